Source: an optimization exercise on an open RTL-to-GDS flow (aim: small area, a short achievable clock period and few clock cycles per item). Production flows keep margins and buffers that such runs may drop.
In this exercise RTL edits were held to simulation tests only and were not proved equivalent to the original.
The runs stand in the order in which they began. Some may have run side by side, so a run need not build on the results above it, and the first need not be the original design.
Some runs may be left out. An edit can pass the tests and still lose a function that they never use.
No activity file was given, so power comes from the tool's default toggle rates.

$ cat flow/run.sh
#!/bin/bash
# synth_recipe.tcl (not shown) runs the flow's synth.tcl, then flattens the netlist and writes it again
# the make line also repeats each setting of config.mk as NAME=value (left out here)
make -C /OpenROAD-flow-scripts/flow DESIGN_CONFIG=/design/flow/config.mk WORK_HOME=/design/flow/orfs CLKGATE_MAP_FILE= SYNTH_SCRIPT=/design/flow/synth_recipe.tcl finish
$ cat flow/config.mk
export PLATFORM = sky130hd
export DESIGN_NAME = sclane_top
export DESIGN_NICKNAME = sclane_top
export VERILOG_FILES = /design/flow/design.v
export SDC_FILE = /design/flow/constraint.sdc
export NUM_CORES = 4
export LEC_CHECK = 0
export CAP_MARGIN = 20
export CORE_MARGIN = 2
export CORE_UTILIZATION = 40
export SLEW_MARGIN = 20
$ cat flow/constraint.sdc
create_clock -name core_clock -period 12.0 [get_ports {clk}]
set_input_delay 2.4000 -clock core_clock [delete_from_list [all_inputs] [get_ports {clk}]]
set_output_delay 2.4000 -clock core_clock [all_outputs]
set_load 0.01 [all_outputs]
$ cat flow/design.v
`default_nettype none
package sclane_pkg;
  localparam int unsigned TIME_W     = 31;
  localparam int unsigned TEXT_W     = 16;
  localparam int unsigned PLACE_W    = 2;
  localparam int unsigned LANE_IDX_W = 5;
  localparam int unsigned CFG_IDX_W  = 2;
  localparam int unsigned CFG_DATA_W = 16;
  localparam int unsigned WWIDTH_W   = 16;
  localparam int unsigned LCOUNT_W   = 6;
  localparam int unsigned SPAN_W     = 16;
  localparam logic [CFG_IDX_W-1:0] CFG_WINDOW_WIDTH = 2'd0;
  localparam logic [CFG_IDX_W-1:0] CFG_LANE_COUNT   = 2'd1;
  localparam logic [CFG_IDX_W-1:0] CFG_LANE_SPAN    = 2'd2;
  localparam logic [WWIDTH_W-1:0] WWIDTH_RST = 16'd1280;
  localparam logic [LCOUNT_W-1:0] LCOUNT_RST = 6'd12;
  localparam logic [SPAN_W-1:0]   SPAN_RST   = 16'd400;
  localparam logic [PLACE_W-1:0] PLACE_SCROLL = 2'd0;
  localparam logic [PLACE_W-1:0] PLACE_BOTTOM = 2'd1;
  localparam int unsigned MAX_LANES_DEF = 32;
  localparam logic [31:0] ENTRY_MARGIN  = 32'd10;
  localparam int unsigned DIV_NUM_W = 32;
  localparam int unsigned DIV_DEN_W = 17;
  localparam int unsigned DIV_Q_W   = 16;
  localparam int unsigned DIV_STEP  = 4;
  typedef struct packed {
    logic [TIME_W-1:0]  arrival_time;
    logic [TEXT_W-1:0]  text_width;
    logic [PLACE_W-1:0] placement;
  } in_word_t;
  typedef struct packed {
    logic [LANE_IDX_W-1:0] lane_index;
    logic                  half_offset;
  } out_word_t;
  typedef struct packed {
    logic load_item;
    logic mul_item;
    logic lane_load;
    logic div_start;
    logic cap_catch;
    logic lane_inc;
    logic fin_hit;
    logic fin_zero;
    logic fin_best;
    logic wr;
    logic out_load;
  } cmd_t;
  typedef struct packed {
    logic bottom;
    logic div_done;
    logic bot_hit;
    logic scr_hit;
    logic last_lane;
    logic out_free;
  } sts_t;
endpackage
`default_nettype wire
`default_nettype none
module sclane_ram #(
  parameter int unsigned WIDTH = 8,
  parameter int unsigned DEPTH = 32,
  localparam int unsigned AW = (DEPTH > 1) ? $clog2(DEPTH) : 1
) (
  input  wire logic                 clk,
  input  wire logic                 we,
  input  wire logic [AW-1:0]        waddr,
  input  wire logic [WIDTH-1:0]     wdata,
  input  wire logic [AW-1:0]        raddr,
  output logic      [WIDTH-1:0]     rdata
);
  logic [WIDTH-1:0] mem [DEPTH];
  logic [WIDTH-1:0] rdata_r;
  always_ff @(posedge clk) begin
    if (we) begin
      mem[waddr] <= wdata;
    end
    rdata_r <= mem[raddr];
  end
  assign rdata = rdata_r;
endmodule
`default_nettype wire
`default_nettype none
module sclane_div (
  input  wire logic                                 clk,
  input  wire logic                                 rst_n,
  input  wire logic                                 start,
  input  wire logic [sclane_pkg::DIV_NUM_W-1:0]     num,
  input  wire logic [sclane_pkg::DIV_DEN_W-1:0]     den,
  output logic                                      done,
  output logic      [sclane_pkg::DIV_Q_W-1:0]       quot
);
  localparam int unsigned NW    = sclane_pkg::DIV_NUM_W;
  localparam int unsigned DW    = sclane_pkg::DIV_DEN_W;
  localparam int unsigned QW    = sclane_pkg::DIV_Q_W;
  localparam int unsigned STEP  = sclane_pkg::DIV_STEP;
  localparam int unsigned ITERS = QW / STEP;
  localparam int unsigned CW    = (ITERS > 1) ? $clog2(ITERS) : 1;
  logic [DW-1:0] rem_r, rem_nxt;
  logic [QW-1:0] lo_r, lo_nxt;
  logic [QW-1:0] q_r, q_nxt;
  logic [DW-1:0] den_r;
  logic          zero_r;
  logic          busy_r;
  logic          done_r;
  logic [CW-1:0] cnt_r;
  always_comb begin
    logic [DW:0] trial;
    logic        qbit;
    rem_nxt = rem_r;
    lo_nxt  = lo_r;
    q_nxt   = q_r;
    for (int i = 0; i < STEP; i++) begin
      trial  = {rem_nxt, lo_nxt[QW-1]};
      lo_nxt = {lo_nxt[QW-2:0], 1'b0};
      qbit   = 1'b0;
      if (trial >= {1'b0, den_r}) begin
        trial = trial - {1'b0, den_r};
        qbit  = 1'b1;
      end
      rem_nxt = trial[DW-1:0];
      q_nxt   = {q_nxt[QW-2:0], qbit};
    end
  end
  always_ff @(posedge clk) begin
    if (!rst_n) begin
      busy_r <= 1'b0;
      done_r <= 1'b0;
      cnt_r  <= '0;
    end else begin
      done_r <= 1'b0;
      if (start) begin
        busy_r <= 1'b1;
        cnt_r  <= '0;
      end else if (busy_r) begin
        cnt_r <= cnt_r + 1'b1;
        if (cnt_r == CW'(ITERS - 1)) begin
          busy_r <= 1'b0;
          done_r <= 1'b1;
        end
      end
    end
  end
  always_ff @(posedge clk) begin
    if (start) begin
      rem_r  <= DW'(num[NW-1:QW]);
      lo_r   <= num[QW-1:0];
      den_r  <= den;
      zero_r <= (den == '0);
      q_r    <= '0;
    end else if (busy_r) begin
      rem_r <= rem_nxt;
      lo_r  <= lo_nxt;
      q_r   <= q_nxt;
    end
  end
  assign done = done_r;
  assign quot = zero_r ? '0 : q_r;
endmodule
`default_nettype wire
`default_nettype none
module sclane_ctrl (
  input  wire logic               clk,
  input  wire logic               rst_n,
  input  wire logic               in_valid,
  output logic                    in_ready,
  input  wire sclane_pkg::sts_t   sts,
  output sclane_pkg::cmd_t        cmd
);
  localparam logic [3:0] ST_IDLE  = 4'd0;
  localparam logic [3:0] ST_DISP  = 4'd1;
  localparam logic [3:0] ST_IDIV  = 4'd2;
  localparam logic [3:0] ST_IWAIT = 4'd3;
  localparam logic [3:0] ST_SRD   = 4'd4;
  localparam logic [3:0] ST_SLD   = 4'd5;
  localparam logic [3:0] ST_SDIV  = 4'd6;
  localparam logic [3:0] ST_SWAIT = 4'd7;
  localparam logic [3:0] ST_BRD   = 4'd8;
  localparam logic [3:0] ST_BCHK  = 4'd9;
  localparam logic [3:0] ST_WR    = 4'd10;
  localparam logic [3:0] ST_OUT   = 4'd11;
  logic [3:0] state_r, state_nxt;
  assign in_ready = (state_r == ST_IDLE);
  always_comb begin
    state_nxt = state_r;
    cmd       = '0;
    unique case (state_r)
      ST_IDLE: begin
        if (in_valid) begin
          cmd.load_item = 1'b1;
          state_nxt     = ST_DISP;
        end
      end
      ST_DISP: begin
        if (sts.bottom) begin
          state_nxt = ST_BRD;
        end else begin
          cmd.mul_item = 1'b1;
          state_nxt    = ST_IDIV;
        end
      end
      ST_IDIV: begin
        cmd.div_start = 1'b1;
        state_nxt     = ST_IWAIT;
      end
      ST_IWAIT: begin
        if (sts.div_done) begin
          cmd.cap_catch = 1'b1;
          state_nxt     = ST_SRD;
        end
      end
      ST_SRD: begin
        state_nxt = ST_SLD;
      end
      ST_SLD: begin
        cmd.lane_load = 1'b1;
        state_nxt     = ST_SDIV;
      end
      ST_SDIV: begin
        cmd.div_start = 1'b1;
        state_nxt     = ST_SWAIT;
      end
      ST_SWAIT: begin
        if (sts.div_done) begin
          if (sts.scr_hit) begin
            cmd.fin_hit = 1'b1;
            state_nxt   = ST_WR;
          end else if (sts.last_lane) begin
            cmd.fin_best = 1'b1;
            state_nxt    = ST_WR;
          end else begin
            cmd.lane_inc = 1'b1;
            state_nxt    = ST_SRD;
          end
        end
      end
      ST_BRD: begin
        state_nxt = ST_BCHK;
      end
      ST_BCHK: begin
        if (sts.bot_hit) begin
          cmd.fin_hit = 1'b1;
          state_nxt   = ST_WR;
        end else if (sts.last_lane) begin
          cmd.fin_zero = 1'b1;
          state_nxt    = ST_WR;
        end else begin
          cmd.lane_inc = 1'b1;
          state_nxt    = ST_BRD;
        end
      end
      ST_WR: begin
        cmd.wr    = 1'b1;
        state_nxt = ST_OUT;
      end
      ST_OUT: begin
        if (sts.out_free) begin
          cmd.out_load = 1'b1;
          state_nxt    = ST_IDLE;
        end
      end
      default: begin
        state_nxt = ST_IDLE;
      end
    endcase
  end
  always_ff @(posedge clk) begin
    if (!rst_n) begin
      state_r <= ST_IDLE;
    end else begin
      state_r <= state_nxt;
    end
  end
endmodule
`default_nettype wire
`default_nettype none
module sclane_dpath #(
  parameter int unsigned MAX_LANES = sclane_pkg::MAX_LANES_DEF
) (
  input  wire logic                                  clk,
  input  wire logic                                  rst_n,
  input  wire sclane_pkg::in_word_t                  in_data,
  input  wire logic                                  cfg_valid,
  input  wire logic [sclane_pkg::CFG_IDX_W-1:0]      cfg_index,
  input  wire logic [sclane_pkg::CFG_DATA_W-1:0]     cfg_data,
  input  wire sclane_pkg::cmd_t                      cmd,
  output sclane_pkg::sts_t                           sts,
  output logic                                       out_valid,
  input  wire logic                                  out_ready,
  output sclane_pkg::out_word_t                      out_data
);
  localparam int unsigned LW  = (MAX_LANES > 1) ? $clog2(MAX_LANES) : 1;
  localparam int unsigned TW  = sclane_pkg::TIME_W;
  localparam int unsigned XW  = sclane_pkg::TEXT_W;
  localparam int unsigned SW  = sclane_pkg::SPAN_W;
  localparam int unsigned CNW = sclane_pkg::LCOUNT_W;
  localparam int unsigned QW  = sclane_pkg::DIV_Q_W;
  localparam int unsigned NW  = sclane_pkg::DIV_NUM_W;
  localparam int unsigned DW  = sclane_pkg::DIV_DEN_W;
  logic [sclane_pkg::WWIDTH_W-1:0] ww_r;
  logic [CNW-1:0]                  lc_r;
  logic [SW-1:0]                   span_r;
  logic [TW-1:0]     t_r;
  logic [XW-1:0]     w_r;
  logic              bot_r;
  logic [LW-1:0]     nlast_r, nlast_nxt;
  logic [LW-1:0]     j_r;
  logic [LW-1:0]     best_r;
  logic [TW-1:0]     best_t_r;
  logic [TW:0]       catch_r;
  logic [NW-1:0]     num_r;
  logic [DW-1:0]     den_r;
  logic [TW-1:0]     pt_r;
  logic [LW-1:0]     res_lane_r;
  logic              res_half_r;
  logic [MAX_LANES-1:0] sv_r;
  logic [MAX_LANES-1:0] bv_r;
  logic              vld_r;
  logic              out_vld_r;
  sclane_pkg::out_word_t out_data_r;
  logic [TW+XW-1:0]  s_rdata;
  logic [TW-1:0]     b_rdata;
  logic [TW-1:0]     s_time, b_time;
  logic [XW-1:0]     s_width;
  logic [CNW-1:0]    lc_m1;
  logic              div_done;
  logic [QW-1:0]     quot;
  logic [TW:0]       bot_lhs, scr_lhs1, scr_lhs2;
  logic              scr_skip;
  always_ff @(posedge clk) begin
    if (!rst_n) begin
      ww_r   <= sclane_pkg::WWIDTH_RST;
      lc_r   <= sclane_pkg::LCOUNT_RST;
      span_r <= sclane_pkg::SPAN_RST;
    end else if (cfg_valid) begin
      unique case (cfg_index)
        sclane_pkg::CFG_WINDOW_WIDTH: ww_r   <= cfg_data;
        sclane_pkg::CFG_LANE_COUNT:   lc_r   <= cfg_data[CNW-1:0];
        sclane_pkg::CFG_LANE_SPAN:    span_r <= cfg_data;
        default: ;
      endcase
    end
  end
  assign lc_m1 = lc_r - 1'b1;
  always_comb begin
    if (lc_r == '0) begin
      nlast_nxt = '0;
    end else if (32'(lc_r) > MAX_LANES) begin
      nlast_nxt = LW'(MAX_LANES - 1);
    end else begin
      nlast_nxt = LW'(lc_m1);
    end
  end
  sclane_ram #(.WIDTH(TW + XW), .DEPTH(MAX_LANES)) u_scroll_ram (
    .clk   (clk),
    .we    (cmd.wr && !bot_r),
    .waddr (res_lane_r),
    .wdata ({t_r, w_r}),
    .raddr (j_r),
    .rdata (s_rdata)
  );
  sclane_ram #(.WIDTH(TW), .DEPTH(MAX_LANES)) u_bottom_ram (
    .clk   (clk),
    .we    (cmd.wr && bot_r),
    .waddr (res_lane_r),
    .wdata (t_r),
    .raddr (j_r),
    .rdata (b_rdata)
  );
  assign s_time  = vld_r ? s_rdata[TW+XW-1:XW] : '0;
  assign s_width = vld_r ? s_rdata[XW-1:0]     : '0;
  assign b_time  = vld_r ? b_rdata             : '0;
  always_ff @(posedge clk) begin
    if (!rst_n) begin
      sv_r <= '0;
      bv_r <= '0;
    end else if (cmd.wr) begin
      if (bot_r) begin
        bv_r[res_lane_r] <= 1'b1;
      end else begin
        sv_r[res_lane_r] <= 1'b1;
      end
    end
  end
  always_ff @(posedge clk) begin
    vld_r <= bot_r ? bv_r[j_r] : sv_r[j_r];
  end
  sclane_div u_div (
    .clk   (clk),
    .rst_n (rst_n),
    .start (cmd.div_start),
    .num   (num_r),
    .den   (den_r),
    .done  (div_done),
    .quot  (quot)
  );
  always_ff @(posedge clk) begin
    if (cmd.load_item) begin
      t_r     <= in_data.arrival_time;
      w_r     <= in_data.text_width;
      bot_r   <= (in_data.placement == sclane_pkg::PLACE_BOTTOM);
      nlast_r <= nlast_nxt;
    end
    if (cmd.mul_item) begin
      num_r <= {16'b0, span_r} * {16'b0, ww_r};
      den_r <= {1'b0, ww_r} + {1'b0, w_r};
    end
    if (cmd.lane_load) begin
      num_r <= {16'b0, span_r} * {16'b0, s_width};
      den_r <= {1'b0, ww_r} + {1'b0, s_width};
      pt_r  <= s_time;
      if (j_r == '0 || s_time < best_t_r) begin
        best_r   <= j_r;
        best_t_r <= s_time;
      end
    end
    if (cmd.cap_catch) begin
      catch_r <= {1'b0, t_r} + (TW+1)'(quot);
    end
    if (cmd.load_item) begin
      j_r <= '0;
    end else if (cmd.lane_inc) begin
      j_r <= j_r + 1'b1;
    end
    if (cmd.fin_hit) begin
      res_lane_r <= j_r;
      res_half_r <= 1'b0;
    end else if (cmd.fin_zero) begin
      res_lane_r <= '0;
      res_half_r <= 1'b0;
    end else if (cmd.fin_best) begin
      res_lane_r <= best_r;
      res_half_r <= 1'b1;
    end
  end
  assign bot_lhs  = {1'b0, b_time} + (TW+1)'(span_r);
  assign scr_lhs1 = {1'b0, pt_r} + (TW+1)'(sclane_pkg::ENTRY_MARGIN) + (TW+1)'(quot);
  assign scr_lhs2 = {1'b0, pt_r} + (TW+1)'(sclane_pkg::ENTRY_MARGIN) + (TW+1)'(span_r);
  assign scr_skip = scr_lhs1 > {1'b0, t_r};
  always_ff @(posedge clk) begin
    if (!rst_n) begin
      out_vld_r <= 1'b0;
    end else if (cmd.out_load) begin
      out_vld_r <= 1'b1;
    end else if (out_ready) begin
      out_vld_r <= 1'b0;
    end
  end
  always_ff @(posedge clk) begin
    if (cmd.out_load) begin
      out_data_r.lane_index  <= sclane_pkg::LANE_IDX_W'(res_lane_r);
      out_data_r.half_offset <= res_half_r;
    end
  end
  assign out_valid = out_vld_r;
  assign out_data  = out_data_r;
  always_comb begin
    sts.bottom    = bot_r;
    sts.div_done  = div_done;
    sts.bot_hit   = bot_lhs < {1'b0, t_r};
    sts.scr_hit   = !scr_skip && (scr_lhs2 < catch_r);
    sts.last_lane = (j_r == nlast_r);
    sts.out_free  = !out_vld_r || out_ready;
  end
endmodule
`default_nettype wire
`default_nettype none
module scrolling_comment_lane_allocator_core #(
  parameter int unsigned MAX_LANES = sclane_pkg::MAX_LANES_DEF
) (
  input  wire logic                                  clk,
  input  wire logic                                  rst_n,
  input  wire logic                                  in_valid,
  output logic                                       in_ready,
  input  wire sclane_pkg::in_word_t                  in_data,
  output logic                                       out_valid,
  input  wire logic                                  out_ready,
  output sclane_pkg::out_word_t                      out_data,
  input  wire logic                                  cfg_valid,
  output logic                                       cfg_ready,
  input  wire logic [sclane_pkg::CFG_IDX_W-1:0]      cfg_index,
  input  wire logic [sclane_pkg::CFG_DATA_W-1:0]     cfg_data
);
  sclane_pkg::cmd_t cmd;
  sclane_pkg::sts_t sts;
  assign cfg_ready = 1'b1;
  sclane_ctrl u_ctrl (
    .clk      (clk),
    .rst_n    (rst_n),
    .in_valid (in_valid),
    .in_ready (in_ready),
    .sts      (sts),
    .cmd      (cmd)
  );
  sclane_dpath #(.MAX_LANES(MAX_LANES)) u_dpath (
    .clk       (clk),
    .rst_n     (rst_n),
    .in_data   (in_data),
    .cfg_valid (cfg_valid),
    .cfg_index (cfg_index),
    .cfg_data  (cfg_data),
    .cmd       (cmd),
    .sts       (sts),
    .out_valid (out_valid),
    .out_ready (out_ready),
    .out_data  (out_data)
  );
endmodule
`default_nettype wire
`default_nettype none
module sclane_top (
  input  wire logic        clk,
  input  wire logic        rst_n,
  input  wire logic        in_valid,
  output logic             in_ready,
  input  wire logic [48:0] in_data,
  output logic             out_valid,
  input  wire logic        out_ready,
  output logic [5:0]       out_data,
  input  wire logic        cfg_valid,
  output logic             cfg_ready,
  input  wire logic [1:0]  cfg_index,
  input  wire logic [15:0] cfg_data
);
  sclane_pkg::in_word_t  in_w;
  sclane_pkg::out_word_t out_w;
  assign in_w     = in_data;
  assign out_data = out_w;
  scrolling_comment_lane_allocator_core u_core (
    .clk       (clk),
    .rst_n     (rst_n),
    .in_valid  (in_valid),
    .in_ready  (in_ready),
    .in_data   (in_w),
    .out_valid (out_valid),
    .out_ready (out_ready),
    .out_data  (out_w),
    .cfg_valid (cfg_valid),
    .cfg_ready (cfg_ready),
    .cfg_index (cfg_index),
    .cfg_data  (cfg_data)
  );
endmodule
`default_nettype wire
==> results of run 1 <==
cells by family after synthesis:
logic type	after synthesis	synth area share (%)
simple gates	1817	6.04
flops	2971	62.0
xor+xnor	252	1.57
fa+ha+maj	886	10.0
mux	970	12.0
compound gates	1123	5.42
other cells	1	0.00267
buf+inv	1076	2.90
registers in the layout (all words and copies together), names as in the netlist, 32 cells and up:
signal                               cells
u_core.u_dpath.num_r                    32
u_core.u_dpath.sv_r                     32
u_core.u_dpath.bv_r                     32
u_core.u_dpath.u_scroll_ram.mem       1504
u_core.u_dpath.u_bottom_ram.mem        992
u_core.u_dpath.u_scroll_ram.rdata_r     47
u_core.u_dpath.catch_r                  32
path summary, 6_finish.rpt:
check,startpoint,to,slack [ns],cells past startpoint
setup / recovery,u_core.u_dpath.u_div.lo_r[15],u_core.u_dpath.u_div.rem_r[10],0.76,45
hold / removal,u_core.u_dpath.bv_r[30],u_core.u_dpath.bv_r[30],0.46,1
setup reg to reg,u_core.u_dpath.u_div.lo_r[15],u_core.u_dpath.u_div.rem_r[10],0.76,45
hold reg to reg,u_core.u_dpath.bv_r[30],u_core.u_dpath.bv_r[30],0.46,1
report_power, final:
part / switching, uW / internal, uW
logic: 7510 / 6220
registers: 325 / 12200
clock network: 4170 / 5680
total: 12000 / 24100
worst max-delay path: cells and delay by family, from the launching register on:
kind | cells | cell delay, ns
multiplexers | 1 | 0.34
AND/OR/NAND/NOR | 5 | 0.91
buffers and inverters | 6 | 0.87
adder cells (fa/ha/maj) | 5 | 1.83
AO/OA/AOI/OAI | 28 | 6.59
flip-flops | 1 | 0.40
through the flow:
step                      hold WS, ns  power [uW]
after floorplan                 0.406       21300
after CTS                       0.467       36300
after global placement          0.441       26400
after detailed placement        0.451       26400
after global routing            0.484       38000
final                           0.465       36100
area by class of cell:
class                           count  area, um2
Clock inverter                    174       1960
Clock buffer                      405       8450
Antenna cell                        2       5.00
Inverter                          646       2430
Multi-Input combinational cell   5049      49700
Tap cell                         4599       5750
Fill cell                       30000     191000
Sequential cell                  2971      87100
Timing Repair Buffer              377       3280
synth_stat cells, types with 7 or more instances:
library cell / instances / area share, %
fa_1: 397 / 5.7
nand3b_1: 8 / 0.043
or2_2: 16 / 0.071
a21boi_0: 42 / 0.22
nor3_1: 69 / 0.25
and3_1: 110 / 0.49
clkbuf_1: 346 / 0.93
a22o_1: 7 / 0.044
a211oi_1: 36 / 0.19
mux4_2: 565 / 9.1
nor3b_1: 10 / 0.053
a211o_1: 8 / 0.050
nor2_1: 304 / 0.81
ha_1: 487 / 4.3
nor4_1: 32 / 0.14
o221ai_1: 191 / 1.2
o21ai_0: 187 / 0.67
xnor2_1: 169 / 1.1
inv_1: 642 / 1.7
edfxtp_1: 2758 / 59
buf_1: 74 / 0.20
nor2b_1: 82 / 0.37
dfxtp_1: 213 / 3.0
o31ai_1: 10 / 0.053
o21a_1: 90 / 0.48
o21bai_1: 35 / 0.19
xor2_1: 83 / 0.52
nand2b_1: 37 / 0.16
mux2_2: 62 / 0.50
a21o_1: 90 / 0.48
and2_1: 165 / 0.74
mux2i_1: 343 / 2.4
a31oi_1: 27 / 0.12
nand3_1: 91 / 0.32
nand4_1: 45 / 0.20
a21oi_1: 263 / 0.94
nand2_1: 802 / 2.1
o22ai_1: 48 / 0.21
o31a_1: 7 / 0.044
or3_1: 23 / 0.10
cell usage in the layout, fill, tap and decap left out, drive strengths merged, types with 71 or more instances in the layout:
cell type	count
buf	299
nand3	91
a21oi	263
xnor2	169
and3	110
o221ai	191
mux4	565
inv	666
clkdlybuf4s50	78
nor2	304
o21a	90
ha	487
dfxtp	213
nand2	802
nor2b	82
mux2i	343
edfxtp	2758
clkbuf	405
and2	165
xor2	83
o21ai	193
clkinv	109
fa	397
nor3	71
a21o	90
metal layers:
layer | track usage (%) | vias to the layer above | wire, um
met1 | 31.2 | 42800 | 171000
met3 | 3.07 | 608 | 29100
met4 | 6.56 | 4 | 12000
met5 | 0 | - | 26
met2 | 36.5 | 3302 | 192000
li1 | - | 34900 | -
==> summary.txt, run 1 <==
Status -> finished clean
Total GRT Usage -> 22.3%
#FFs+latches synth -> 2971
Core Area -> 0.349 mm2
Port buffer count -> 79
Register area share after synthesis -> 62.0%
# rows -> 217
Max IR drop VDD -> 0.983 mV
Fin. Hold Viols -> 0
Syn Area/Cell -> 15.4 um2
Worst-margin pin slew -> 1.11 ns
Drt drc -> 0
Max stage delay on crit path -> 0.50 ns
Final core utilization -> 45.4%
Syn Inst Count -> 9096
Cell Count, Final, Fillers Out -> 14200
Top-Level Pins -> 81
DR iter-0 viols -> 8799
Pin count of the biggest net entering global routing -> 113
Placer congestion estimate -> 0.895
Mapped Area -> 0.140 mm2
Cell mode on critical path -> a21oi_1
Post-DP HPWL -> 242000 um
Peak Freq -> 89.0 MHz
Power per cell area -> 228 mW/mm2
CTS Sinks -> 2971
CTS Hold Buffers Added -> 0
Worst EP required -> 12.61 ns
Die width -> 596 um
Distinct cells, synth -> 85
Period utilization -> 93.7%
Worst path arrival time -> 11.85 ns
First-pass GRT wire length -> 581000 um
Final min period -> 11.24 ns
Setup WS post-layout -> 0.759 ns
Worst setup EP type -> register
Syn. warnings -> 5
Cts bufs inserted -> 316
Leakage -> 0.0545 uW
Post-Syn Nets -> 10100
Setup crit start kind -> register
Post-route cell area -> 0.159 mm2
Detail Route Antenna Nets -> 0
Share of cells above drive strength 1 -> 15.7%
Clock latency (worst-skew pair) -> 0.94 ns
Relative slew slack -> 25.7%
DP Area -> 0.148 mm2
Dpl ws -> 0.695 ns
Die area -> 0.356 mm2
Slowest cell on crit path -> a222oi_1
H-tree depth -> 5
Root buffer cell -> clkbuf_16
Vias -> 81600
Max-slew violations -> 0
Drt wl/cell -> 28.4 um
Die height -> 596 um
Max-cap violations -> 0
Bufs on Longest Clock Path -> 4
Vias in the first global route -> 82300
Final setup violation count -> 0
Area added between synthesis and finish -> 13.1%
Layout Skew -> 0.0826 ns
Unrepaired setup endpoints after global routing -> no
Synth async-reset ratio -> 0%
CTS tree -> done
EDFF count, synth -> 2758
Final net count -> 10300
Routed WL -> 404000 um
Post-synth top flop -> edfxtp_1
Initial core utilization -> 40.2%
DRT Pass-1 Iters -> 7
Dpl cells -> 13600
Hold Path Class -> reg -> reg
Critical path class -> reg -> reg
Fin Setup TNS -> 0 ns
Critical-path maximum fanout -> 11
Initial antenna violation count -> 14
GR Overflow Total -> 0
Clock slew at reported path FFs -> 0.06 ns
Buffer count from post-CTS setup fixing -> 0
# resized after CTS -> 0
Vias/cell -> 5.73
Testbench counts, summed over its fixed seeds: cycles 283,912, items 4,800.
==> run 2: changes to the inputs <==
==> flow/design.v (replaced) <==
`default_nettype none
package sclane_pkg;
  localparam int unsigned NLANES     = 32;
  localparam int unsigned TIME_W     = 31;
  localparam int unsigned TEXT_W     = 16;
  localparam int unsigned SPAN_W     = 16;
  localparam logic [15:0] WWIDTH_RST = 16'd1280;
  localparam logic [5:0]  LCOUNT_RST = 6'd12;
  localparam logic [15:0] SPAN_RST   = 16'd400;
  localparam int unsigned ENTRY_MARGIN = 10;
endpackage
`default_nettype wire
`default_nettype none
module scrolling_comment_lane_allocator_core (
  input  wire logic        clk,
  input  wire logic        rst_n,
  input  wire logic        in_valid,
  output logic             in_ready,
  input  wire logic [48:0] in_data,
  output logic             out_valid,
  input  wire logic        out_ready,
  output logic [5:0]       out_data,
  input  wire logic        cfg_valid,
  output logic             cfg_ready,
  input  wire logic [1:0]  cfg_index,
  input  wire logic [15:0] cfg_data
);
  localparam int NL = 32;
  function automatic logic [64:0] addc(input logic [31:0] a, input logic [31:0] b,
                                       input logic cin);
    logic [31:0] g, p, gg, pp;
    logic [32:0] c;
    g  = a & b;
    p  = a ^ b;
    gg = g;
    pp = p;
    gg[0] = g[0] | (p[0] & cin);
    for (int l = 0; l < 5; l++)
      for (int i = 0; i < 32; i++)
        if (((i >> l) & 1) == 1) begin
          gg[i] = gg[i] | (pp[i] & gg[((i >> (l + 1)) << (l + 1)) + (1 << l) - 1]);
          pp[i] = pp[i] & pp[((i >> (l + 1)) << (l + 1)) + (1 << l) - 1];
        end
    c = {gg, cin};
    addc = {c, p ^ c[31:0]};
  endfunction
  function automatic logic le32(input logic [31:0] x, input logic [31:0] y);
    logic [31:0] g, p;
    g = x & ~y;
    p = x | ~y;
    for (int s = 1; s < 32; s = s * 2)
      for (int i = 0; i < 32; i += 2 * s) begin
        g[i] = g[i + s] | (p[i + s] & g[i]);
        p[i] = p[i + s] & p[i];
      end
    le32 = !g[0];
  endfunction
  function automatic logic sum_le(input logic [30:0] t0, input logic [15:0] sh0,
                                  input logic [30:0] key);
    logic [31:0] a, b, k, s, c, g, p;
    a = {1'b0, t0};
    b = {16'b0, sh0};
    k = ~{1'b0, key};
    s = a ^ b ^ k;
    c = (a & b) | (a & k) | (b & k);
    g = s & {c[30:0], 1'b0};
    p = s | {c[30:0], 1'b0};
    for (int st = 1; st < 32; st = st * 2)
      for (int i = 0; i < 32; i += 2 * st) begin
        g[i] = g[i + st] | (p[i + st] & g[i]);
        p[i] = p[i + st] & p[i];
      end
    sum_le = !(g[0] | c[31]);
  endfunction
  function automatic logic [17:0] dstep(input logic [16:0] rem, input logic nb,
                                        input logic [16:0] den);
    logic [64:0] r;
    logic [17:0] tr;
    tr = {rem, nb};
    r  = addc({14'b0, tr}, {14'b0, ~{1'b0, den}}, 1'b1);
    if (r[50]) dstep = {1'b1, r[16:0]};
    else       dstep = {1'b0, tr[16:0]};
  endfunction
  function automatic logic [NL-1:0] first_one(input logic [NL-1:0] x);
    logic [NL-1:0] p;   
    p = {x[NL-2:0], 1'b0};
    for (int s = 1; s < NL; s = s * 2) p = p | (p << s);
    first_one = x & ~p;
  endfunction
  function automatic logic [4:0] enc(input logic [NL-1:0] oh);
    enc = '0;
    for (int i = 0; i < NL; i++) if (oh[i]) enc = enc | 5'(i);
  endfunction
  assign cfg_ready = 1'b1;
  logic        cfg_v_r;
  logic [1:0]  cfg_i_r;
  logic [15:0] cfg_d_r;
  logic [15:0] ww_r, sp_r;
  logic [5:0]  lc_r;
  logic [16:0] ks_r;      
  logic [16:0] kb_r;      
  logic        chg;
  always_ff @(posedge clk) begin
    cfg_v_r <= cfg_valid & rst_n;
    cfg_i_r <= cfg_index;
    cfg_d_r <= cfg_data;
    ks_r    <= {1'b0, sp_r} + 17'd10;
    kb_r    <= {1'b0, sp_r} + 17'd1;
  end
  assign chg = cfg_v_r && ((cfg_i_r == 2'd0 && cfg_d_r != ww_r) ||
                           (cfg_i_r == 2'd2 && cfg_d_r != sp_r));
  always_ff @(posedge clk) begin
    if (!rst_n) begin
      ww_r <= sclane_pkg::WWIDTH_RST;
      lc_r <= sclane_pkg::LCOUNT_RST;
      sp_r <= sclane_pkg::SPAN_RST;
    end else if (cfg_v_r) begin
      if (cfg_i_r == 2'd0) ww_r <= cfg_d_r;
      if (cfg_i_r == 2'd1) lc_r <= cfg_d_r[5:0];
      if (cfg_i_r == 2'd2) sp_r <= cfg_d_r;
    end
  end
  logic [NL-1:0] amask;
  always_comb begin
    for (int j = 0; j < NL; j++)
      amask[j] = (j == 0) || (lc_r > 6'(j));
  end
  logic [31:0] sw_r;
  logic        mbusy;
  logic [1:0]  mcnt;
  logic [3:0]  sbits;
  logic [31:0] madd;
  always_comb begin
    sbits = sp_r[15 - 4 * mcnt -: 4];
    madd  = {sw_r[27:0], 4'b0} + {12'b0, 20'(ww_r) * 20'(sbits)};
  end
  always_ff @(posedge clk) begin
    if (!rst_n) begin
      sw_r  <= 32'd512000;
      mbusy <= 1'b0;
      mcnt  <= '0;
    end else if (chg) begin
      sw_r  <= '0;
      mbusy <= 1'b1;
      mcnt  <= '0;
    end else if (mbusy) begin
      sw_r  <= madd;
      mcnt  <= mcnt + 1'b1;
      if (mcnt == 2'd3) mbusy <= 1'b0;
    end
  end
  logic [30:0] lt [NL];    
  logic [15:0] lx [NL];    
  logic [15:0] lsh[NL];    
  logic [30:0] lb [NL];    
  logic stall;             
  logic outstall_r;
  typedef enum logic [2:0] {B_IDLE, B_PA, B_PB, B_INC, B_FINAL, B_WRITE} bst_t;
  bst_t        bst;
  logic [4:0]  bcnt;
  logic [31:0] bval;
  logic        anyp_r;
  logic        probe;
  logic [NL-1:0] rcp;      
  logic [NL-1:0] lnz;
  logic [NL-1:0] rc_oh;
  logic          rc_go;
  logic [15:0]   rc_x;
  always_comb begin
    for (int j = 0; j < NL; j++) lnz[j] = |lx[j];
    rc_oh = first_one(rcp);
    rc_go = !mbusy && (rcp != '0);
    rc_x  = '0;
    for (int j = 0; j < NL; j++) if (rc_oh[j]) rc_x = rc_x | lx[j];
  end
  always_ff @(posedge clk) begin
    if (!rst_n)     rcp <= '0;
    else if (chg)   rcp <= lnz;
    else if (rc_go) rcp <= rcp & ~rc_oh;
  end
  logic        s0_v, s0_rc, sk_v;
  logic [48:0] s0_d, sk_d;
  logic        in_ready_r;
  logic        acc, s0_en;
  assign acc      = in_valid && in_ready_r;
  assign in_ready = in_ready_r;
  assign s0_en    = !stall || !s0_v;
  logic sk_v_n;
  always_comb begin
    sk_v_n = sk_v;
    if (s0_en)    sk_v_n = 1'b0;
    else if (acc) sk_v_n = 1'b1;
  end
  always_ff @(posedge clk) begin
    if (!rst_n) begin
      s0_v <= 1'b0;
      sk_v <= 1'b0;
      in_ready_r <= 1'b0;
    end else begin
      if (s0_en) s0_v <= sk_v || acc || rc_go;
      sk_v <= sk_v_n;
      in_ready_r <= !sk_v_n && !cfg_valid && !chg &&
                    !(mbusy && mcnt != 2'd3) &&
                    ((rcp == '0) || (rc_go && (rcp & ~rc_oh) == '0));
    end
  end
  always_ff @(posedge clk) begin
    if (s0_en) begin
      s0_rc <= !sk_v && rc_go;
      if (sk_v)       s0_d <= sk_d;
      else if (rc_go) s0_d <= {26'b0, enc(rc_oh), rc_x, 2'b0};
      else            s0_d <= in_data;
    end
    if (stall && s0_v && !sk_v) sk_d <= in_data;
  end
  logic        d1_v, d1_rc, d1_bot;
  logic [30:0] d1_t;
  logic [16:0] d1_den, d1_rem;
  logic [0:0]  d1_q;
  logic [16:0] d1_den_n;
  logic [17:0] d1_st;
  logic [64:0] d1_add;
  always_comb begin
    d1_add   = addc({16'b0, ww_r}, {16'b0, s0_d[17:2]}, 1'b0);
    d1_den_n = d1_add[16:0];
    d1_st    = dstep({1'b0, sw_r[31:16]}, sw_r[15], d1_den_n);
  end
  always_ff @(posedge clk) begin
    if (!rst_n) d1_v <= 1'b0;
    else if (!stall) d1_v <= s0_v;
    if (!stall) begin
      d1_rc  <= s0_rc;
      d1_bot <= (s0_d[1:0] == 2'd1) && !s0_rc;
      d1_t   <= s0_d[48:18];
      d1_den <= d1_den_n;
      d1_rem <= d1_st[16:0];
      d1_q   <= d1_st[17];
    end
  end
  logic        d2_v, d2_rc, d2_bot;
  logic [30:0] d2_t;
  logic [16:0] d2_den, d2_rem;
  logic [2:0] d2_q;
  logic [17:0] d2_st0, d2_st1;
  always_comb begin
    d2_st0 = dstep(d1_rem, sw_r[14], d1_den);
    d2_st1 = dstep(d2_st0[16:0], sw_r[13], d1_den);
  end
  always_ff @(posedge clk) begin
    if (!rst_n) d2_v <= 1'b0;
    else if (!stall) d2_v <= d1_v;
    if (!stall) begin
      d2_rc  <= d1_rc;
      d2_bot <= d1_bot;
      d2_t   <= d1_t;
      d2_den <= d1_den;
      d2_rem <= d2_st1[16:0];
      d2_q   <= {d1_q, d2_st0[17], d2_st1[17]};
    end
  end
  logic        d3_v, d3_rc, d3_bot;
  logic [30:0] d3_t;
  logic [16:0] d3_den, d3_rem;
  logic [4:0] d3_q;
  logic [17:0] d3_st0, d3_st1;
  always_comb begin
    d3_st0 = dstep(d2_rem, sw_r[12], d2_den);
    d3_st1 = dstep(d3_st0[16:0], sw_r[11], d2_den);
  end
  always_ff @(posedge clk) begin
    if (!rst_n) d3_v <= 1'b0;
    else if (!stall) d3_v <= d2_v;
    if (!stall) begin
      d3_rc  <= d2_rc;
      d3_bot <= d2_bot;
      d3_t   <= d2_t;
      d3_den <= d2_den;
      d3_rem <= d3_st1[16:0];
      d3_q   <= {d2_q, d3_st0[17], d3_st1[17]};
    end
  end
  logic        d4_v, d4_rc, d4_bot;
  logic [30:0] d4_t;
  logic [16:0] d4_den, d4_rem;
  logic [6:0] d4_q;
  logic [17:0] d4_st0, d4_st1;
  always_comb begin
    d4_st0 = dstep(d3_rem, sw_r[10], d3_den);
    d4_st1 = dstep(d4_st0[16:0], sw_r[9], d3_den);
  end
  always_ff @(posedge clk) begin
    if (!rst_n) d4_v <= 1'b0;
    else if (!stall) d4_v <= d3_v;
    if (!stall) begin
      d4_rc  <= d3_rc;
      d4_bot <= d3_bot;
      d4_t   <= d3_t;
      d4_den <= d3_den;
      d4_rem <= d4_st1[16:0];
      d4_q   <= {d3_q, d4_st0[17], d4_st1[17]};
    end
  end
  logic        d5_v, d5_rc, d5_bot;
  logic [30:0] d5_t;
  logic [16:0] d5_den, d5_rem;
  logic [8:0] d5_q;
  logic [17:0] d5_st0, d5_st1;
  always_comb begin
    d5_st0 = dstep(d4_rem, sw_r[8], d4_den);
    d5_st1 = dstep(d5_st0[16:0], sw_r[7], d4_den);
  end
  always_ff @(posedge clk) begin
    if (!rst_n) d5_v <= 1'b0;
    else if (!stall) d5_v <= d4_v;
    if (!stall) begin
      d5_rc  <= d4_rc;
      d5_bot <= d4_bot;
      d5_t   <= d4_t;
      d5_den <= d4_den;
      d5_rem <= d5_st1[16:0];
      d5_q   <= {d4_q, d5_st0[17], d5_st1[17]};
    end
  end
  logic        d6_v, d6_rc, d6_bot;
  logic [30:0] d6_t;
  logic [16:0] d6_den, d6_rem;
  logic [10:0] d6_q;
  logic [17:0] d6_st0, d6_st1;
  always_comb begin
    d6_st0 = dstep(d5_rem, sw_r[6], d5_den);
    d6_st1 = dstep(d6_st0[16:0], sw_r[5], d5_den);
  end
  always_ff @(posedge clk) begin
    if (!rst_n) d6_v <= 1'b0;
    else if (!stall) d6_v <= d5_v;
    if (!stall) begin
      d6_rc  <= d5_rc;
      d6_bot <= d5_bot;
      d6_t   <= d5_t;
      d6_den <= d5_den;
      d6_rem <= d6_st1[16:0];
      d6_q   <= {d5_q, d6_st0[17], d6_st1[17]};
    end
  end
  logic        d7_v, d7_rc, d7_bot;
  logic [30:0] d7_t;
  logic [16:0] d7_den, d7_rem;
  logic [12:0] d7_q;
  logic [17:0] d7_st0, d7_st1;
  always_comb begin
    d7_st0 = dstep(d6_rem, sw_r[4], d6_den);
    d7_st1 = dstep(d7_st0[16:0], sw_r[3], d6_den);
  end
  always_ff @(posedge clk) begin
    if (!rst_n) d7_v <= 1'b0;
    else if (!stall) d7_v <= d6_v;
    if (!stall) begin
      d7_rc  <= d6_rc;
      d7_bot <= d6_bot;
      d7_t   <= d6_t;
      d7_den <= d6_den;
      d7_rem <= d7_st1[16:0];
      d7_q   <= {d6_q, d7_st0[17], d7_st1[17]};
    end
  end
  logic        d8_v, d8_rc, d8_bot;
  logic [30:0] d8_t;
  logic [16:0] d8_den, d8_rem;
  logic [14:0] d8_q;
  logic [17:0] d8_st0, d8_st1;
  always_comb begin
    d8_st0 = dstep(d7_rem, sw_r[2], d7_den);
    d8_st1 = dstep(d8_st0[16:0], sw_r[1], d7_den);
  end
  always_ff @(posedge clk) begin
    if (!rst_n) d8_v <= 1'b0;
    else if (!stall) d8_v <= d7_v;
    if (!stall) begin
      d8_rc  <= d7_rc;
      d8_bot <= d7_bot;
      d8_t   <= d7_t;
      d8_den <= d7_den;
      d8_rem <= d8_st1[16:0];
      d8_q   <= {d7_q, d8_st0[17], d8_st1[17]};
    end
  end
  logic [17:0] p_st;
  logic [15:0] p_q;
  logic        p_rnz, p_zero;
  logic [64:0] p_key, p_ks, p_k2, p_w;
  always_comb begin
    p_st   = dstep(d8_rem, sw_r[0], d8_den);
    p_zero = (d8_den == '0);
    p_q    = p_zero ? 16'd0 : {d8_q, p_st[17]};
    p_rnz  = (p_st[16:0] != '0);
    p_key  = addc({1'b0, d8_t}, ~(d8_bot ? {15'b0, kb_r} : 32'd10), 1'b1);
    p_ks   = addc({1'b0, d8_t}, ~{15'b0, ks_r}, 1'b1);
    p_k2   = addc(p_ks[31:0], {16'b0, p_q}, 1'b0);
    p_w    = addc({16'b0, d8_den[15:0]}, ~{16'b0, ww_r}, 1'b1);
  end
  logic        c_v, c_rc, c_bot, c_none, c_none2, c_rnz, c_zero;
  logic [30:0] c_t, c_key;
  logic [31:0] c_k2;
  logic [15:0] c_q, c_w;
  always_ff @(posedge clk) begin
    if (!rst_n) c_v <= 1'b0;
    else if (!stall) c_v <= d8_v;
    if (!stall) begin
      c_rc    <= d8_rc;
      c_bot   <= d8_bot;
      c_t     <= d8_t;
      c_key   <= p_key[30:0];
      c_none  <= !p_key[64];
      c_k2    <= p_k2[31:0];
      c_none2 <= !p_key[64] || (!p_ks[64] && !p_k2[64]);
      c_q     <= p_q;
      c_rnz   <= p_rnz;
      c_zero  <= p_zero;
      c_w     <= p_w[15:0];
    end
  end
  logic          s_v, s_bot;
  logic [30:0]   s_t;
  logic [15:0]   s_w, s_sh;
  logic [NL-1:0] s_fit, s_fixoh;
  logic          s_fnew;
  logic [64:0] c_sh_add;
  logic [15:0] c_sh;
  always_comb begin
    c_sh_add = addc({16'b0, sp_r}, {16'b0, ~c_q}, !c_rnz);
    c_sh     = c_zero ? 16'd0 : c_sh_add[15:0];
  end
  logic [31:0] pk, lowm;
  always_comb begin
    for (int i = 0; i < 32; i++) lowm[i] = (i < bcnt);
    pk = (bst == B_PA) ? (bval & ~lowm) : bval;
  end
  assign probe = (bst == B_PA) || (bst == B_FINAL);
  logic [31:0] k2_eff;
  logic        none2_eff;
  assign k2_eff    = probe ? pk : c_k2;
  assign none2_eff = c_none2 && !probe;
  logic [NL-1:0] c1, c2, fb, fs, fbm, fit;
  logic          fnew;
  always_comb begin
    for (int j = 0; j < NL; j++) begin
      c1[j] = sum_le(lt[j], lsh[j], c_key);
      c2[j] = !le32(k2_eff, {1'b0, lt[j]});
      fb[j] = le32({1'b0, lb[j]}, {1'b0, c_key});
      fs[j]  = amask[j] && c2[j] && !none2_eff && ((c1[j] && !c_none) || probe);
      fbm[j] = amask[j] && fb[j] && !c_none;
    end
    fit  = (c_bot && !probe) ? fbm : fs;
    if (c_bot) fnew = !c_none && le32({1'b0, s_t}, {1'b0, c_key});
    else       fnew = !c_none && !c_none2 && sum_le(s_t, s_sh, c_key) &&
                      !le32(c_k2, {1'b0, s_t});
  end
  logic [NL-1:0] fitp, oh, we_oh;
  logic          anyf, nf, sel_go;
  logic [5:0]    res;
  always_comb begin
    fitp   = (s_fit & ~s_fixoh) | (s_fixoh & {NL{s_fnew}});
    anyf   = |fitp;
    nf     = s_v && !s_bot && !anyf && (bst == B_IDLE);
    stall  = outstall_r || nf || (bst != B_IDLE && bst != B_WRITE);
    sel_go = s_v && !stall;
    oh     = first_one(fitp);
    oh[0]  = oh[0] | !anyf;
    we_oh  = sel_go ? oh : '0;
    res    = {enc(oh), (bst == B_WRITE)};
  end
  always_ff @(posedge clk) begin
    if (!rst_n) s_v <= 1'b0;
    else if (!stall) s_v <= c_v && !c_rc;
    if (!stall) begin
      s_bot   <= c_bot;
      s_t     <= c_t;
      s_w     <= c_w;
      s_sh    <= c_sh;
      s_fit   <= fit;
      s_fixoh <= (s_bot == c_bot) ? we_oh : '0;
      s_fnew  <= fnew;
    end else if (bst == B_FINAL) begin
      s_fit   <= fs;
      s_fixoh <= '0;
    end
  end
  always_ff @(posedge clk) begin
    if (!rst_n) begin
      bst <= B_IDLE;
    end else begin
      case (bst)
        B_IDLE: if (nf) begin
          bst  <= B_PA;
          bval <= {1'b0, {31{1'b1}}};
          bcnt <= 5'd30;
        end
        B_PA: begin
          anyp_r <= |fs;
          bst    <= B_PB;
        end
        B_PB: begin
          if (anyp_r) bval[bcnt] <= 1'b0;
          bcnt <= bcnt - 1'b1;
          bst  <= (bcnt == 5'd0) ? B_INC : B_PA;
        end
        B_INC: begin
          bval <= bval + 32'd1;
          bst  <= B_FINAL;
        end
        B_FINAL: bst <= B_WRITE;
        default: if (sel_go) bst <= B_IDLE;
      endcase
    end
  end
  logic        rc_wr;
  logic [30:0] wd_t;
  logic [15:0] wd_w, wd_sh;
  assign rc_wr = c_v && c_rc;
  assign wd_t  = rst_n ? s_t : '0;
  assign wd_w  = rst_n ? s_w : '0;
  assign wd_sh = !rst_n ? '0 : (rc_wr ? c_sh : s_sh);
  always_ff @(posedge clk) begin
    for (int j = 0; j < NL; j++) begin
      if (!rst_n || (we_oh[j] && !s_bot)) begin
        lt[j] <= wd_t;
        lx[j] <= wd_w;
      end
      if (!rst_n || (we_oh[j] && !s_bot) || (rc_wr && c_t[4:0] == 5'(j)))
        lsh[j] <= wd_sh;
      if (!rst_n || (we_oh[j] && s_bot)) lb[j] <= wd_t;
    end
  end
  logic       o_v, ob_v;
  logic [5:0] o_d, ob_d;
  logic       pop;
  logic       o_v_n, ob_v_n;
  assign pop = o_v && out_ready;
  always_comb begin
    o_v_n  = o_v;
    ob_v_n = ob_v;
    if (!o_v || pop) begin
      if (ob_v) begin
        o_v_n  = 1'b1;
        ob_v_n = sel_go;
      end else begin
        o_v_n  = sel_go;
      end
    end else if (sel_go) begin
      ob_v_n = 1'b1;
    end
  end
  always_ff @(posedge clk) begin
    if (!rst_n) begin
      o_v <= 1'b0;
      ob_v <= 1'b0;
      outstall_r <= 1'b0;
    end else begin
      o_v <= o_v_n;
      ob_v <= ob_v_n;
      outstall_r <= o_v_n && ob_v_n;
    end
    if (!o_v || pop) o_d <= ob_v ? ob_d : res;
    if (sel_go && (ob_v || !(!o_v || pop))) ob_d <= res;
  end
  assign out_valid = o_v;
  assign out_data  = o_d;
endmodule
`default_nettype wire
`default_nettype none
module sclane_top (
  input  wire logic        clk,
  input  wire logic        rst_n,
  input  wire logic        in_valid,
  output logic             in_ready,
  input  wire logic [48:0] in_data,
  output logic             out_valid,
  input  wire logic        out_ready,
  output logic [5:0]       out_data,
  input  wire logic        cfg_valid,
  output logic             cfg_ready,
  input  wire logic [1:0]  cfg_index,
  input  wire logic [15:0] cfg_data
);
  scrolling_comment_lane_allocator_core u_core (
    .clk       (clk),
    .rst_n     (rst_n),
    .in_valid  (in_valid),
    .in_ready  (in_ready),
    .in_data   (in_data),
    .out_valid (out_valid),
    .out_ready (out_ready),
    .out_data  (out_data),
    .cfg_valid (cfg_valid),
    .cfg_ready (cfg_ready),
    .cfg_index (cfg_index),
    .cfg_data  (cfg_data)
  );
endmodule
`default_nettype wire
--- a/flow/config.mk
+++ b/flow/config.mk
@@ -8,4 +8,6 @@
 export CAP_MARGIN = 20
 export CORE_MARGIN = 2
 export CORE_UTILIZATION = 40
+export SETUP_SLACK_MARGIN = 5
 export SLEW_MARGIN = 20
+export TNS_END_PERCENT = 100
==> summary.txt, run 2 <==
Status -> finished clean (unchanged)
NetSw -> 28800 uW (was 12000 uW)
Final min period -> 7.00 ns (was 11.24 ns)
Initial antenna violation count -> 87 (was 14)
CTS Hold Buffers Added -> 0 (unchanged)
Critical path class -> reg -> reg (unchanged)
Final net count -> 20400 (was 10300)
Dominant cells by area after synthesis -> edfxtp_1 (54%), fa_1 (5.7%), ha_1 (5.0%) (was edfxtp_1 (59%), mux4_2 (9.1%), fa_1 (5.7%))
Vias/cell -> 6.23 (was 5.73)
Area added between synthesis and finish -> 13.3% (was 13.1%)
Fin Setup TNS -> 0 ns (unchanged)
Logic pwr share -> 49.1% (was 38.0%)
Worst setup EP type -> register (unchanged)
Period utilization -> 58.4% (was 93.7%)
Clock slew at reported path FFs -> 0.06 ns (about the same)
DR iter-0 viols -> 25200 (was 8799)
Clk pwr share -> 20.7% (was 27.3%)
# rows -> 273 (was 217)
Pin count of the biggest net entering global routing -> 176 (was 113)
Detail Route Antenna Nets -> 0 (unchanged)
Synth async-reset ratio -> 0% (unchanged)
#FFs+latches synth -> 4195 (was 2971)
FF/Latch Area -> 0.124 mm2 (was 0.0871 mm2)
Drt wl/cell -> 30.6 um (was 28.4 um)
Die area -> 0.562 mm2 (was 0.356 mm2)
Hold Path Class -> reg -> reg (unchanged)
Vias in the first global route -> 157000 (was 82300)
Distinct cells, synth -> 105 (was 85)
Root buffer cell -> clkbuf_16 (unchanged)
Clock latency (worst-skew pair) -> 1.10 ns (was 0.94 ns)
Final setup violation count -> 0 (unchanged)
Area leader, netlist -> edfxtp_1 (unchanged)
Count leader, synth -> edfxtp_1 (unchanged)
GR Overflow Total -> 0 (unchanged)
First-pass GRT wire length -> 1130000 um (was 581000 um)
Power per cell area -> 275 mW/mm2 (was 228 mW/mm2)
Relative slew slack -> 17.1% (was 25.7%)
Register area share after synthesis -> 55.8% (was 62.0%)
Bufs on Longest Clock Path -> 4 (unchanged)
Cts bufs inserted -> 455 (was 316)
Core Area -> 0.553 mm2 (was 0.349 mm2)
Most frequent cells in the layout -> edfxtp_1 (4018), inv_1 (1593), nand2_1 (1192), nor2_1 (1048), ha_1 (890) (was edfxtp_1 (2758), nand2_1 (800), inv_1 (642), mux4_2 (565), ha_1 (487))
CTS tree -> done (unchanged)
Worst-case reg-to-reg path depth -> 15 (was 45)
Critical-path maximum fanout -> 56 (was 11)
Port buffer count -> 79 (unchanged)
Max-cap violations -> 0 (unchanged)
Sw Share -> 41.6% (was 33.2%)
Post-DP HPWL -> 557000 um (was 242000 um)
Worst EP required -> 12.67 ns (was 12.61 ns)
Routed WL -> 810000 um (was 404000 um)
Pint -> 40500 uW (was 24100 uW)
Layout Skew -> 0.119 ns (was 0.0826 ns)
H-tree depth -> 5 (unchanged)
Syn Area/Cell -> 12.1 um2 (was 15.4 um2)
Setup crit start kind -> register (unchanged)
Most instantiated cells after synthesis -> edfxtp_1 (4018), inv_1 (1610), nand2_1 (1202), nor2_1 (1098), o21ai_0 (951) (was edfxtp_1 (2758), nand2_1 (802), inv_1 (642), mux4_2 (565), ha_1 (487))
Worst-margin pin slew -> 1.24 ns (was 1.11 ns)
Die width -> 750 um (was 596 um)
Top-Level Pins -> 81 (unchanged)
Sequential group share of total power -> 30.2% (was 34.8%)
Worst path arrival time -> 7.68 ns (was 11.85 ns)
Post-Syn Nets -> 19900 (was 10100)
Placer congestion estimate -> 1.02 (was 0.895)
Share of cells above drive strength 1 -> 9.94% (was 15.7%)
Drt drc -> 0 (unchanged)
CTS Sinks -> 4195 (was 2971)
Commonest non-fill, non-tap cell in the layout -> edfxtp_1 (unchanged)
DRT Pass-1 Iters -> 10 (was 7)
Leakage -> 0.0931 uW (was 0.0545 uW)
Total power -> 69300 uW (was 36100 uW)
Multi-input logic area -> 0.0917 mm2 (was 0.0497 mm2)
Post-synth top flop -> edfxtp_1 (unchanged)
Vias -> 165000 (was 81600)
Initial core utilization -> 40.2% (about the same)
Final core utilization -> 45.6% (was 45.4%)
Die height -> 750 um (was 596 um)
Reg2Reg Setup Slack -> 5.00 ns (was 0.76 ns)
Syn Inst Count -> 18400 (was 9096)
Unrepaired setup endpoints after global routing -> yes (was no)
Total GRT Usage -> 27.8% (was 22.3%)
Mapped Area -> 0.223 mm2 (was 0.140 mm2)
Hold Crit Depth -> 0 (was 1)
Fillers -> 49700 (was 30000)
Yosys top cell area share -> 54.2% (was 59.0%)
Max IR drop VDD -> 0.404 mV (was 0.983 mV)
Largest regs -> u_core.lb x992, u_core.lt x992 (was u_core.u_dpath.u_scroll_ram.mem x1504, u_core.u_dpath.u_bottom_ram.mem x992, u_core.u_dpath.u_scroll_ram.rdata_r x47)
Syn. warnings -> 5 (unchanged)
Peak Freq -> 143 MHz (was 89.0 MHz)
Fin. Hold Viols -> 0 (unchanged)
Max-slew violations -> 0 (unchanged)
EDFF count, synth -> 4018 (was 2758)
==> run 2: changes by cell type in the layout (fill, tap and decap cells not counted), moves of 295 or more <==
cell,before,now
o22ai_1,48,536
mux4_2,565,4
ha_1,487,890
o21ai_0,187,842
a21oi_1,263,823
edfxtp_1,2758,4018
nor2_1,248,1048
nand2_1,800,1192
inv_1,642,1593
maj3_1,2,792
a22oi_1,1,296
==> run 2: final cells by class <==
class,count,area share (%)
diodes,36,0.0357
clock buffers,588,4.89
clock inverters,253,1.10
inverters,1623,2.45
multi-input cells,11800,36.4
flip-flops and latches,4195,49.2
well taps,7287,3.61
repair buffers,663,2.32
repair inverters,1,0.00198
==> run 2: worst paths after layout <==
path / startpoint / to
worst max-delay path: u_core.bst[1] / u_core.anyp_r
worst min-delay path: u_core.d6_q[4] / u_core.d7_q[6]
worst max register to register: u_core.bst[1] / u_core.anyp_r
worst min register to register: u_core.d6_q[4] / u_core.d7_q[6]
==> run 2: repair_timing <==
action	in CTS	in global routing
setup buffers	19	38
resized for setup	82	97
cloned	4	2
endpoints found under the hold margin	0	0
pin swaps	13	51
setup endpoints to repair	129	173
==> run 2: stage by stage <==
stage               instances  hold slack (ns)  instance area [um2]  worst slack [ns]
CTS                     26400            0.350               251000              5.00
global placement        25500            0.400               235000              3.65
finish                  26500            0.354               252000              5.00
global route            26400            0.362               252000              4.89
floorplan               18400            0.400               223000              4.44
detailed placement      25500            0.405               235000              3.74
==> run 2: kinds of logic after synthesis <==
| kind of cell | count (synthesis) | synth area share, % |
|---|---|---|
| AO/OA/AOI/OAI | 4826 | 14.7 |
| XOR/XNOR | 316 | 1.24 |
| flip-flops | 4195 | 55.8 |
| other | 1 | 0.00169 |
| adder cells (fa/ha/maj) | 2333 | 14.3 |
| buffers and inverters | 2330 | 3.96 |
| AND/OR/NAND/NOR | 4130 | 8.87 |
| multiplexers | 220 | 1.10 |
==> run 2: layer usage <==
| metal | GRT usage [%] | routed length, um | part of all wire (%) | up-vias |
|---|---|---|---|---|
| li1 | - | - | - | 70700 |
| met1 | 35.5 | 302000 | 37 | 81900 |
| met2 | 43.5 | 359000 | 44 | 10100 |
| met3 | 6.08 | 90800 | 11 | 2215 |
| met4 | 16.3 | 58100 | 7.2 | 28 |
| met5 | 0 | 199 | 0.025 | - |
==> run 2: power by group through the flow <==
stage | combinational, uW | clock [uW] | sequential, uW
floorplan | 20800 | 0 | 20800
global placement | 31300 | 0 | 21200
detailed placement | 31700 | 0 | 21200
CTS | 32700 | 14500 | 20900
global route | 36600 | 15000 | 21100
finish | 34000 | 14300 | 20900
==> run 2: worst max-delay path, cell delays in order (launching register included) <==
cell and delay (ns):
dfxtp_2 0.52, buf_4 0.37, nand4bb_2 0.62, a311oi_1 0.66
o21a_2 0.64, buf_12 0.42, or2_2 0.67, o21ai_0 0.18
a31oi_1 0.20, nor2b_1 0.09, o41a_1 0.70, nor4_1 0.60
nand4_1 0.16, nor3_1 0.18, and4_1 0.24, nand4_1 0.28
Testbench counts for the RTL of run 2, summed over its fixed seeds: cycles 5,350, items 4,800.
==> run 3: changes to the inputs <==
--- a/flow/design.v
+++ b/flow/design.v
@@ -81,6 +81,19 @@
     if (r[50]) dstep = {1'b1, r[16:0]};
     else       dstep = {1'b0, tr[16:0]};
   endfunction
+  function automatic logic [18:0] r4step(input logic [16:0] rem, input logic [1:0] nb,
+                                         input logic [16:0] den, input logic [18:0] den3);
+    logic [18:0] tr;
+    logic [64:0] a1, a2, a3;
+    tr = {rem, nb};
+    a1 = addc({13'b0, tr}, {13'b0, ~{2'b0, den}}, 1'b1);
+    a2 = addc({13'b0, tr}, {13'b0, ~{1'b0, den, 1'b0}}, 1'b1);
+    a3 = addc({13'b0, tr}, {13'b0, ~den3}, 1'b1);
+    if (a3[51])      r4step = {2'd3, a3[16:0]};
+    else if (a2[51]) r4step = {2'd2, a2[16:0]};
+    else if (a1[51]) r4step = {2'd1, a1[16:0]};
+    else             r4step = {2'd0, tr[16:0]};
+  endfunction
   function automatic logic [NL-1:0] first_one(input logic [NL-1:0] x);
     logic [NL-1:0] p;   
     p = {x[NL-2:0], 1'b0};
@@ -99,13 +112,15 @@
   logic [5:0]  lc_r;
   logic [16:0] ks_r;      
   logic [16:0] kb_r;      
+  logic [17:0] w3_r;      
   logic        chg;
   always_ff @(posedge clk) begin
     cfg_v_r <= cfg_valid & rst_n;
     cfg_i_r <= cfg_index;
     cfg_d_r <= cfg_data;
-    ks_r    <= {1'b0, sp_r} + 17'd10;
+    ks_r    <= {1'b0, sp_r} + 17'd11;
     kb_r    <= {1'b0, sp_r} + 17'd1;
+    w3_r    <= {2'b0, ww_r} + {1'b0, ww_r, 1'b0};
   end
   assign chg = cfg_v_r && ((cfg_i_r == 2'd0 && cfg_d_r != ww_r) ||
                            (cfg_i_r == 2'd2 && cfg_d_r != sp_r));
@@ -155,10 +170,10 @@
   logic [30:0] lb [NL];    
   logic stall;             
   logic outstall_r;
-  typedef enum logic [2:0] {B_IDLE, B_PA, B_PB, B_INC, B_FINAL, B_WRITE} bst_t;
+  typedef enum logic [2:0] {B_IDLE, B_PA, B_PB, B_FINAL, B_WRITE} bst_t;
   bst_t        bst;
   logic [4:0]  bcnt;
-  logic [31:0] bval;
+  logic [31:0] bval, pk_r;
   logic        anyp_r;
   logic        probe;
   logic [NL-1:0] rcp;      
@@ -216,14 +231,20 @@
   logic        d1_v, d1_rc, d1_bot;
   logic [30:0] d1_t;
   logic [16:0] d1_den, d1_rem;
-  logic [0:0]  d1_q;
+  logic [18:0] d1_den3;
+  logic [1:0]  d1_q;
   logic [16:0] d1_den_n;
-  logic [17:0] d1_st;
-  logic [64:0] d1_add;
+  logic [18:0] d1_st;
+  logic [64:0] d1_add, d1_add3;
+  logic [18:0] d1_s3, d1_c3;
   always_comb begin
     d1_add   = addc({16'b0, ww_r}, {16'b0, s0_d[17:2]}, 1'b0);
     d1_den_n = d1_add[16:0];
-    d1_st    = dstep({1'b0, sw_r[31:16]}, sw_r[15], d1_den_n);
+    d1_s3    = {1'b0, w3_r} ^ {3'b0, s0_d[17:2]} ^ {2'b0, s0_d[17:2], 1'b0};
+    d1_c3    = ({1'b0, w3_r} & {3'b0, s0_d[17:2]}) | ({1'b0, w3_r} & {2'b0, s0_d[17:2], 1'b0}) |
+               ({3'b0, s0_d[17:2]} & {2'b0, s0_d[17:2], 1'b0});
+    d1_add3  = addc({13'b0, d1_s3}, {13'b0, d1_c3[17:0], 1'b0}, 1'b0);
+    d1_st    = r4step({1'b0, sw_r[31:16]}, sw_r[15:14], d1_den_n, d1_add3[18:0]);
   end
   always_ff @(posedge clk) begin
     if (!rst_n) d1_v <= 1'b0;
@@ -233,186 +254,109 @@
       d1_bot <= (s0_d[1:0] == 2'd1) && !s0_rc;
       d1_t   <= s0_d[48:18];
       d1_den <= d1_den_n;
+      d1_den3 <= d1_add3[18:0];
       d1_rem <= d1_st[16:0];
-      d1_q   <= d1_st[17];
+      d1_q   <= d1_st[18:17];
     end
   end
   logic        d2_v, d2_rc, d2_bot;
   logic [30:0] d2_t;
   logic [16:0] d2_den, d2_rem;
-  logic [2:0] d2_q;
-  logic [17:0] d2_st0, d2_st1;
+  logic [18:0] d2_den3;
+  logic [5:0] d2_q;
+  logic [18:0] d2_st0, d2_st1;
   always_comb begin
-    d2_st0 = dstep(d1_rem, sw_r[14], d1_den);
-    d2_st1 = dstep(d2_st0[16:0], sw_r[13], d1_den);
+    d2_st0 = r4step(d1_rem, sw_r[13:12], d1_den, d1_den3);
+    d2_st1 = r4step(d2_st0[16:0], sw_r[11:10], d1_den, d1_den3);
   end
   always_ff @(posedge clk) begin
     if (!rst_n) d2_v <= 1'b0;
     else if (!stall) d2_v <= d1_v;
     if (!stall) begin
-      d2_rc  <= d1_rc;
-      d2_bot <= d1_bot;
-      d2_t   <= d1_t;
-      d2_den <= d1_den;
-      d2_rem <= d2_st1[16:0];
-      d2_q   <= {d1_q, d2_st0[17], d2_st1[17]};
+      d2_rc   <= d1_rc;
+      d2_bot  <= d1_bot;
+      d2_t    <= d1_t;
+      d2_den  <= d1_den;
+      d2_den3 <= d1_den3;
+      d2_rem  <= d2_st1[16:0];
+      d2_q    <= {d1_q, d2_st0[18:17], d2_st1[18:17]};
     end
   end
   logic        d3_v, d3_rc, d3_bot;
   logic [30:0] d3_t;
   logic [16:0] d3_den, d3_rem;
-  logic [4:0] d3_q;
-  logic [17:0] d3_st0, d3_st1;
+  logic [18:0] d3_den3;
+  logic [9:0] d3_q;
+  logic [18:0] d3_st0, d3_st1;
   always_comb begin
-    d3_st0 = dstep(d2_rem, sw_r[12], d2_den);
-    d3_st1 = dstep(d3_st0[16:0], sw_r[11], d2_den);
+    d3_st0 = r4step(d2_rem, sw_r[9:8], d2_den, d2_den3);
+    d3_st1 = r4step(d3_st0[16:0], sw_r[7:6], d2_den, d2_den3);
   end
   always_ff @(posedge clk) begin
     if (!rst_n) d3_v <= 1'b0;
     else if (!stall) d3_v <= d2_v;
     if (!stall) begin
-      d3_rc  <= d2_rc;
-      d3_bot <= d2_bot;
-      d3_t   <= d2_t;
-      d3_den <= d2_den;
-      d3_rem <= d3_st1[16:0];
-      d3_q   <= {d2_q, d3_st0[17], d3_st1[17]};
+      d3_rc   <= d2_rc;
+      d3_bot  <= d2_bot;
+      d3_t    <= d2_t;
+      d3_den  <= d2_den;
+      d3_den3 <= d2_den3;
+      d3_rem  <= d3_st1[16:0];
+      d3_q    <= {d2_q, d3_st0[18:17], d3_st1[18:17]};
     end
   end
   logic        d4_v, d4_rc, d4_bot;
   logic [30:0] d4_t;
   logic [16:0] d4_den, d4_rem;
-  logic [6:0] d4_q;
-  logic [17:0] d4_st0, d4_st1;
+  logic [18:0] d4_den3;
+  logic [13:0] d4_q;
+  logic [18:0] d4_st0, d4_st1;
   always_comb begin
-    d4_st0 = dstep(d3_rem, sw_r[10], d3_den);
-    d4_st1 = dstep(d4_st0[16:0], sw_r[9], d3_den);
+    d4_st0 = r4step(d3_rem, sw_r[5:4], d3_den, d3_den3);
+    d4_st1 = r4step(d4_st0[16:0], sw_r[3:2], d3_den, d3_den3);
   end
   always_ff @(posedge clk) begin
     if (!rst_n) d4_v <= 1'b0;
     else if (!stall) d4_v <= d3_v;
     if (!stall) begin
-      d4_rc  <= d3_rc;
-      d4_bot <= d3_bot;
-      d4_t   <= d3_t;
-      d4_den <= d3_den;
-      d4_rem <= d4_st1[16:0];
-      d4_q   <= {d3_q, d4_st0[17], d4_st1[17]};
-    end
-  end
-  logic        d5_v, d5_rc, d5_bot;
-  logic [30:0] d5_t;
-  logic [16:0] d5_den, d5_rem;
-  logic [8:0] d5_q;
-  logic [17:0] d5_st0, d5_st1;
-  always_comb begin
-    d5_st0 = dstep(d4_rem, sw_r[8], d4_den);
-    d5_st1 = dstep(d5_st0[16:0], sw_r[7], d4_den);
-  end
-  always_ff @(posedge clk) begin
-    if (!rst_n) d5_v <= 1'b0;
-    else if (!stall) d5_v <= d4_v;
-    if (!stall) begin
-      d5_rc  <= d4_rc;
-      d5_bot <= d4_bot;
-      d5_t   <= d4_t;
-      d5_den <= d4_den;
-      d5_rem <= d5_st1[16:0];
-      d5_q   <= {d4_q, d5_st0[17], d5_st1[17]};
-    end
-  end
-  logic        d6_v, d6_rc, d6_bot;
-  logic [30:0] d6_t;
-  logic [16:0] d6_den, d6_rem;
-  logic [10:0] d6_q;
-  logic [17:0] d6_st0, d6_st1;
-  always_comb begin
-    d6_st0 = dstep(d5_rem, sw_r[6], d5_den);
-    d6_st1 = dstep(d6_st0[16:0], sw_r[5], d5_den);
-  end
-  always_ff @(posedge clk) begin
-    if (!rst_n) d6_v <= 1'b0;
-    else if (!stall) d6_v <= d5_v;
-    if (!stall) begin
-      d6_rc  <= d5_rc;
-      d6_bot <= d5_bot;
-      d6_t   <= d5_t;
-      d6_den <= d5_den;
-      d6_rem <= d6_st1[16:0];
-      d6_q   <= {d5_q, d6_st0[17], d6_st1[17]};
-    end
-  end
-  logic        d7_v, d7_rc, d7_bot;
-  logic [30:0] d7_t;
-  logic [16:0] d7_den, d7_rem;
-  logic [12:0] d7_q;
-  logic [17:0] d7_st0, d7_st1;
-  always_comb begin
-    d7_st0 = dstep(d6_rem, sw_r[4], d6_den);
-    d7_st1 = dstep(d7_st0[16:0], sw_r[3], d6_den);
-  end
-  always_ff @(posedge clk) begin
-    if (!rst_n) d7_v <= 1'b0;
-    else if (!stall) d7_v <= d6_v;
-    if (!stall) begin
-      d7_rc  <= d6_rc;
-      d7_bot <= d6_bot;
-      d7_t   <= d6_t;
-      d7_den <= d6_den;
-      d7_rem <= d7_st1[16:0];
-      d7_q   <= {d6_q, d7_st0[17], d7_st1[17]};
-    end
-  end
-  logic        d8_v, d8_rc, d8_bot;
-  logic [30:0] d8_t;
-  logic [16:0] d8_den, d8_rem;
-  logic [14:0] d8_q;
-  logic [17:0] d8_st0, d8_st1;
-  always_comb begin
-    d8_st0 = dstep(d7_rem, sw_r[2], d7_den);
-    d8_st1 = dstep(d8_st0[16:0], sw_r[1], d7_den);
-  end
-  always_ff @(posedge clk) begin
-    if (!rst_n) d8_v <= 1'b0;
-    else if (!stall) d8_v <= d7_v;
-    if (!stall) begin
-      d8_rc  <= d7_rc;
-      d8_bot <= d7_bot;
-      d8_t   <= d7_t;
-      d8_den <= d7_den;
-      d8_rem <= d8_st1[16:0];
-      d8_q   <= {d7_q, d8_st0[17], d8_st1[17]};
+      d4_rc   <= d3_rc;
+      d4_bot  <= d3_bot;
+      d4_t    <= d3_t;
+      d4_den  <= d3_den;
+      d4_den3 <= d3_den3;
+      d4_rem  <= d4_st1[16:0];
+      d4_q    <= {d3_q, d4_st0[18:17], d4_st1[18:17]};
     end
   end
-  logic [17:0] p_st;
+  logic [18:0] p_st;
   logic [15:0] p_q;
   logic        p_rnz, p_zero;
-  logic [64:0] p_key, p_ks, p_k2, p_w;
+  logic [64:0] p_key, p_ks, p_kv, p_w;
   always_comb begin
-    p_st   = dstep(d8_rem, sw_r[0], d8_den);
-    p_zero = (d8_den == '0);
-    p_q    = p_zero ? 16'd0 : {d8_q, p_st[17]};
+    p_st   = r4step(d4_rem, sw_r[1:0], d4_den, d4_den3);
+    p_zero = (d4_den == '0);
+    p_q    = p_zero ? 16'd0 : {d4_q, p_st[18:17]};
     p_rnz  = (p_st[16:0] != '0);
-    p_key  = addc({1'b0, d8_t}, ~(d8_bot ? {15'b0, kb_r} : 32'd10), 1'b1);
-    p_ks   = addc({1'b0, d8_t}, ~{15'b0, ks_r}, 1'b1);
-    p_k2   = addc(p_ks[31:0], {16'b0, p_q}, 1'b0);
-    p_w    = addc({16'b0, d8_den[15:0]}, ~{16'b0, ww_r}, 1'b1);
+    p_key  = addc({1'b0, d4_t}, ~32'd10, 1'b1);
+    p_ks   = addc({1'b0, d4_t}, ~{15'b0, (d4_bot ? kb_r : ks_r)}, 1'b1);
+    p_kv   = addc(p_ks[31:0], {16'b0, (d4_bot ? 16'd0 : p_q)}, 1'b0);
+    p_w    = addc({16'b0, d4_den[15:0]}, ~{16'b0, ww_r}, 1'b1);
   end
-  logic        c_v, c_rc, c_bot, c_none, c_none2, c_rnz, c_zero;
+  logic        c_v, c_rc, c_bot, c_none, c_nonev, c_rnz, c_zero;
   logic [30:0] c_t, c_key;
-  logic [31:0] c_k2;
+  logic [31:0] c_kv;
   logic [15:0] c_q, c_w;
   always_ff @(posedge clk) begin
     if (!rst_n) c_v <= 1'b0;
-    else if (!stall) c_v <= d8_v;
+    else if (!stall) c_v <= d4_v;
     if (!stall) begin
-      c_rc    <= d8_rc;
-      c_bot   <= d8_bot;
-      c_t     <= d8_t;
+      c_rc    <= d4_rc;
+      c_bot   <= d4_bot;
+      c_t     <= d4_t;
       c_key   <= p_key[30:0];
       c_none  <= !p_key[64];
-      c_k2    <= p_k2[31:0];
-      c_none2 <= !p_key[64] || (!p_ks[64] && !p_k2[64]);
+      c_kv    <= p_kv[31:0];
+      c_nonev <= !p_ks[64] && !p_kv[64];
       c_q     <= p_q;
       c_rnz   <= p_rnz;
       c_zero  <= p_zero;
@@ -430,30 +374,23 @@
     c_sh_add = addc({16'b0, sp_r}, {16'b0, ~c_q}, !c_rnz);
     c_sh     = c_zero ? 16'd0 : c_sh_add[15:0];
   end
-  logic [31:0] pk, lowm;
-  always_comb begin
-    for (int i = 0; i < 32; i++) lowm[i] = (i < bcnt);
-    pk = (bst == B_PA) ? (bval & ~lowm) : bval;
-  end
   assign probe = (bst == B_PA) || (bst == B_FINAL);
-  logic [31:0] k2_eff;
-  logic        none2_eff;
-  assign k2_eff    = probe ? pk : c_k2;
-  assign none2_eff = c_none2 && !probe;
-  logic [NL-1:0] c1, c2, fb, fs, fbm, fit;
-  logic          fnew;
+  logic [31:0] kv_eff;
+  logic        nonev_eff, vbot;
+  assign kv_eff    = probe ? pk_r : c_kv;
+  assign nonev_eff = c_nonev && !probe;
+  assign vbot      = c_bot && !probe;
+  logic [NL-1:0] c1, cv, fit;
+  logic          fnew, c1_off;
+  assign c1_off = c_bot || probe;
   always_comb begin
     for (int j = 0; j < NL; j++) begin
-      c1[j] = sum_le(lt[j], lsh[j], c_key);
-      c2[j] = !le32(k2_eff, {1'b0, lt[j]});
-      fb[j] = le32({1'b0, lb[j]}, {1'b0, c_key});
-      fs[j]  = amask[j] && c2[j] && !none2_eff && ((c1[j] && !c_none) || probe);
-      fbm[j] = amask[j] && fb[j] && !c_none;
-    end
-    fit  = (c_bot && !probe) ? fbm : fs;
-    if (c_bot) fnew = !c_none && le32({1'b0, s_t}, {1'b0, c_key});
-    else       fnew = !c_none && !c_none2 && sum_le(s_t, s_sh, c_key) &&
-                      !le32(c_k2, {1'b0, s_t});
+      c1[j]  = sum_le(lt[j], lsh[j], c_key);
+      cv[j]  = le32({1'b0, (vbot ? lb[j] : lt[j])}, kv_eff);
+      fit[j] = amask[j] && cv[j] && !nonev_eff && (c1_off || (c1[j] && !c_none));
+    end
+    fnew = !c_nonev && le32({1'b0, s_t}, c_kv) &&
+           (c_bot || (!c_none && sum_le(s_t, s_sh, c_key)));
   end
   logic [NL-1:0] fitp, oh, we_oh;
   logic          anyf, nf, sel_go;
@@ -481,10 +418,12 @@
       s_fixoh <= (s_bot == c_bot) ? we_oh : '0;
       s_fnew  <= fnew;
     end else if (bst == B_FINAL) begin
-      s_fit   <= fs;
+      s_fit   <= fit;
       s_fixoh <= '0;
     end
   end
+  logic [31:0] bval_n;
+  assign bval_n = anyp_r ? (bval & ~(32'd1 << bcnt)) : bval;
   always_ff @(posedge clk) begin
     if (!rst_n) begin
       bst <= B_IDLE;
@@ -494,19 +433,17 @@
           bst  <= B_PA;
           bval <= {1'b0, {31{1'b1}}};
           bcnt <= 5'd30;
+          pk_r <= {2'b0, {30{1'b1}}};
         end
         B_PA: begin
-          anyp_r <= |fs;
+          anyp_r <= |fit;
           bst    <= B_PB;
         end
         B_PB: begin
-          if (anyp_r) bval[bcnt] <= 1'b0;
+          bval <= bval_n;
+          pk_r <= (bcnt == 5'd0) ? bval_n : (bval_n & ~(32'd1 << (bcnt - 1'b1)));
           bcnt <= bcnt - 1'b1;
-          bst  <= (bcnt == 5'd0) ? B_INC : B_PA;
-        end
-        B_INC: begin
-          bval <= bval + 32'd1;
-          bst  <= B_FINAL;
+          bst  <= (bcnt == 5'd0) ? B_FINAL : B_PA;
         end
         B_FINAL: bst <= B_WRITE;
         default: if (sel_go) bst <= B_IDLE;
==> summary.txt, run 3 <==
Relative slew slack -> 13.6% (was 17.1%)
GR Overflow Total -> 0 (unchanged)
CTS Hold Buffers Added -> 0 (unchanged)
Sw Share -> 42.9% (was 41.6%)
Core Area -> 0.548 mm2 (was 0.553 mm2)
Share of cells above drive strength 1 -> 9.01% (was 9.94%)
Fillers -> 49500 (was 49700)
Worst-case reg-to-reg path depth -> 14 (was 15)
Cell Count, Final, Fillers Out -> 26400 (was 26500)
Max IR drop VDD -> 0.358 mV (was 0.404 mV)
Unrepaired setup endpoints after global routing -> no (was yes)
Sequential group share of total power -> 28.2% (was 30.2%)
# rows -> 272 (was 273)
Pint -> 40100 uW (was 40500 uW)
Worst Hold Launch -> u_core.d2_q[3] (was u_core.d6_q[4])
Top-Level Pins -> 81 (unchanged)
Final setup violation count -> 0 (unchanged)
DRT Pass-1 Iters -> 9 (was 10)
Pin count of the biggest net entering global routing -> 147 (was 176)
First-pass GRT wire length -> 1110000 um (was 1130000 um)
Dpl cells -> 25500 (about the same)
Reg2Reg Setup Slack -> 4.82 ns (was 5.00 ns)
Post-synth top flop -> edfxtp_1 (unchanged)
Mapped Area -> 0.220 mm2 (was 0.223 mm2)
Commonest non-fill, non-tap cell in the layout -> edfxtp_1 (unchanged)
Most instantiated cells after synthesis -> edfxtp_1 (3825), inv_1 (1477), a21oi_1 (1267), nand2_1 (1191), nor2_1 (1084) (was edfxtp_1 (4018), inv_1 (1610), nand2_1 (1202), nor2_1 (1098), o21ai_0 (951))
Hold Path Class -> reg -> reg (unchanged)
Max-slew violations -> 0 (unchanged)
NetSw -> 30200 uW (was 28800 uW)
Root buffer cell -> clkbuf_16 (unchanged)
Most frequent cells in the layout -> edfxtp_1 (3825), inv_1 (1451), a21oi_1 (1248), nand2_1 (1181) (was edfxtp_1 (4018), inv_1 (1593), nand2_1 (1192), nor2_1 (1048), ha_1 (890))
H-tree depth -> 5 (unchanged)
Drt wl/cell -> 29.8 um (was 30.6 um)
Peak Freq -> 139 MHz (was 143 MHz)
Power per cell area -> 284 mW/mm2 (was 275 mW/mm2)
Total GRT Usage -> 27.2% (was 27.8%)
Max-cap violations -> 0 (unchanged)
Vias -> 161000 (was 165000)
Die height -> 745 um (was 750 um)
Status -> finished clean (unchanged)
Area added between synthesis and finish -> 12.5% (was 13.3%)
Dpl ws -> 3.14 ns (was 3.74 ns)
Register area share after synthesis -> 54.0% (was 55.8%)
Fin. Hold Viols -> 0 (unchanged)
Cts bufs inserted -> 437 (was 455)
Setup WS post-layout -> 4.82 ns (was 5.00 ns)
Clk pwr share -> 19.4% (was 20.7%)
Critical-path maximum fanout -> 58 (was 56)
Hold Crit Depth -> 0 (unchanged)
Reg2Reg Capture Point -> u_core.anyp_r (unchanged)
Post-Syn Nets -> 20200 (was 19900)
Syn. warnings -> 5 (unchanged)
Logic pwr share -> 52.5% (was 49.1%)
Dominant cells by area after synthesis -> edfxtp_1 (52%), fa_1 (6.1%), ha_1 (6.0%) (was edfxtp_1 (54%), fa_1 (5.7%), ha_1 (5.0%))
Initial antenna violation count -> 74 (was 87)
Vias/cell -> 6.12 (was 6.23)
Worst EP required -> 12.91 ns (was 12.67 ns)
Layout Skew -> 0.122 ns (was 0.119 ns)
Synth async-reset ratio -> 0% (unchanged)
Vias in the first global route -> 158000 (was 157000)
Initial core utilization -> 40.1% (was 40.2%)
Distinct cells, synth -> 111 (was 105)
Post-DP HPWL -> 552000 um (was 557000 um)
CTS Sinks -> 4015 (was 4195)
#FFs+latches synth -> 4015 (was 4195)
Largest regs -> u_core.lb x992, u_core.lt x992 (unchanged)
Worst setup EP type -> register (unchanged)
DR iter-0 viols -> 20600 (was 25200)
Period utilization -> 59.9% (was 58.4%)
Die area -> 0.556 mm2 (was 0.562 mm2)
Clock latency (worst-skew pair) -> 1.08 ns (was 1.10 ns)
Reg2reg start -> u_core.bst[0] (was u_core.bst[1])
Final core utilization -> 45.1% (was 45.6%)
Total power -> 70200 uW (was 69300 uW)
Worst-margin pin slew -> 1.29 ns (was 1.24 ns)
Count leader, synth -> edfxtp_1 (unchanged)
Fin Setup TNS -> 0 ns (unchanged)
Bufs on Longest Clock Path -> 4 (unchanged)
Port buffer count -> 79 (unchanged)
Area leader, netlist -> edfxtp_1 (unchanged)
Worst Hold End -> u_core.d3_q[7] (was u_core.d7_q[6])
Detail Route Antenna Nets -> 0 (unchanged)
CTS tree -> done (unchanged)
Placer congestion estimate -> 0.974 (was 1.02)
Final net count -> 20500 (was 20400)
Syn Inst Count -> 18400 (about the same)
Routed WL -> 786000 um (was 810000 um)
Worst path arrival time -> 8.09 ns (was 7.68 ns)
Die width -> 745 um (was 750 um)
Final min period -> 7.18 ns (was 7.00 ns)
Drt drc -> 0 (unchanged)
EDFF count, synth -> 3825 (was 4018)
Clock slew at reported path FFs -> 0.06 ns (about the same)
Setup crit start kind -> register (unchanged)
Syn Area/Cell -> 12.0 um2 (was 12.1 um2)
Yosys top cell area share -> 52.2% (was 54.2%)
Critical path class -> reg -> reg (unchanged)
Leakage -> 0.0951 uW (was 0.0931 uW)
run 3: cell types whose count changed after synthesis, sizes merged, moves of 168 or more:
cell | before | now
clkbuf | 564 | 349
nand3 | 265 | 433
o22ai | 538 | 319
edfxtp | 4018 | 3825
maj3 | 812 | 388
a21oi | 863 | 1267
buf | 143 | 363
mux2i | 66 | 518
run 3: cells by family (layout without fill, tap and decap cells):
kind of cell	Yosys count	count (layout)	share of synthesized area, %
flops	4015	4015	54.0
simple gates	4203	4204	9.09
other cells	1	16	0.00171
fa+ha+maj	2108	2108	13.8
buf+inv	2191	2905	4.11
compound gates	4829	4830	14.4
mux	619	619	2.90
xor+xnor	416	416	1.66
run 3: worst max path at each step:
stage / start / slack (ns) / to / cells after the start
3_3_place_gp: u_core.d1_den[0] / 3.09 / u_core.d2_rem[0] / 28
5_1_grt: u_core.sw_r[8] / 4.95 / u_core.d3_rem[15] / 31
2_1_floorplan: u_core.s_fnew / 0.38 / u_core.lt[21][0] / 14
6_report: u_core.bst[0] / 4.82 / u_core.anyp_r / 14
4_1_cts: u_core.sw_r[12] / 5.01 / u_core.d2_rem[16] / 27
3_5_place_dp: u_core.d1_den[0] / 3.14 / u_core.d2_rem[16] / 27
run 3: cell type report:
class | count | area [um2] | share of cell area [%]
timing repair inverter | 1 | 5.00 | 0.00202
timing repair buffer | 612 | 5150 | 2.08
clock inverter | 274 | 2700 | 1.09
antenna | 15 | 37.5 | 0.0152
tap | 7261 | 9080 | 3.67
clock buffer | 539 | 11500 | 4.65
sequential | 4015 | 119000 | 48.0
inverter | 1479 | 5570 | 2.25
multi-input combinational | 12200 | 94600 | 38.3
run 3: power by group through the flow:
stage | Combinational, uW | Sequential, uW | Clock [uW]
final | 36800 | 19800 | 13600
after global routing | 40000 | 20000 | 14200
after CTS | 35400 | 19800 | 13700
after global placement | 34100 | 20000 | 0
after floorplan | 23000 | 19600 | 0
after detailed placement | 34300 | 20100 | 0
run 3: worst max-delay path: stages (launching register included):
cell and delay, ns:
dfxtp_1 0.69, nand2b_4 0.38, nand2_8 0.56, buf_4 0.66, mux2i_1 0.33, nor2_1 0.08, nor4_1 0.69, o221ai_1 0.59
nor4_1 0.90, o211ai_1 0.63, a311oi_1 0.70, nor4_1 0.10, and4b_1 0.24, and4bb_1 0.20, nand4bb_1 0.16
run 3: timing repair:
| action | in CTS | in global routing |
|---|---|---|
| setup endpoints to repair | 76 | 76 |
| gates resized for setup | 96 | 99 |
| pin swaps | 17 | 32 |
| gates cloned | 4 | 3 |
| setup buffers | 24 | 30 |
run 3: stage by stage:
step                hold WS [ns]  instance area [um2]
floorplan                  0.400               220000
global placement           0.401               232000
detailed placement         0.405               232000
CTS                        0.393               247000
global route               0.415               247000
finish                     0.395               247000
run 3: routing by layer:
layer / vias to the layer above / share of wire, % / global-route usage, %
met1: 80600 / 38 / 35.3
met5: - / 0.035 / 0
met2: 8686 / 45 / 43.3
met4: 22 / 6.5 / 14.9
met3: 1869 / 10 / 5.08
li1: 70200 / - / -
Testbench counts for the RTL of run 3, summed over its fixed seeds: cycles 5,254, items 4,800.
==> run 4: changes to the inputs <==
--- a/flow/design.v
+++ b/flow/design.v
@@ -173,7 +173,7 @@
   typedef enum logic [2:0] {B_IDLE, B_PA, B_PB, B_FINAL, B_WRITE} bst_t;
   bst_t        bst;
   logic [4:0]  bcnt;
-  logic [31:0] bval, pk_r;
+  logic [31:0] bval, pk;
   logic        anyp_r;
   logic        probe;
   logic [NL-1:0] rcp;      
@@ -193,40 +193,32 @@
     else if (chg)   rcp <= lnz;
     else if (rc_go) rcp <= rcp & ~rc_oh;
   end
-  logic        s0_v, s0_rc, sk_v;
-  logic [48:0] s0_d, sk_d;
+  logic        s0_v, s0_rc;
+  logic [48:0] s0_d;
   logic        in_ready_r;
-  logic        acc, s0_en;
+  logic        acc, s0_en, s0_v_n;
+  logic        hold_pred;    
   assign acc      = in_valid && in_ready_r;
   assign in_ready = in_ready_r;
   assign s0_en    = !stall || !s0_v;
-  logic sk_v_n;
-  always_comb begin
-    sk_v_n = sk_v;
-    if (s0_en)    sk_v_n = 1'b0;
-    else if (acc) sk_v_n = 1'b1;
-  end
+  assign s0_v_n   = s0_en ? (acc || rc_go) : s0_v;
   always_ff @(posedge clk) begin
     if (!rst_n) begin
       s0_v <= 1'b0;
-      sk_v <= 1'b0;
       in_ready_r <= 1'b0;
     end else begin
-      if (s0_en) s0_v <= sk_v || acc || rc_go;
-      sk_v <= sk_v_n;
-      in_ready_r <= !sk_v_n && !cfg_valid && !chg &&
+      s0_v <= s0_v_n;
+      in_ready_r <= !(s0_v_n && hold_pred) && !cfg_valid && !chg &&
                     !(mbusy && mcnt != 2'd3) &&
                     ((rcp == '0) || (rc_go && (rcp & ~rc_oh) == '0));
     end
   end
   always_ff @(posedge clk) begin
     if (s0_en) begin
-      s0_rc <= !sk_v && rc_go;
-      if (sk_v)       s0_d <= sk_d;
-      else if (rc_go) s0_d <= {26'b0, enc(rc_oh), rc_x, 2'b0};
-      else            s0_d <= in_data;
+      s0_rc <= rc_go;
+      if (rc_go) s0_d <= {26'b0, enc(rc_oh), rc_x, 2'b0};
+      else       s0_d <= in_data;
     end
-    if (stall && s0_v && !sk_v) sk_d <= in_data;
   end
   logic        d1_v, d1_rc, d1_bot;
   logic [30:0] d1_t;
@@ -375,9 +367,10 @@
     c_sh     = c_zero ? 16'd0 : c_sh_add[15:0];
   end
   assign probe = (bst == B_PA) || (bst == B_FINAL);
+  assign pk    = (bst == B_FINAL) ? bval : (bval & ~(32'd1 << bcnt));
   logic [31:0] kv_eff;
   logic        nonev_eff, vbot;
-  assign kv_eff    = probe ? pk_r : c_kv;
+  assign kv_eff    = probe ? pk : c_kv;
   assign nonev_eff = c_nonev && !probe;
   assign vbot      = c_bot && !probe;
   logic [NL-1:0] c1, cv, fit;
@@ -392,19 +385,22 @@
     fnew = !c_nonev && le32({1'b0, s_t}, c_kv) &&
            (c_bot || (!c_none && sum_le(s_t, s_sh, c_key)));
   end
-  logic [NL-1:0] fitp, oh, we_oh;
-  logic          anyf, nf, sel_go;
+  logic [NL-1:0] fitp, fo, oh, we_oh;
+  logic          anyf, nf, sel_go, go_base;
   logic [5:0]    res;
   always_comb begin
-    fitp   = (s_fit & ~s_fixoh) | (s_fixoh & {NL{s_fnew}});
-    anyf   = |fitp;
-    nf     = s_v && !s_bot && !anyf && (bst == B_IDLE);
-    stall  = outstall_r || nf || (bst != B_IDLE && bst != B_WRITE);
-    sel_go = s_v && !stall;
-    oh     = first_one(fitp);
-    oh[0]  = oh[0] | !anyf;
-    we_oh  = sel_go ? oh : '0;
-    res    = {enc(oh), (bst == B_WRITE)};
+    fitp    = (s_fit & ~s_fixoh) | (s_fixoh & {NL{s_fnew}});
+    anyf    = |fitp;
+    nf      = s_v && !s_bot && !anyf && (bst == B_IDLE);
+    stall   = outstall_r || nf || (bst != B_IDLE && bst != B_WRITE);
+    sel_go  = s_v && !stall;
+    fo      = first_one(fitp);
+    go_base = s_v && !outstall_r && (bst == B_IDLE || bst == B_WRITE);
+    we_oh   = go_base ? fo : '0;
+    we_oh[0] = we_oh[0] | (go_base && s_bot && !anyf);
+    oh      = fo;
+    oh[0]   = oh[0] | !anyf;
+    res     = {enc(oh), (bst == B_WRITE)};
   end
   always_ff @(posedge clk) begin
     if (!rst_n) s_v <= 1'b0;
@@ -433,7 +429,6 @@
           bst  <= B_PA;
           bval <= {1'b0, {31{1'b1}}};
           bcnt <= 5'd30;
-          pk_r <= {2'b0, {30{1'b1}}};
         end
         B_PA: begin
           anyp_r <= |fit;
@@ -441,7 +436,6 @@
         end
         B_PB: begin
           bval <= bval_n;
-          pk_r <= (bcnt == 5'd0) ? bval_n : (bval_n & ~(32'd1 << (bcnt - 1'b1)));
           bcnt <= bcnt - 1'b1;
           bst  <= (bcnt == 5'd0) ? B_FINAL : B_PA;
         end
@@ -500,6 +494,10 @@
     if (!o_v || pop) o_d <= ob_v ? ob_d : res;
     if (sel_go && (ob_v || !(!o_v || pop))) ob_d <= res;
   end
+  logic nf_pred, busy_n;
+  assign nf_pred   = c_v && !c_rc && !c_bot && ((fit & ~we_oh) == '0);
+  assign busy_n    = (bst == B_IDLE && nf) || bst == B_PA || bst == B_PB;
+  assign hold_pred = (o_v_n && ob_v_n) || busy_n || nf_pred;
   assign out_valid = o_v;
   assign out_data  = o_d;
 endmodule
==> summary.txt, run 4 <==
Status -> finished clean (unchanged)
Hold Path Class -> reg -> reg (unchanged)
Area leader, netlist -> edfxtp_1 (unchanged)
Final core utilization -> 45.3% (was 45.1%)
Synth async-reset ratio -> 0% (unchanged)
Reg2reg start -> u_core.bcnt[0] (was u_core.bst[0])
Syn Inst Count -> 18200 (was 18400)
Hold Crit Depth -> 0 (unchanged)
Most frequent cells in the layout -> edfxtp_1 (3744), inv_1 (1456), nand2_1 (1326), a21oi_1 (1058), ha_1 (1050) (was edfxtp_1 (3825), inv_1 (1451), a21oi_1 (1248), nand2_1 (1181))
Dpl cells -> 25300 (was 25500)
Max-cap violations -> 0 (unchanged)
Top routing layer in use -> met5 (unchanged)
Peak Freq -> 140 MHz (was 139 MHz)
Worst path arrival time -> 8.09 ns (about the same)
First-pass GRT wire length -> 1100000 um (was 1110000 um)
# rows -> 270 (was 272)
Syn Area/Cell -> 11.9 um2 (was 12.0 um2)
Layout Skew -> 0.110 ns (was 0.122 ns)
Critical path class -> reg -> reg (unchanged)
CTS Hold Buffers Added -> 0 (unchanged)
Worst-margin pin slew -> 1.26 ns (was 1.29 ns)
H-tree depth -> 5 (unchanged)
Mapped Area -> 0.217 mm2 (was 0.220 mm2)
Logic pwr share -> 53.0% (was 52.5%)
Die width -> 741 um (was 745 um)
Post-DP HPWL -> 557000 um (was 552000 um)
Routed WL -> 779000 um (was 786000 um)
Largest regs -> u_core.lb x992, u_core.lt x992 (unchanged)
CTS Sinks -> 3933 (was 4015)
Drt wl/cell -> 29.7 um (was 29.8 um)
Fillers -> 48800 (was 49500)
EDFF count, synth -> 3744 (was 3825)
Total power -> 70800 uW (was 70200 uW)
Post-synth top flop -> edfxtp_1 (unchanged)
Syn. warnings -> 5 (unchanged)
Initial core utilization -> 40.2% (was 40.1%)
Final min period -> 7.15 ns (was 7.18 ns)
Die height -> 741 um (was 745 um)
NetSw -> 30600 uW (was 30200 uW)
Max-slew violations -> 0 (unchanged)
Period utilization -> 59.6% (was 59.9%)
Final net count -> 20400 (was 20500)
Clk pwr share -> 19.1% (was 19.4%)
Placer congestion estimate -> 0.974 (about the same)
Clock slew at reported path FFs -> 0.06 ns (about the same)
Worst Hold End -> u_core.d2_t[3] (was u_core.d3_q[7])
DR iter-0 viols -> 20400 (was 20600)
Fin Setup TNS -> 0 ns (unchanged)
Share of cells above drive strength 1 -> 9.80% (was 9.01%)
Relative slew slack -> 15.9% (was 13.6%)
Fin. Hold Viols -> 0 (unchanged)
Most instantiated cells after synthesis -> edfxtp_1 (3744), inv_1 (1489), nand2_1 (1331), a21oi_1 (1075), nor2_1 (1062) (was edfxtp_1 (3825), inv_1 (1477), a21oi_1 (1267), nand2_1 (1191), nor2_1 (1084))
Drt drc -> 0 (unchanged)
#FFs+latches synth -> 3933 (was 4015)
DRT Pass-1 Iters -> 9 (unchanged)
Vias in the first global route -> 157000 (was 158000)
CTS tree -> done (unchanged)
Die area -> 0.549 mm2 (was 0.556 mm2)
Worst setup EP type -> register (unchanged)
Initial antenna violation count -> 48 (was 74)
Vias/cell -> 6.11 (was 6.12)
Pint -> 40200 uW (was 40100 uW)
Unrepaired setup endpoints after global routing -> no (unchanged)
Bufs on Longest Clock Path -> 4 (unchanged)
Worst Hold Launch -> u_core.d1_t[3] (was u_core.d2_q[3])
Root buffer cell -> clkbuf_16 (unchanged)
Sequential group share of total power -> 27.9% (was 28.2%)
Setup crit start kind -> register (unchanged)
Register area share after synthesis -> 53.5% (was 54.0%)
Leakage -> 0.0948 uW (was 0.0951 uW)
Post-Syn Nets -> 20000 (was 20200)
GR Overflow Total -> 0 (unchanged)
Cts bufs inserted -> 426 (was 437)
Final setup violation count -> 0 (unchanged)
Sw Share -> 43.2% (was 42.9%)
Cell Count, Final, Fillers Out -> 26200 (was 26400)
Total GRT Usage -> 27.4% (was 27.2%)
Power per cell area -> 289 mW/mm2 (was 284 mW/mm2)
Port buffer count -> 79 (unchanged)
Commonest non-fill, non-tap cell in the layout -> edfxtp_1 (unchanged)
Area added between synthesis and finish -> 12.9% (was 12.5%)
Reg2Reg Capture Point -> u_core.in_ready_r (was u_core.anyp_r)
Vias -> 160000 (was 161000)
Yosys top cell area share -> 51.8% (was 52.2%)
Pin count of the biggest net entering global routing -> 155 (was 147)
Met2 routed WL -> 355000 um (was 354000 um)
Reg2Reg Setup Slack -> 4.85 ns (was 4.82 ns)
Core Area -> 0.541 mm2 (was 0.548 mm2)
Detail Route met3 WL -> 81800 um (was 79500 um)
Dominant cells by area after synthesis -> edfxtp_1 (52%), fa_1 (6.2%), ha_1 (6.1%) (was edfxtp_1 (52%), fa_1 (6.1%), ha_1 (6.0%))
Distinct cells, synth -> 117 (was 111)
Max IR drop VDD -> 0.474 mV (was 0.358 mV)
Count leader, synth -> edfxtp_1 (unchanged)
Worst EP required -> 12.95 ns (was 12.91 ns)
Top-Level Pins -> 81 (unchanged)
Critical-path maximum fanout -> 23 (was 58)
Detail Route Antenna Nets -> 0 (unchanged)
Worst-case reg-to-reg path depth -> 19 (was 14)
Met1 WL -> 298000 um (was 301000 um)
Clock latency (worst-skew pair) -> 1.10 ns (was 1.08 ns)
run 4: changes by cell type in the layout (fill, tap and decap cells not counted), moves of 51 or more:
cell | before | now
buf_4 | 497 | 549
a222oi_1 | 66 | 125
edfxtp_1 | 3825 | 3744
nand2_1 | 1181 | 1326
and3_1 | 141 | 90
nand3_1 | 428 | 363
a21oi_1 | 1248 | 1058
run 4: logic make-up after synthesis:
kind of cell | count (synthesis) | synth area share, %
compound gates | 4591 | 14.0
xor+xnor | 396 | 1.60
fa+ha+maj | 2167 | 14.3
buf+inv | 2194 | 4.13
flops | 3933 | 53.5
mux | 602 | 2.84
other cells | 1 | 0.00173
simple gates | 4354 | 9.63
run 4: area by class of cell:
class | count | area [um2] | area share (%)
Sequential cell | 3933 | 116000 | 47.4
Tap cell | 7208 | 9020 | 3.68
Inverter | 1492 | 5620 | 2.29
Clock inverter | 244 | 2830 | 1.15
Antenna cell | 17 | 42.5 | 0.0173
Clock buffer | 542 | 11300 | 4.62
Multi-Input combinational cell | 12100 | 94400 | 38.5
Timing Repair Buffer | 673 | 5780 | 2.36
run 4: worst max-delay path: stages, from the launching register on:
cell and delay (ns):
edfxtp_1 0.44, inv_1 0.16, ha_1 0.80, inv_1 0.54, nor3_1 0.47, buf_4 0.29, nor2_4 0.10, buf_4 0.27
buf_4 0.31, a22oi_1 0.28, nand3_1 0.12, o211ai_1 0.41, a21oi_1 0.26, maj3_2 0.37, o21a_1 0.19, o211a_1 0.50
a221o_1 0.44, a211o_1 0.28, nor4b_2 0.56, a21oi_1 0.15
run 4: power by group through the flow:
stage / Combinational [uW] / Sequential, uW / Clock (uW)
floorplan: 23400 / 19300 / 0
global placement: 34500 / 19900 / 0
detailed placement: 34700 / 20000 / 0
CTS: 36100 / 19700 / 13600
global route: 40700 / 19900 / 14100
finish: 37500 / 19700 / 13500
run 4: worst max-delay path by stage:
| stage | from | to | slack (ns) | depth (start not counted) |
|---|---|---|---|---|
| final | u_core.bcnt[0] | u_core.in_ready_r | 4.85 | 19 |
| after global routing | u_core.sw_r[4] | u_core.d4_rem[9] | 4.98 | 33 |
| after CTS | u_core.d1_den[2] | u_core.d2_rem[3] | 5.01 | 26 |
| after detailed placement | u_core.d3_den[0] | u_core.d4_rem[14] | 3.32 | 31 |
| after global placement | u_core.d3_den[0] | u_core.d4_rem[14] | 3.36 | 31 |
| after floorplan | u_core.s_fnew | u_core.c_bot | 1.06 | 9 |
run 4: routing by layer:
| layer | global-route usage [%] | vias to the layer above |
|---|---|---|
| li1 | - | 69600 |
| met1 | 35.4 | 80500 |
| met2 | 43.8 | 8394 |
| met3 | 5.78 | 1657 |
| met4 | 13.6 | 12 |
| met5 | 0 | - |
run 4: what timing repair did:
item / 4_1_cts / 5_1_grt
pin swaps: 41 / 80
gates cloned: 7 / 4
setup buffers: 42 / 53
setup endpoints to repair: 79 / 90
gates resized for setup: 129 / 129
run 4: metrics by stage:
step,setup slack (ns),cell area [um2],hold WS (ns)
after floorplan,1.06,217000,0.400
after global placement,3.36,229000,0.400
after detailed placement,3.32,229000,0.405
after CTS,5.01,244000,0.402
after global routing,4.98,245000,0.407
final,4.85,245000,0.394
Testbench counts for the RTL of run 4, summed over its fixed seeds: cycles 5,254, items 4,800.
==> run 5: changes to the inputs <==
--- a/flow/design.v
+++ b/flow/design.v
@@ -323,7 +323,8 @@
   logic [18:0] p_st;
   logic [15:0] p_q;
   logic        p_rnz, p_zero;
-  logic [64:0] p_key, p_ks, p_kv, p_w;
+  logic [64:0] p_key, p_ks, p_kv, p_w, p_sha;
+  logic [15:0] p_sh;
   always_comb begin
     p_st   = r4step(d4_rem, sw_r[1:0], d4_den, d4_den3);
     p_zero = (d4_den == '0);
@@ -333,11 +334,13 @@
     p_ks   = addc({1'b0, d4_t}, ~{15'b0, (d4_bot ? kb_r : ks_r)}, 1'b1);
     p_kv   = addc(p_ks[31:0], {16'b0, (d4_bot ? 16'd0 : p_q)}, 1'b0);
     p_w    = addc({16'b0, d4_den[15:0]}, ~{16'b0, ww_r}, 1'b1);
+    p_sha  = addc({16'b0, sp_r}, {16'b0, ~p_q}, !p_rnz);
+    p_sh   = p_zero ? 16'd0 : p_sha[15:0];
   end
-  logic        c_v, c_rc, c_bot, c_none, c_nonev, c_rnz, c_zero;
+  logic        c_v, c_rc, c_bot, c_none, c_nonev;
   logic [30:0] c_t, c_key;
   logic [31:0] c_kv;
-  logic [15:0] c_q, c_w;
+  logic [15:0] c_sh, c_w;
   always_ff @(posedge clk) begin
     if (!rst_n) c_v <= 1'b0;
     else if (!stall) c_v <= d4_v;
@@ -349,23 +352,14 @@
       c_none  <= !p_key[64];
       c_kv    <= p_kv[31:0];
       c_nonev <= !p_ks[64] && !p_kv[64];
-      c_q     <= p_q;
-      c_rnz   <= p_rnz;
-      c_zero  <= p_zero;
+      c_sh    <= p_sh;
       c_w     <= p_w[15:0];
     end
   end
   logic          s_v, s_bot;
   logic [30:0]   s_t;
   logic [15:0]   s_w, s_sh;
-  logic [NL-1:0] s_fit, s_fixoh;
-  logic          s_fnew;
-  logic [64:0] c_sh_add;
-  logic [15:0] c_sh;
-  always_comb begin
-    c_sh_add = addc({16'b0, sp_r}, {16'b0, ~c_q}, !c_rnz);
-    c_sh     = c_zero ? 16'd0 : c_sh_add[15:0];
-  end
+  logic [NL-1:0] s_fit;
   assign probe = (bst == B_PA) || (bst == B_FINAL);
   assign pk    = (bst == B_FINAL) ? bval : (bval & ~(32'd1 << bcnt));
   logic [31:0] kv_eff;
@@ -385,11 +379,14 @@
     fnew = !c_nonev && le32({1'b0, s_t}, c_kv) &&
            (c_bot || (!c_none && sum_le(s_t, s_sh, c_key)));
   end
+  logic [NL-1:0] fixv, fitx;
+  assign fixv = (s_bot == c_bot) ? we_oh : '0;
+  assign fitx = (fit & ~fixv) | (fixv & {NL{fnew}});
   logic [NL-1:0] fitp, fo, oh, we_oh;
   logic          anyf, nf, sel_go, go_base;
   logic [5:0]    res;
   always_comb begin
-    fitp    = (s_fit & ~s_fixoh) | (s_fixoh & {NL{s_fnew}});
+    fitp    = s_fit;
     anyf    = |fitp;
     nf      = s_v && !s_bot && !anyf && (bst == B_IDLE);
     stall   = outstall_r || nf || (bst != B_IDLE && bst != B_WRITE);
@@ -410,12 +407,9 @@
       s_t     <= c_t;
       s_w     <= c_w;
       s_sh    <= c_sh;
-      s_fit   <= fit;
-      s_fixoh <= (s_bot == c_bot) ? we_oh : '0;
-      s_fnew  <= fnew;
+      s_fit   <= fitx;
     end else if (bst == B_FINAL) begin
       s_fit   <= fit;
-      s_fixoh <= '0;
     end
   end
   logic [31:0] bval_n;
@@ -495,7 +489,7 @@
     if (sel_go && (ob_v || !(!o_v || pop))) ob_d <= res;
   end
   logic nf_pred, busy_n;
-  assign nf_pred   = c_v && !c_rc && !c_bot && ((fit & ~we_oh) == '0);
+  assign nf_pred   = c_v && !c_rc && !c_bot && (fitx == '0);
   assign busy_n    = (bst == B_IDLE && nf) || bst == B_PA || bst == B_PB;
   assign hold_pred = (o_v_n && ob_v_n) || busy_n || nf_pred;
   assign out_valid = o_v;
--- a/flow/config.mk
+++ b/flow/config.mk
@@ -7,7 +7,7 @@
 export LEC_CHECK = 0
 export CAP_MARGIN = 20
 export CORE_MARGIN = 2
-export CORE_UTILIZATION = 40
+export CORE_UTILIZATION = 50
 export SETUP_SLACK_MARGIN = 5
 export SLEW_MARGIN = 20
 export TNS_END_PERCENT = 100
==> summary.txt, run 5 <==
DR iter-0 viols -> 22000 (was 20400)
Power per cell area -> 294 mW/mm2 (was 289 mW/mm2)
Layout Skew -> 0.114 ns (was 0.110 ns)
Post-DP HPWL -> 614000 um (was 557000 um)
Largest regs -> u_core.lb x992, u_core.lt x992 (unchanged)
Hold Path Class -> reg -> reg (unchanged)
Leakage -> 0.0955 uW (was 0.0948 uW)
DRT Pass-1 Iters -> 10 (was 9)
FF/Latch Area -> 0.115 mm2 (was 0.116 mm2)
Clock latency (worst-skew pair) -> 1.08 ns (was 1.10 ns)
Total power -> 71900 uW (was 70800 uW)
Distinct cells, synth -> 112 (was 117)
Dominant cells by area after synthesis -> edfxtp_1 (51%), fa_1 (6.1%), ha_1 (6.0%) (was edfxtp_1 (52%), fa_1 (6.2%), ha_1 (6.1%))
Peak Freq -> 139 MHz (was 140 MHz)
Total GRT Usage -> 37.8% (was 27.4%)
Area added between synthesis and finish -> 12.5% (was 12.9%)
Pin count of the biggest net entering global routing -> 149 (was 155)
Critical-path maximum fanout -> 23 (unchanged)
Max-slew violations -> 0 (unchanged)
H-tree depth -> 5 (unchanged)
Worst path top cell family by delay -> simple AND/OR/NAND/NOR gates (was compound AO/OA/AOI/OAI gates)
Clock slew at reported path FFs -> 0.06 ns (about the same)
Vias -> 167000 (was 160000)
Root buffer cell -> clkbuf_16 (unchanged)
Synth async-reset ratio -> 0% (unchanged)
Initial antenna violation count -> 62 (was 48)
Fillers -> 36800 (was 48800)
Worst path arrival time -> 7.99 ns (was 8.09 ns)
# rows -> 242 (was 270)
Dpl cells -> 24100 (was 25300)
Die area -> 0.441 mm2 (was 0.549 mm2)
Cts bufs inserted -> 430 (was 426)
Fin. Hold Viols -> 0 (unchanged)
Worst EP required -> 12.79 ns (was 12.95 ns)
Critical path class -> reg -> reg (unchanged)
Placer congestion estimate -> 1.01 (was 0.974)
Status -> finished clean (unchanged)
Multi-input logic area -> 0.0969 mm2 (was 0.0944 mm2)
Bufs on Longest Clock Path -> 4 (unchanged)
Relative slew slack -> 15.9% (about the same)
Commonest non-fill, non-tap cell in the layout -> edfxtp_1 (unchanged)
Most instantiated cells after synthesis -> edfxtp_1 (3709), inv_1 (1492), nand2_1 (1255), a21oi_1 (1110), ha_1 (1052) (was edfxtp_1 (3744), inv_1 (1489), nand2_1 (1331), a21oi_1 (1075), nor2_1 (1062))
Setup crit start kind -> register (unchanged)
EDFF count, synth -> 3709 (was 3744)
Vias in the first global route -> 162000 (was 157000)
Die width -> 664 um (was 741 um)
Final setup violation count -> 0 (unchanged)
Yosys top cell area share -> 51.1% (was 51.8%)
CTS tree -> done (unchanged)
Die height -> 664 um (was 741 um)
Worst setup EP type -> register (unchanged)
Syn Inst Count -> 18400 (was 18200)
Slowest cell on crit path -> o21ai_0 (was ha_1)
Max stage delay on crit path -> 0.97 ns (was 0.80 ns)
First-pass GRT wire length -> 1190000 um (was 1100000 um)
Max-cap violations -> 0 (unchanged)
Buf/Inv on CP -> 3 (was 5)
Worst-margin pin slew -> 1.25 ns (was 1.26 ns)
Port buffer count -> 79 (unchanged)
Top-Level Pins -> 81 (unchanged)
Syn Area/Cell -> 11.8 um2 (was 11.9 um2)
Cell Count, Final, Fillers Out -> 25000 (was 26200)
Final net count -> 20700 (was 20400)
Detail Route Antenna Nets -> 0 (unchanged)
Mapped Area -> 0.218 mm2 (was 0.217 mm2)
Crit-path cells -> inv_1 -> ha_1 -> buf_4 -> nand3b_1 -> nor2_4 -> nor2_4 -> buf_4 -> or2_2 -> nand2_1 -> nand2_1 -> maj3_1 -> o21a_1 -> a21oi_2 -> nor2_1 -> o21ai_0 -> o2111ai_1 -> or4_1 (was inv_1 -> ha_1 -> inv_1 -> nor3_1 -> buf_4 -> nor2_4 -> buf_4 -> buf_4 -> a22oi_1 -> nand3_1 -> o211ai_1 -> a21oi_1 -> maj3_2 -> o21a_1 -> o211a_1 -> a221o_1 -> a211o_1 -> nor4b_2 -> a21oi_1)
Routed WL -> 858000 um (was 779000 um)
Final core utilization -> 56.4% (was 45.3%)
Drt drc -> 0 (unchanged)
Drt wl/cell -> 34.3 um (was 29.7 um)
Post-Syn Nets -> 20200 (was 20000)
Syn. warnings -> 5 (unchanged)
Register area share after synthesis -> 52.9% (was 53.5%)
Vias/cell -> 6.67 (was 6.11)
#FFs+latches synth -> 3898 (was 3933)
GR Overflow Total -> 0 (unchanged)
Post-synth top flop -> edfxtp_1 (unchanged)
Initial core utilization -> 50.2% (was 40.2%)
Count leader, synth -> edfxtp_1 (unchanged)
Fin Setup TNS -> 0 ns (unchanged)
Most frequent cells in the layout -> edfxtp_1 (3709), inv_1 (1452), nand2_1 (1243), a21oi_1 (1067), ha_1 (1047) (was edfxtp_1 (3744), inv_1 (1456), nand2_1 (1326), a21oi_1 (1058), ha_1 (1050))
Max IR drop VDD -> 0.404 mV (was 0.474 mV)
Share of cells above drive strength 1 -> 10.4% (was 9.80%)
Period utilization -> 60.0% (was 59.6%)
Unrepaired setup endpoints after global routing -> yes (was no)
Core Area -> 0.434 mm2 (was 0.541 mm2)
CTS Sinks -> 3898 (was 3933)
Final min period -> 7.21 ns (was 7.15 ns)
Area leader, netlist -> edfxtp_1 (unchanged)
[run 5: worst paths after layout]
check / start / end / depth (start not counted) / slack [ns]
setup reg to reg: u_core.bcnt[1] / u_core.anyp_r / 17 / 4.79
hold reg to reg: u_core.c_t[5] / u_core.s_t[5] / 0 / 0.35
hold / removal: u_core.c_t[5] / u_core.s_t[5] / 0 / 0.35
setup / recovery: u_core.bcnt[1] / u_core.anyp_r / 17 / 4.79
[run 5: power by group]
| group | leakage [uW] | internal [uW] | switching (uW) | total [uW] |
|---|---|---|---|---|
| clock | 0.00671 | 7350 | 5810 | 13200 |
| sequential | 0.0402 | 17900 | 1510 | 19400 |
| combinational | 0.0486 | 14900 | 24500 | 39400 |
| total | 0.0955 | 40100 | 31900 | 71900 |
[run 5: kinds of logic (layout without fill, tap and decap cells)]
kind of cell | count (synthesis) | after routing | share of synthesized area [%]
flops | 3898 | 3898 | 52.9
buf+inv | 2210 | 3063 | 3.95
simple gates | 4280 | 4283 | 9.46
fa+ha+maj | 2054 | 2054 | 13.7
xor+xnor | 405 | 405 | 1.63
mux | 706 | 706 | 3.32
compound gates | 4869 | 4869 | 15.0
other cells | 1 | 27 | 0.00172
[run 5: timing repair]
action,in CTS,in global routing
setup endpoints to repair,81,84
gates cloned,2,6
setup buffers,57,90
gates resized for setup,147,136
pin swaps,44,88
hold buffers,0,0
[run 5: area by class of cell]
| cell class | instances | area share, % |
|---|---|---|
| Tap cell | 5734 | 2.93 |
| Timing Repair Buffer | 766 | 2.62 |
| Inverter | 1496 | 2.30 |
| Antenna cell | 26 | 0.0265 |
| Clock buffer | 539 | 4.67 |
| Sequential cell | 3898 | 47.0 |
| Clock inverter | 262 | 0.917 |
| Multi-Input combinational cell | 12300 | 39.5 |
[run 5: stage by stage]
stage          instance area (um2)  worst slack (ns)  hold slack (ns)
2_1_floorplan               218000             0.987            0.400
5_1_grt                     245000              4.86            0.378
6_report                    245000              4.79            0.355
4_1_cts                     244000              5.01            0.346
3_5_place_dp                229000              3.13            0.405
3_3_place_gp                229000              2.96            0.401
[run 5: per-layer routing]
layer / up-vias / GRT usage, % / wire [um]
met3: 2363 / 7.67 / 89800
met5: - / 0.293 / 312
met1: 83200 / 47.1 / 310000
met2: 10200 / 58.9 / 381000
li1: 71100 / - / -
met4: 20 / 27.5 / 76800
Testbench counts for the RTL of run 5, summed over its fixed seeds: cycles 5,254, items 4,800.
==> run 6: changes to the inputs <==
--- a/flow/config.mk
+++ b/flow/config.mk
@@ -8,6 +8,7 @@
 export CAP_MARGIN = 20
 export CORE_MARGIN = 2
 export CORE_UTILIZATION = 50
+export CTS_BUF_LIST = sky130_fd_sc_hd__clkbuf_8
 export SETUP_SLACK_MARGIN = 5
 export SLEW_MARGIN = 20
 export TNS_END_PERCENT = 100
==> summary.txt, run 6 <==
Status -> finished clean (unchanged)
H-tree depth -> 6 (was 5)
Leakage -> 0.0960 uW (was 0.0955 uW)
Vias -> 168000 (was 167000)
Dpl ws -> 3.13 ns (unchanged)
Fillers -> 37300 (was 36800)
Count leader, synth -> edfxtp_1 (unchanged)
Relative slew slack -> 11.2% (was 15.9%)
First-pass GRT wire length -> 1190000 um (about the same)
Critical-path maximum fanout -> 23 (unchanged)
Multi-input logic area -> 0.0969 mm2 (about the same)
Syn Inst Count -> 18400 (unchanged)
Vias/cell -> 6.62 (was 6.67)
CTS Hold Buffers Added -> 0 (unchanged)
Max-cap violations -> 0 (unchanged)
Placer congestion estimate -> 1.01 (unchanged)
Pin count of the biggest net entering global routing -> 149 (unchanged)
Post-DP HPWL -> 614000 um (unchanged)
Most instantiated cells after synthesis -> edfxtp_1 (3709), inv_1 (1492), nand2_1 (1255), a21oi_1 (1110), ha_1 (1052) (unchanged)
Crit-path cells -> inv_1 -> ha_1 -> buf_4 -> nand3b_1 -> nor2_4 -> nor2_4 -> buf_4 -> or2_2 -> nand2_1 -> nand2_1 -> maj3_1 -> o21a_1 -> a21oi_2 -> nor2_1 -> o21ai_0 -> o2111ai_1 -> or4_1 (unchanged)
Reg2reg start -> u_core.bcnt[1] (unchanged)
Met2 routed WL -> 382000 um (was 381000 um)
Port buffer count -> 79 (unchanged)
Area leader, netlist -> edfxtp_1 (unchanged)
Cts bufs inserted -> 676 (was 430)
Unrepaired setup endpoints after global routing -> yes (unchanged)
Reg2Reg Capture Point -> u_core.anyp_r (unchanged)
#FFs+latches synth -> 3898 (unchanged)
Bufs on Longest Clock Path -> 4 (unchanged)
Post-Syn Nets -> 20200 (unchanged)
Root buffer cell -> clkbuf_8 (was clkbuf_16)
Total power -> 70400 uW (was 71900 uW)
Max IR drop VDD -> 0.405 mV (was 0.404 mV)
Syn. warnings -> 5 (unchanged)
Total GRT Usage -> 38.0% (was 37.8%)
Clock latency (worst-skew pair) -> 1.29 ns (was 1.08 ns)
FF/Latch Area -> 0.115 mm2 (about the same)
Final setup violation count -> 0 (unchanged)
Detail Route met3 WL -> 89200 um (was 89800 um)
Top-Level Pins -> 81 (unchanged)
Fin. Hold Viols -> 0 (unchanged)
Mapped Area -> 0.218 mm2 (unchanged)
Setup crit start kind -> register (unchanged)
Commonest non-fill, non-tap cell in the layout -> edfxtp_1 (unchanged)
Layout Skew -> 0.0964 ns (was 0.114 ns)
Reg2Reg Setup Slack -> 4.64 ns (was 4.79 ns)
Syn Area/Cell -> 11.8 um2 (unchanged)
Fin Hold WS -> 0.389 ns (was 0.355 ns)
Drt drc -> 0 (unchanged)
Initial antenna violation count -> 58 (was 62)
DRT Pass-1 Iters -> 10 (unchanged)
Core Area -> 0.434 mm2 (unchanged)
Routed WL -> 861000 um (was 858000 um)
Period utilization -> 61.3% (was 60.0%)
CTS tree -> done (unchanged)
Die height -> 664 um (unchanged)
Worst setup EP type -> register (unchanged)
Hold Path Class -> reg -> reg (unchanged)
Crit path launch -> u_core.bcnt[1] (unchanged)
Clock slew at reported path FFs -> 0.07 ns (was 0.06 ns)
Worst path arrival time -> 8.37 ns (was 7.99 ns)
Yosys top cell area share -> 51.1% (unchanged)
GR Overflow Total -> 0 (unchanged)
Distinct cells, synth -> 112 (unchanged)
Area added between synthesis and finish -> 11.9% (was 12.5%)
Die width -> 664 um (unchanged)
Peak Freq -> 136 MHz (was 139 MHz)
Initial core utilization -> 50.2% (unchanged)
CTS Sinks -> 3898 (unchanged)
Vias in the first global route -> 163000 (was 162000)
Dominant cells by area after synthesis -> edfxtp_1 (51%), fa_1 (6.1%), ha_1 (6.0%) (unchanged)
Met1 WL -> 311000 um (was 310000 um)
Critical path class -> reg -> reg (unchanged)
Drt wl/cell -> 33.9 um (was 34.3 um)
Fin Setup TNS -> 0 ns (unchanged)
Detail Route Antenna Nets -> 0 (unchanged)
Power per cell area -> 289 mW/mm2 (was 294 mW/mm2)
Largest regs -> u_core.lb x992, u_core.lt x992 (unchanged)
Most frequent cells in the layout -> edfxtp_1 (3709), inv_1 (1676), nand2_1 (1243), a21oi_1 (1068), ha_1 (1047) (was edfxtp_1 (3709), inv_1 (1452), nand2_1 (1243), a21oi_1 (1067), ha_1 (1047))
Worst-margin pin slew -> 1.33 ns (was 1.25 ns)
DR iter-0 viols -> 22000 (about the same)
Synth async-reset ratio -> 0% (unchanged)
Worst-case reg-to-reg path depth -> 17 (unchanged)
EDFF count, synth -> 3709 (unchanged)
Crit path to -> u_core.anyp_r (unchanged)
Setup WS post-layout -> 4.64 ns (was 4.79 ns)
Share of cells above drive strength 1 -> 11.1% (was 10.4%)
Worst EP required -> 13.02 ns (was 12.79 ns)
# rows -> 242 (unchanged)
Slowest cell on crit path -> o21ai_0 (unchanged)
Final min period -> 7.36 ns (was 7.21 ns)
Top routing layer in use -> met5 (unchanged)
Max stage delay on crit path -> 0.99 ns (was 0.97 ns)
Max-slew violations -> 0 (unchanged)
Die area -> 0.441 mm2 (unchanged)
Final net count -> 20900 (was 20700)
Register area share after synthesis -> 52.9% (unchanged)
Post-synth top flop -> edfxtp_1 (unchanged)
run 6: final cells by class:
class	instances	area share (%)
Tap cell	5734	2.94
Inverter	1496	2.31
Multi-Input combinational cell	12300	39.8
Clock inverter	504	1.14
Sequential cell	3898	47.2
Antenna cell	37	0.0380
Clock buffer	709	4.00
Timing Repair Buffer	745	2.56
run 6: critical path: cells and delay by family (launching register included):
family | cells | cell delay [ns]
and+or+nand+nor | 8 | 2.56
AOI/OAI and AO/OA | 4 | 2.33
buffers and inverters | 3 | 0.90
adders and majority gates | 2 | 0.80
DFF | 1 | 0.44
run 6: kinds of logic after synthesis:
family | share of synthesized area, %
AO/OA/AOI/OAI | 15.0
AND/OR/NAND/NOR | 9.46
flip-flops | 52.9
buffers and inverters | 3.95
adder cells (fa/ha/maj) | 13.7
multiplexers | 3.32
XOR/XNOR | 1.63
other | 0.00172
run 6: metal layers:
layer	global-route usage [%]	vias up
met5	0.293	-
met4	28.3	20
met3	7.88	2502
met2	58.9	10400
met1	47.1	83800
li1	-	71700
run 6: how the worst min path moves through the flow:
stage | from | endpoint | slack, ns | cells after the start
final | u_core.d2_t[17] | u_core.d3_t[17] | 0.39 | 0
after global routing | u_core.s0_d[25] | u_core.d1_t[7] | 0.41 | 0
after CTS | u_core.d3_t[24] | u_core.d4_t[24] | 0.40 | 0
after detailed placement | u_core.s0_d[26] | u_core.d1_t[8] | 0.40 | 0
after global placement | u_core.d2_t[21] | u_core.d3_t[21] | 0.40 | 0
after floorplan | u_core.d4_rc | u_core.c_rc | 0.40 | 0
run 6: repair_timing:
item | CTS | global route
endpoints found under the hold margin | 0 | 0
setup endpoints to repair | 82 | 83
pin swaps | 47 | 79
gates cloned | 3 | 5
gates resized for setup | 149 | 125
setup buffers | 57 | 67
run 6: per-stage QoR:
stage / util [%] / instance area, um2 / std cells
after floorplan: - / 218000 / 18400
final: 56.1 / 244000 / 25400
after global routing: 56.1 / 244000 / 25400
after detailed placement: 52.7 / 229000 / 24100
after global placement: 52.7 / 229000 / 24100
after CTS: 55.9 / 243000 / 25300
run 6: where the power goes:
group	leakage (uW)	switching [uW]	total, uW	internal (uW)
Sequential	0.0402	1510	19400	17900
Combinational	0.0485	24500	39300	14700
Clock	0.00728	5830	11700	5910
Total	0.0960	31900	70400	38500

==> afterwards: timing with drivers on the ports <==
In the flow no input, the clock included, has a driving cell. The finished layouts below were timed again as built, in two steps.
Step 1 (the two cells are an assumption about what drives the block):
set clk [get_ports {clk}]
set_driving_cell -lib_cell sky130_fd_sc_hd__clkbuf_16 $clk
set_driving_cell -lib_cell sky130_fd_sc_hd__buf_2 [delete_from_list [all_inputs] $clk]
Step 2 adds t to the input delays and takes it off the output delays; t is the mean of the earliest and latest rising clock arrival at the registers after step 1. Input paths then give back, and output paths get back, about the clock's delay inside the block.
Three values: ideal ports, drivers, drivers and shift; two values: the first two.
| run | t, ns | slack for setup (ns) | clock arrival spread, ns | slew at the worst register clock pin (ns) | cell pins on the clock port's net |
|---|---|---|---|---|---|
| run 1 | 0.994 | 0.759 / 0.759 / 0.759 | 0.092 / 0.091 | 0.07 / 0.07 | 1 |
| run 2 | 1.171 | 4.995 / 4.995 / 4.995 | 0.124 / 0.125 | 0.07 / 0.07 | 1 |
| run 3 | 1.162 | 4.818 / 4.818 / 4.818 | 0.122 / 0.122 | 0.07 / 0.07 | 1 |
| run 4 | 1.155 | 4.852 / 4.852 / 4.852 | 0.139 / 0.139 | 0.07 / 0.07 | 1 |
| run 5 | 1.116 | 4.795 / 4.795 / 4.795 | 0.122 / 0.122 | 0.07 / 0.07 | 1 |
| run 6 | 1.375 | 4.643 / 4.643 / 4.643 | 0.097 / 0.097 | 0.07 / 0.07 | 1 |
After both steps setup and hold are still met in every run listed.
